What follows belongs to an exercise in optimizing a design on an open flow for small area, a short achievable clock period and few clock cycles per item; a production flow would make more cautious choices.
At most, simulation tests tie the RTL to the original design; equivalence was not proved.
The runs stand in the order in which they began. Some may have run side by side, so a run need not build on the results above it, and the first need not be the original design.
The series may have gaps, and a smaller design here may also do less where the tests do not look.
For run 2, only the layout was checked, not whether the RTL still works.
Power figures rest on the tool's default switching activity, not on a simulated workload.

## flow/config.mk

```make
export PLATFORM = sky130hd
export DESIGN_NAME = tlb_page_table_translator
export DESIGN_NICKNAME = tlb_page_table_translator
export VERILOG_FILES = /design/flow/design.v
export SDC_FILE = /design/flow/constraint.sdc
export NUM_CORES = 4
export LEC_CHECK = 0
export CAP_MARGIN = 20
export CORE_MARGIN = 2
export CORE_UTILIZATION = 40
export PLACE_DENSITY = 0.6
export SLEW_MARGIN = 20
```

## flow/constraint.sdc

```tcl
create_clock -name core_clock -period 7.0 [get_ports {clk}]
set_input_delay 1.4000 -clock core_clock [delete_from_list [all_inputs] [get_ports {clk}]]
set_output_delay 1.4000 -clock core_clock [all_outputs]
set_load 0.01 [all_outputs]
```

## flow/design.v

```verilog
package tlbpt_pkg;
  localparam int unsigned ADDR_W     = 16;
  localparam int unsigned CNT_W      = 32;
  localparam int unsigned IN_DATA_W  = 16;
  localparam int unsigned OUT_DATA_W = 120;
  localparam int unsigned OUT_HIT_BIT   = 16;
  localparam int unsigned OUT_FAULT_BIT = 17;
  localparam int unsigned OUT_HTOT_LSB  = 18;
  localparam int unsigned OUT_MTOT_LSB  = 50;
  localparam int unsigned OUT_FTOT_LSB  = 82;
  localparam int unsigned OUT_USED_W    = 114;
  typedef enum logic [4:0] {
    ST_CLEAR   = 5'b00001,
    ST_IDLE    = 5'b00010,
    ST_PAGE    = 5'b00100,
    ST_LOOK    = 5'b01000,
    ST_RESOLVE = 5'b10000
  } state_t;
  typedef struct packed {
    logic clear;    
    logic load;     
    logic calc;     
    logic look;     
    logic commit;   
  } cmd_t;
  typedef struct packed {
    logic clear_last;   
    logic out_full;     
  } sts_t;
endpackage
module tlbpt_ctrl (
  input  logic            clk,
  input  logic            rst_n,
  input  logic            in_tvalid,
  output logic            in_tready,
  input  tlbpt_pkg::sts_t sts,
  output tlbpt_pkg::cmd_t cmd
);
  tlbpt_pkg::state_t state_r;
  tlbpt_pkg::state_t state_nxt;
  always_comb begin
    state_nxt = state_r;
    case (state_r)
      tlbpt_pkg::ST_CLEAR: begin
        if (sts.clear_last) begin
          state_nxt = tlbpt_pkg::ST_IDLE;
        end
      end
      tlbpt_pkg::ST_IDLE: begin
        if (in_tvalid) begin
          state_nxt = tlbpt_pkg::ST_PAGE;
        end
      end
      tlbpt_pkg::ST_PAGE: begin
        state_nxt = tlbpt_pkg::ST_LOOK;
      end
      tlbpt_pkg::ST_LOOK: begin
        state_nxt = tlbpt_pkg::ST_RESOLVE;
      end
      tlbpt_pkg::ST_RESOLVE: begin
        if (!sts.out_full) begin
          state_nxt = tlbpt_pkg::ST_IDLE;
        end
      end
      default: begin
        state_nxt = tlbpt_pkg::ST_CLEAR;
      end
    endcase
  end
  always_ff @(posedge clk) begin
    if (!rst_n) begin
      state_r <= tlbpt_pkg::ST_CLEAR;
    end else begin
      state_r <= state_nxt;
    end
  end
  assign in_tready  = (state_r == tlbpt_pkg::ST_IDLE);
  assign cmd.clear  = (state_r == tlbpt_pkg::ST_CLEAR);
  assign cmd.load   = in_tready && in_tvalid;
  assign cmd.calc   = (state_r == tlbpt_pkg::ST_PAGE);
  assign cmd.look   = (state_r == tlbpt_pkg::ST_LOOK);
  assign cmd.commit = (state_r == tlbpt_pkg::ST_RESOLVE) && !sts.out_full;
endmodule
module tlbpt_datapath #(
  parameter int unsigned TLB_ENTRIES = 16,
  parameter int unsigned PAGE_COUNT  = 256,
  parameter int unsigned FRAME_COUNT = 256,
  parameter int unsigned OFFSET_BITS = 8
) (
  input  logic                               clk,
  input  logic                               rst_n,
  input  tlbpt_pkg::cmd_t                    cmd,
  output tlbpt_pkg::sts_t                    sts,
  input  logic [tlbpt_pkg::IN_DATA_W-1:0]    in_tdata,
  output logic                               out_tvalid,
  input  logic                               out_tready,
  output logic [tlbpt_pkg::OUT_DATA_W-1:0]   out_tdata
);
  localparam int unsigned TLB_W   = (TLB_ENTRIES > 1) ? $clog2(TLB_ENTRIES) : 1;
  localparam int unsigned FILL_W  = $clog2(TLB_ENTRIES + 1);
  localparam int unsigned PAGE_W  = $clog2(PAGE_COUNT);
  localparam int unsigned FRAME_W = $clog2(FRAME_COUNT);
  localparam int unsigned RAW_W   = (OFFSET_BITS >= tlbpt_pkg::ADDR_W) ? 1
                                    : tlbpt_pkg::ADDR_W - OFFSET_BITS;
  localparam int unsigned DIV_S   = RAW_W + PAGE_W;
  localparam int unsigned DIV_M   = (1 << DIV_S) / PAGE_COUNT;
  localparam int unsigned M_W     = RAW_W + 1;
  localparam int unsigned PROD_W  = RAW_W + M_W;
  localparam int unsigned REM_W   = RAW_W + PAGE_W + 1;
  localparam int unsigned PHYS_W  = FRAME_W + OFFSET_BITS;
  localparam logic [M_W-1:0]     RECIP      = M_W'(DIV_M);
  localparam logic [REM_W-1:0]   PAGES      = REM_W'(PAGE_COUNT);
  localparam logic [PAGE_W-1:0]  PAGE_LAST  = PAGE_W'(PAGE_COUNT - 1);
  localparam logic [FRAME_W-1:0] FRAME_LAST = FRAME_W'(FRAME_COUNT - 1);
  localparam logic [TLB_W-1:0]   SLOT_LAST  = TLB_W'(TLB_ENTRIES - 1);
  localparam logic [FILL_W-1:0]  FILL_FULL  = FILL_W'(TLB_ENTRIES);
  logic [tlbpt_pkg::IN_DATA_W-1:0] va_r;
  logic [RAW_W-1:0]                raw_r;
  logic [PROD_W-1:0]               prod_r;
  logic [PAGE_W-1:0]               page_r;
  logic [RAW_W-1:0]                raw_in;
  logic [RAW_W-1:0]                quot;
  logic [REM_W-1:0]                rem;
  logic [REM_W-1:0]                rem_fix;
  logic [PAGE_W-1:0]               page_nxt;
  assign raw_in  = RAW_W'(in_tdata >> OFFSET_BITS);
  assign quot    = RAW_W'(prod_r >> DIV_S);
  assign rem     = REM_W'(raw_r) - REM_W'(REM_W'(quot) * PAGES);
  assign rem_fix = (rem >= PAGES) ? rem - PAGES : rem;
  assign page_nxt = PAGE_W'(rem_fix);
  always_ff @(posedge clk) begin
    if (cmd.load) begin
      va_r   <= in_tdata;
      raw_r  <= raw_in;
      prod_r <= PROD_W'(raw_in) * PROD_W'(RECIP);
    end
    if (cmd.calc) begin
      page_r <= page_nxt;
    end
  end
  logic [PAGE_W-1:0]      tag_r   [TLB_ENTRIES];
  logic [FRAME_W-1:0]     frame_r [TLB_ENTRIES];
  logic [TLB_ENTRIES-1:0] match_r;
  logic [TLB_ENTRIES-1:0] match_nxt;
  logic [FILL_W-1:0]      fill_r;
  logic [FILL_W-1:0]      fill_nxt;
  logic [TLB_W-1:0]       oldest_r;
  logic [TLB_W-1:0]       oldest_nxt;
  logic [TLB_W-1:0]       slot;
  logic [FRAME_W-1:0]     tlb_frame;
  logic                   hit;
  always_comb begin
    for (int i = 0; i < TLB_ENTRIES; i++) begin
      match_nxt[i] = (FILL_W'(i) < fill_r) && (tag_r[i] == page_r);
    end
  end
  always_comb begin
    tlb_frame = '0;
    for (int i = 0; i < TLB_ENTRIES; i++) begin
      tlb_frame = tlb_frame | (match_r[i] ? frame_r[i] : '0);
    end
  end
  assign hit = |match_r;
  always_comb begin
    fill_nxt   = fill_r;
    oldest_nxt = oldest_r;
    if (fill_r < FILL_FULL) begin
      slot     = fill_r[TLB_W-1:0];
      fill_nxt = fill_r + FILL_W'(1);
    end else begin
      slot       = oldest_r;
      oldest_nxt = (oldest_r == SLOT_LAST) ? '0 : oldest_r + TLB_W'(1);
    end
  end
  logic [FRAME_W:0]       pt_mem [PAGE_COUNT];
  logic [FRAME_W:0]       pt_rd_r;
  logic [PAGE_W-1:0]      clr_addr_r;
  logic [FRAME_W-1:0]     free_r;
  logic [FRAME_W-1:0]     free_nxt;
  logic                   fault;
  logic [FRAME_W-1:0]     frame_sel;
  logic                   pt_we;
  logic [PAGE_W-1:0]      pt_waddr;
  logic [FRAME_W:0]       pt_wdata;
  assign fault     = !hit && !pt_rd_r[FRAME_W];
  assign frame_sel = hit ? tlb_frame : (fault ? free_r : pt_rd_r[FRAME_W-1:0]);
  assign free_nxt  = (free_r == FRAME_LAST) ? '0 : free_r + FRAME_W'(1);
  assign pt_we    = cmd.clear || (cmd.commit && fault);
  assign pt_waddr = cmd.clear ? clr_addr_r : page_r;
  assign pt_wdata = cmd.clear ? '0 : {1'b1, free_r};
  always_ff @(posedge clk) begin
    if (pt_we) begin
      pt_mem[pt_waddr] <= pt_wdata;
    end
    if (cmd.look) begin
      pt_rd_r <= pt_mem[page_r];
      match_r <= match_nxt;
    end
    if (cmd.commit && !hit) begin
      tag_r[slot]   <= page_r;
      frame_r[slot] <= frame_sel;
    end
  end
  logic [tlbpt_pkg::CNT_W-1:0] hit_cnt_r;
  logic [tlbpt_pkg::CNT_W-1:0] miss_cnt_r;
  logic [tlbpt_pkg::CNT_W-1:0] fault_cnt_r;
  logic [tlbpt_pkg::CNT_W-1:0] hit_cnt_nxt;
  logic [tlbpt_pkg::CNT_W-1:0] miss_cnt_nxt;
  logic [tlbpt_pkg::CNT_W-1:0] fault_cnt_nxt;
  logic [PHYS_W-1:0]           phys_wide;
  logic                        out_valid_r;
  logic [tlbpt_pkg::OUT_DATA_W-1:0] out_data_r;
  always_comb begin
    hit_cnt_nxt   = hit_cnt_r;
    miss_cnt_nxt  = miss_cnt_r;
    fault_cnt_nxt = fault_cnt_r;
    if (hit) begin
      if (hit_cnt_r != '1) begin
        hit_cnt_nxt = hit_cnt_r + tlbpt_pkg::CNT_W'(1);
      end
    end else begin
      if (miss_cnt_r != '1) begin
        miss_cnt_nxt = miss_cnt_r + tlbpt_pkg::CNT_W'(1);
      end
      if (fault && (fault_cnt_r != '1)) begin
        fault_cnt_nxt = fault_cnt_r + tlbpt_pkg::CNT_W'(1);
      end
    end
  end
  assign phys_wide = {frame_sel, va_r[OFFSET_BITS-1:0]};
  always_ff @(posedge clk) begin
    if (!rst_n) begin
      clr_addr_r  <= '0;
      fill_r      <= '0;
      oldest_r    <= '0;
      free_r      <= '0;
      hit_cnt_r   <= '0;
      miss_cnt_r  <= '0;
      fault_cnt_r <= '0;
      out_valid_r <= 1'b0;
    end else begin
      if (cmd.clear) begin
        clr_addr_r <= clr_addr_r + PAGE_W'(1);
      end
      if (cmd.commit) begin
        hit_cnt_r   <= hit_cnt_nxt;
        miss_cnt_r  <= miss_cnt_nxt;
        fault_cnt_r <= fault_cnt_nxt;
        if (!hit) begin
          fill_r   <= fill_nxt;
          oldest_r <= oldest_nxt;
        end
        if (fault) begin
          free_r <= free_nxt;
        end
        out_valid_r <= 1'b1;
      end else if (out_tready) begin
        out_valid_r <= 1'b0;
      end
    end
  end
  always_ff @(posedge clk) begin
    if (cmd.commit) begin
      out_data_r <= {
        (tlbpt_pkg::OUT_DATA_W - tlbpt_pkg::OUT_USED_W)'(0),
        fault_cnt_nxt,
        miss_cnt_nxt,
        hit_cnt_nxt,
        fault,
        hit,
        tlbpt_pkg::ADDR_W'(phys_wide)
      };
    end
  end
  assign sts.clear_last = (clr_addr_r == PAGE_LAST);
  assign sts.out_full   = out_valid_r && !out_tready;
  assign out_tvalid     = out_valid_r;
  assign out_tdata      = out_data_r;
endmodule
module tlb_page_table_translator #(
  parameter int unsigned TLB_ENTRIES = 16,
  parameter int unsigned PAGE_COUNT  = 256,
  parameter int unsigned FRAME_COUNT = 256,
  parameter int unsigned OFFSET_BITS = 8
) (
  input  logic                             clk,
  input  logic                             rst_n,
  input  logic                             in_tvalid,
  output logic                             in_tready,
  input  logic [tlbpt_pkg::IN_DATA_W-1:0]  in_tdata,
  output logic                             out_tvalid,
  input  logic                             out_tready,
  output logic [tlbpt_pkg::OUT_DATA_W-1:0] out_tdata
);
  tlbpt_pkg::cmd_t cmd;
  tlbpt_pkg::sts_t sts;
  tlbpt_ctrl u_ctrl (
    .clk       (clk),
    .rst_n     (rst_n),
    .in_tvalid (in_tvalid),
    .in_tready (in_tready),
    .sts       (sts),
    .cmd       (cmd)
  );
  tlbpt_datapath #(
    .TLB_ENTRIES (TLB_ENTRIES),
    .PAGE_COUNT  (PAGE_COUNT),
    .FRAME_COUNT (FRAME_COUNT),
    .OFFSET_BITS (OFFSET_BITS)
  ) u_datapath (
    .clk        (clk),
    .rst_n      (rst_n),
    .cmd        (cmd),
    .sts        (sts),
    .in_tdata   (in_tdata),
    .out_tvalid (out_tvalid),
    .out_tready (out_tready),
    .out_tdata  (out_tdata)
  );
endmodule
```

## flow/run.sh

```bash
#!/bin/bash
# synth_recipe.tcl (not shown) runs the flow's synth.tcl, then flattens the netlist and writes it again
# the make line also repeats each setting of config.mk as NAME=value (left out here)
make -C /OpenROAD-flow-scripts/flow DESIGN_CONFIG=/design/flow/config.mk WORK_HOME=/design/flow/orfs CLKGATE_MAP_FILE= SYNTH_SCRIPT=/design/flow/synth_recipe.tcl finish
```

==> results of run 1 <==
logic make-up (layout without fill, tap and decap cells):
group                    Yosys count  after routing
XOR/XNOR                         286            286
AO/OA/AOI/OAI                    660            660
buffers and inverters            380            855
multiplexers                     722            722
AND/OR/NAND/NOR                 1046           1046
other                              1              8
adder cells (fa/ha/maj)            7              7
flip-flops                      2850           2850
flip-flops by register name, summed over array words and instances (netlist names), 9 cells and up:
register and count:
u_datapath.out_data_r 114, u_datapath.match_r 16, u_datapath.fault_cnt_r 32, u_datapath.frame_r 128, u_datapath.pt_mem 2304, u_datapath.pt_rd_r 9, u_datapath.miss_cnt_r 32, u_datapath.tag_r 128
u_datapath.hit_cnt_r 32
routing by layer:
metal,GRT usage,share of wire,vias up
li1,-,-,24700
met1,0.293,0.43,30500
met2,0.301,0.46,2750
met3,0.0359,0.082,440
met4,0.0570,0.028,0
met5,0,0,-
cells in the mapped netlist, drive strengths merged (45+ instances only):
cell       n  area [um2]
mux2i    224        2240
o221ai    60         526
dfxtp    127        2540
xnor2    189        1660
nor3      82         438
nand4     61         400
a22oi     82         616
buf      202        1220
nand3     81         405
o21ai     84         428
clkbuf   147         553
a221oi    57         499
nor2     426        1610
o22ai     66         413
nand2    157         589
a22o      67         587
nor4      45         307
edfxtp  2723       81800
xor2      97         850
a21oi    117         586
mux4     494       11100
critical path: stages, from the launching register on:
cell and delay (ps):
edfxtp_1 640, nor4_1 350, and4_1 300, inv_4 140, or3_1 680, o32ai_4 390, nand2_2 740, buf_4 470
nor2_1 600
worst max path at each step:
stage / start / to / slack, ps
3_5_place_dp: out_tready / u_datapath.pt_mem[65][2] / 1390
3_3_place_gp: out_tready / u_datapath.pt_mem[65][7] / 1470
6_report: u_datapath.match_r[5] / u_datapath.pt_mem[65][7] / 2280
2_1_floorplan: u_ctrl.state_r[1] / u_datapath.pt_mem[0][2] / -5
5_1_grt: u_ctrl.state_r[1] / u_datapath.pt_mem[68][1] / 2000
4_1_cts: u_datapath.match_r[5] / u_datapath.pt_mem[65][2] / 2250
final cells by class:
class,count,area (um2),area share
Antenna cell,2,5.00,0.0000393
Tap cell,3724,4660,0.0366
Inverter,31,131,0.00103
Sequential cell,2850,84300,0.662
Multi-Input combinational cell,2727,26000,0.204
Clock inverter,160,1350,0.0106
Timing Repair Buffer,297,2950,0.0232
Clock buffer,367,8070,0.0633
through the flow:
stage                     hold slack, ps  utilization  std cells  instance area (um2)  setup TNS (ps)
after floorplan                      400            -       5957               112000           -2350
after global placement               407        0.423       9626               118000               0
after detailed placement             412        0.423       9628               118000               0
after CTS                            426        0.457      10200               127000               0
after global routing                 437        0.457      10200               127000               0
final                                422        0.457      10200               127000               0
==> results.json, run 1 <==
{
  "fp.coreArea_um2": 279000,
  "crit_type": "flop to flop",
  "die_h_um": 533,
  "synth_compound_area_frac": 0.0420,
  "critPathMaxFanout": 13,
  "final_cell_mix": "2723 x edfxtp_1, 494 x mux4_2, 417 x nor2_1",
  "worst_ep_arrival_time_ps": 5260,
  "min_path_type": "flop to flop",
  "clockBufferDepth": 4,
  "yosysWarnings": 2,
  "cts-root-buf": "clkbuf_16",
  "num-fill-cells": 23200,
  "h-tree-depth": 5,
  "worstMarginPinSlew_ps": 1210,
  "yosys.area_share.simple": 0.0454,
  "reg2reg_from": "u_datapath.match_r[5]",
  "start_util": 0.402,
  "timing.final.crit_share": 0.675,
  "fin_nets": 6241,
  "die_area_um2": 284000,
  "final-max-slew-violation-count": 0,
  "dr.pass1.iters": 5,
  "fin_crit_ps": 4720,
  "muxShareOfSynthArea": 0.120,
  "grtUsageTotal": 0.198,
  "hold_buffers": 0,
  "holdCritStartpoint": "u_datapath.va_r[1]",
  "die_x_um": 533,
  "cts_buffers": 307,
  "worstPathRequired_ps": 7540,
  "critPathCaptureType": "flop",
  "slew_headroom": 0.191,
  "setup_slack_ps": 2280,
  "fin_skew_ps": 70.3,
  "drv_cap": 0,
  "antenna_found_initial": 5,
  "grt_pass1_wl_um": 415000,
  "status": "no timing/DRC/antenna violations",
  "io_buffers": 135,
  "async_flop_share": 0,
  "reg2reg_slack_ps": 2280,
  "cts_resized": 0,
  "grt_remaining_overflow": 0,
  "hold_depth": 0,
  "grt_pass1_vias": 57100,
  "yosysUniqueCellTypes": 83,
  "insertion_delay_ps": 940,
  "via_count": 58400,
  "synth_edf_count": 2723,
  "syn-cell-area_um2": 112000,
  "final_common_cell": "edfxtp_1",
  "drive_above_1_share": 0.181,
  "hold_path_end": "u_datapath.out_data_r[1]",
  "critPathLaunchType": "flop",
  "io-pin-count": 142,
  "synthFlopType": "edfxtp_1",
  "gp_congestion": 0.858,
  "ys_ff_latch": 2850,
  "r2r_cells": 8,
  "r2r_end": "u_datapath.pt_mem[65][7]",
  "syn-instance-count": 5952,
  "routed_wl_um": 287000,
  "syn_avg_cell_area_um2": 18.8,
  "rows": 194,
  "synth_comb_area_leader": "multiplexers",
  "via_per_inst": 5.75,
  "synthXorXnorAreaFrac": 0.0224,
  "synth_fa_ha_area_frac": 0.000782,
  "route.detailed.drc": 0,
  "ys_seq_area_frac": 0.753,
  "clock_sinks": 2850,
  "setup_viol": 0,
  "drtIter0Drc": 7036,
  "clkSlewWorstSetupHoldPaths_ps": 60,
  "rsz0062_at_grt": "no",
  "hold_viol": 0,
  "post_cts_buffers": 0,
  "cts_tree": "done",
  "grt_max_degree": 149,
  "area_delta_synth_final_pct": 13.8,
  "preCtsSetupSlack_ps": 1390,
  "fmax_mhz": 212,
  "final_antenna_net_count": 0,
  "post-dp-hpwl_um": 176000,
  "wl_per_cell_um": 28.3
}
Testbench counts, summed over its fixed seeds: cycles 50,056, items 12,000.
Power of run 1 is not shown: the default activity estimate is doubtful for this run.
==> inputs of run 2 (changes only) <==
==> flow/design.v (replaced) <==
package tlbpt_pkg;
  localparam int unsigned ADDR_W     = 16;
  localparam int unsigned CNT_W      = 32;
  localparam int unsigned IN_DATA_W  = 16;
  localparam int unsigned OUT_DATA_W = 120;
  localparam int unsigned PAGE_W     = 8;
  localparam int unsigned FRAME_W    = 8;
  localparam int unsigned OFF_W      = 8;
  localparam int unsigned FCNT_W     = PAGE_W + 1;
endpackage
module tlbpt_ctrl (
  input  logic clk,
  input  logic rst_n,
  input  logic in_tvalid,
  output logic in_tready,
  input  logic out_tready,
  output logic in_fire,     
  output logic a_commit,    
  output logic s_to_o,      
  output logic a_to_o,      
  output logic a_to_s,      
  output logic out_tvalid
);
  logic a_v, s_v, o_v;
  logic o_load;
  assign a_commit  = a_v && !s_v;
  assign in_tready = !a_v || !s_v;
  assign in_fire   = in_tvalid && in_tready;
  assign o_load    = !o_v || out_tready;
  assign s_to_o    = o_load && s_v;
  assign a_to_o    = o_load && a_commit;
  assign a_to_s    = !o_load && a_commit;
  always_ff @(posedge clk) begin
    if (!rst_n) begin
      a_v <= 1'b0;
      s_v <= 1'b0;
      o_v <= 1'b0;
    end else begin
      if (in_tready) begin
        a_v <= in_tvalid;
      end
      if (o_load) begin
        o_v <= s_v || a_commit;
        s_v <= 1'b0;
      end else if (a_commit) begin
        s_v <= 1'b1;
      end
    end
  end
  assign out_tvalid = o_v;
endmodule
module tlbpt_datapath #(
  parameter int unsigned TLB_ENTRIES = 16,
  parameter int unsigned PAGE_COUNT  = 256
) (
  input  logic        clk,
  input  logic        rst_n,
  input  logic [15:0] in_tdata,
  input  logic        in_fire,
  input  logic        a_commit,
  input  logic        s_to_o,
  input  logic        a_to_o,
  input  logic        a_to_s,
  output logic [tlbpt_pkg::OUT_DATA_W-1:0] out_tdata
);
  localparam int unsigned ADDR_W     = tlbpt_pkg::ADDR_W;
  localparam int unsigned CNT_W      = tlbpt_pkg::CNT_W;
  localparam int unsigned OUT_DATA_W = tlbpt_pkg::OUT_DATA_W;
  localparam int unsigned PAGE_W     = tlbpt_pkg::PAGE_W;
  localparam int unsigned FRAME_W    = tlbpt_pkg::FRAME_W;
  localparam int unsigned OFF_W      = tlbpt_pkg::OFF_W;
  localparam int unsigned FCNT_W     = tlbpt_pkg::FCNT_W;
  localparam int unsigned TLB_W      = $clog2(TLB_ENTRIES);
  localparam int unsigned HALF_W     = PAGE_W / 2;
  localparam int unsigned HALF_N     = 1 << HALF_W;
  logic [PAGE_W-1:0]  a_page;
  logic [OFF_W-1:0]   a_off;
  always_ff @(posedge clk) begin
    if (in_fire) begin
      a_page <= in_tdata[15:8];
      a_off  <= in_tdata[7:0];
    end
  end
  logic [HALF_N-1:0]     dec_lo, dec_hi;
  logic [PAGE_COUNT-1:0] sel;
  logic [PAGE_COUNT-1:0] pt_v;
  logic [FRAME_W-1:0]    pt_f [PAGE_COUNT];
  logic [FRAME_W-1:0]    free_r;
  logic                  rd_v;
  logic [FRAME_W-1:0]    rd_f;
  logic                  a_fault;
  always_comb begin
    for (int i = 0; i < HALF_N; i++) begin
      dec_lo[i] = (a_page[HALF_W-1:0] == HALF_W'(i));
      dec_hi[i] = (a_page[PAGE_W-1:HALF_W] == HALF_W'(i));
    end
  end
  for (genvar p = 0; p < PAGE_COUNT; p++) begin : g_pt
    logic we;
    assign sel[p] = dec_hi[p / HALF_N] && dec_lo[p % HALF_N];
    assign we     = a_commit && sel[p] && !pt_v[p];
    always_ff @(posedge clk) begin
      if (!rst_n) begin
        pt_v[p] <= 1'b0;
      end else if (we) begin
        pt_v[p] <= 1'b1;
      end
    end
    always_ff @(posedge clk) begin
      if (we) begin
        pt_f[p] <= free_r;
      end
    end
  end
  always_comb begin
    rd_v = 1'b0;
    rd_f = '0;
    for (int p = 0; p < PAGE_COUNT; p++) begin
      rd_v = rd_v | (sel[p] & pt_v[p]);
      rd_f = rd_f | ({FRAME_W{sel[p]}} & pt_f[p]);
    end
  end
  assign a_fault = !rd_v;
  logic [PAGE_W-1:0]      tag_r [TLB_ENTRIES];
  logic [TLB_W-1:0]       ptr_r;
  logic                   full_r;
  logic [TLB_ENTRIES-1:0] match;
  logic                   a_hit;
  logic [FRAME_W-1:0]     a_frame;
  always_comb begin
    for (int i = 0; i < TLB_ENTRIES; i++) begin
      match[i] = (full_r || (TLB_W'(i) < ptr_r)) && (tag_r[i] == a_page);
    end
  end
  assign a_hit   = |match;
  assign a_frame = rd_v ? rd_f : free_r;
  always_ff @(posedge clk) begin
    if (a_commit && !a_hit) begin
      tag_r[ptr_r] <= a_page;
    end
  end
  always_ff @(posedge clk) begin
    if (!rst_n) begin
      free_r <= '0;
      ptr_r  <= '0;
      full_r <= 1'b0;
    end else if (a_commit) begin
      if (a_fault) begin
        free_r <= free_r + FRAME_W'(1);
      end
      if (!a_hit) begin
        ptr_r <= ptr_r + TLB_W'(1);
        if (ptr_r == TLB_W'(TLB_ENTRIES - 1)) begin
          full_r <= 1'b1;
        end
      end
    end
  end
  logic [ADDR_W-1:0]  s_phys;
  logic               s_hit, s_fault;
  logic [ADDR_W-1:0]  o_phys;
  logic               o_hit, o_fault;
  logic [CNT_W-1:0]   hits_r, misses_r;
  logic [FCNT_W-1:0]  faults_r;
  logic               r_hit, r_fault, r_load;
  always_ff @(posedge clk) begin
    if (a_to_s) begin
      s_phys  <= {a_frame, a_off};
      s_hit   <= a_hit;
      s_fault <= a_fault;
    end
    if (s_to_o) begin
      o_phys  <= s_phys;
      o_hit   <= s_hit;
      o_fault <= s_fault;
    end else if (a_to_o) begin
      o_phys  <= {a_frame, a_off};
      o_hit   <= a_hit;
      o_fault <= a_fault;
    end
  end
  assign r_load  = s_to_o || a_to_o;
  assign r_hit   = s_to_o ? s_hit   : a_hit;
  assign r_fault = s_to_o ? s_fault : a_fault;
  always_ff @(posedge clk) begin
    if (!rst_n) begin
      hits_r   <= '0;
      misses_r <= '0;
      faults_r <= '0;
    end else if (r_load) begin
      if (r_hit) begin
        if (hits_r != '1) begin
          hits_r <= hits_r + CNT_W'(1);
        end
      end else begin
        if (misses_r != '1) begin
          misses_r <= misses_r + CNT_W'(1);
        end
        if (r_fault) begin
          faults_r <= faults_r + FCNT_W'(1);
        end
      end
    end
  end
  assign out_tdata = {
    (OUT_DATA_W - 3 * CNT_W - 2 - ADDR_W)'(0),
    CNT_W'(faults_r),
    misses_r,
    hits_r,
    o_fault,
    o_hit,
    o_phys
  };
endmodule
module tlb_page_table_translator #(
  parameter int unsigned TLB_ENTRIES = 16,
  parameter int unsigned PAGE_COUNT  = 256,
  parameter int unsigned FRAME_COUNT = 256,
  parameter int unsigned OFFSET_BITS = 8
) (
  input  logic                             clk,
  input  logic                             rst_n,
  input  logic                             in_tvalid,
  output logic                             in_tready,
  input  logic [tlbpt_pkg::IN_DATA_W-1:0]  in_tdata,
  output logic                             out_tvalid,
  input  logic                             out_tready,
  output logic [tlbpt_pkg::OUT_DATA_W-1:0] out_tdata
);
  logic in_fire, a_commit, s_to_o, a_to_o, a_to_s;
  tlbpt_ctrl u_ctrl (
    .clk        (clk),
    .rst_n      (rst_n),
    .in_tvalid  (in_tvalid),
    .in_tready  (in_tready),
    .out_tready (out_tready),
    .in_fire    (in_fire),
    .a_commit   (a_commit),
    .s_to_o     (s_to_o),
    .a_to_o     (a_to_o),
    .a_to_s     (a_to_s),
    .out_tvalid (out_tvalid)
  );
  tlbpt_datapath #(
    .TLB_ENTRIES (TLB_ENTRIES),
    .PAGE_COUNT  (PAGE_COUNT)
  ) u_datapath (
    .clk       (clk),
    .rst_n     (rst_n),
    .in_tdata  (in_tdata),
    .in_fire   (in_fire),
    .a_commit  (a_commit),
    .s_to_o    (s_to_o),
    .a_to_o    (a_to_o),
    .a_to_s    (a_to_s),
    .out_tdata (out_tdata)
  );
endmodule
--- a/flow/config.mk
+++ b/flow/config.mk
@@ -7,2 +7,3 @@
 export LEC_CHECK = 0
+export ABC_CLOCK_PERIOD_IN_PS = 2700
 export CAP_MARGIN = 20
@@ -11,2 +12,3 @@
 export PLACE_DENSITY = 0.6
+export SETUP_SLACK_MARGIN = 4.3
 export SLEW_MARGIN = 20
==> results.json, run 2 <==
{
  "status": "did not finish",
  "stop_stage": "global routing (5_1_grt)",
  "tool.error": "[ERROR GRT-0232] Routing congestion too high. Check the congestion heatmap in the GUI.",
  "synth_commonest_cells": "2228 x edfxtp_1, 748 x a22oi_1, 593 x nor2_1",
  "die_h_um": 501,
  "place_inst": 10300,
  "clockBufferDepth": 4,
  "synthFlopType": "edfxtp_1",
  "ys_ff_latch": 2573,
  "io-pin-count": 142,
  "synthTopCellsByArea": "edfxtp_1 68%, dfxtp_1 7.0%, a22oi_1 5.7%",
  "syn-instance-count": 6646,
  "yosysWarnings": 3,
  "gp_congestion": 1.30,
  "synth_most_common_cell": "edfxtp_1",
  "grt_max_degree": 147,
  "clock_sinks": 2573,
  "yosysTopAreaCell": "edfxtp_1",
  "yosysUniqueCellTypes": 79,
  "placed_cell_area_um2": 113000,
  "async_flop_share": 0,
  "start_util": 0.402,
  "io_buffers": 112,
  "cts-root-buf": "clkbuf_16",
  "rows": 182,
  "grt_remaining_overflow": 1,
  "die_x_um": 501,
  "syn_avg_cell_area_um2": 14.8,
  "grtUsageTotal": 0.649,
  "syn-cell-area_um2": 98600,
  "h-tree-depth": 5,
  "synth_edf_count": 2228,
  "cts_buffers": 298,
  "post-dp-hpwl_um": 534000,
  "synth_top_area_frac": 0.678,
  "ys_seq_area_frac": 0.748
}
## run 2: cell count changes after synthesis, sizes merged, moves of 74 or more
| cell | previous run | this run |
|---|---|---|
| a21oi | 117 | 276 |
| a22oi | 82 | 748 |
| a31oi | 3 | 94 |
| a32oi | 0 | 106 |
| clkbuf | 147 | 235 |
| dfxtp | 127 | 345 |
| edfxtp | 2723 | 2228 |
| mux2i | 224 | 29 |
| mux4 | 494 | 0 |
| nand2 | 157 | 270 |
| nor2 | 426 | 594 |
| nor3 | 82 | 223 |
| nor4 | 45 | 203 |
| xnor2 | 189 | 115 |
## run 2: power groups by stage
stage / Sequential [mW] / Combinational, mW / Clock (mW)
after floorplan: 16.9 / 0.545 / 0
after global placement: 16.9 / 1.25 / 0
after detailed placement: 16.9 / 1.25 / 0
after CTS: 16.6 / 1.65 / 15.5
## run 2: worst max-delay path by stage
stage                       endpoint  depth (start not counted)  slack, ps
4_1_cts        u_datapath.o_phys[10]                         14       2460
3_5_place_dp   u_datapath.o_phys[10]                         14        590
3_3_place_gp   u_datapath.o_phys[14]                         10       -210
2_1_floorplan  u_datapath.o_phys[12]                         11       3460
## run 2: cell families after synthesis
group / Yosys count / synth area share
other: 1 / 0.0000380
DFF: 2573 / 0.748
buffers and inverters: 482 / 0.0224
and+or+nand+nor: 1676 / 0.0843
xor gates and xnor gates: 186 / 0.0165
muxes: 55 / 0.00595
adders and majority gates: 8 / 0.00101
AOI/OAI and AO/OA: 1665 / 0.122
## run 2: routing by layer
layer	overflow	global-route usage
met5	0	0.424
met4	0	0.614
met3	0	0.544
met2	0	0.762
met1	1	0.653
## run 2: repair_timing
action | in CTS
pin swaps | 315
hold buffers | 0
setup endpoints to repair | 2665
setup buffers | 714
gates cloned | 44
gates resized for setup | 1587
## run 2: per-stage QoR
step | TNS [ps] | hold WS (ps) | setup WS, ps
after CTS | 0 | 456 | 2460
after detailed placement | 0 | 440 | 594
after global placement | -210 | 439 | -210
after floorplan | 0 | 426 | 3460
==> inputs of run 3 (changes only) <==
==> flow/design.v (replaced) <==
package tlbpt_pkg;
  localparam int unsigned ADDR_W     = 16;
  localparam int unsigned CNT_W      = 32;
  localparam int unsigned IN_DATA_W  = 16;
  localparam int unsigned OUT_DATA_W = 120;
  localparam int unsigned PAGE_W     = 8;
  localparam int unsigned FRAME_W    = 8;
  localparam int unsigned OFF_W      = 8;
  localparam int unsigned FCNT_W     = PAGE_W + 1;
endpackage
module tlbpt_ctrl (
  input  logic clk,
  input  logic rst_n,
  input  logic in_tvalid,
  output logic in_tready,
  input  logic out_tready,
  output logic in_fire,     
  output logic a_move,      
  output logic b_commit,    
  output logic o_load,      
  output logic s_to_o,      
  output logic b_to_o,      
  output logic b_to_s,      
  output logic out_tvalid
);
  logic a_v, b_v, s_v, o_v;
  logic a_v_nxt, b_v_nxt, s_v_nxt;
  logic rdy_r;
  logic b_take;
  assign b_commit  = b_v && !s_v;
  assign b_take    = !b_v || !s_v;
  assign in_tready = rdy_r;
  assign in_fire   = in_tvalid && in_tready;
  assign a_move    = a_v && b_take;
  assign o_load    = !o_v || out_tready;
  assign s_to_o    = o_load && s_v;
  assign b_to_o    = o_load && !s_v && b_commit;
  assign b_to_s    = !o_load && b_commit;
  always_comb begin
    a_v_nxt = in_tready ? in_tvalid : a_v;
    b_v_nxt = b_take ? a_v : b_v;
    s_v_nxt = o_load ? 1'b0 : (s_v || b_commit);
  end
  always_ff @(posedge clk) begin
    if (!rst_n) begin
      a_v   <= 1'b0;
      b_v   <= 1'b0;
      s_v   <= 1'b0;
      o_v   <= 1'b0;
      rdy_r <= 1'b1;
    end else begin
      a_v   <= a_v_nxt;
      b_v   <= b_v_nxt;
      s_v   <= s_v_nxt;
      rdy_r <= !a_v_nxt || !b_v_nxt || !s_v_nxt;
      if (o_load) begin
        o_v <= s_v || b_commit;
      end
    end
  end
  assign out_tvalid = o_v;
endmodule
module tlbpt_datapath #(
  parameter int unsigned TLB_ENTRIES = 16,
  parameter int unsigned PAGE_COUNT  = 256
) (
  input  logic        clk,
  input  logic        rst_n,
  input  logic [15:0] in_tdata,
  input  logic        in_fire,
  input  logic        a_move,
  input  logic        b_commit,
  input  logic        s_to_o,
  input  logic        b_to_o,
  input  logic        b_to_s,
  output logic [tlbpt_pkg::OUT_DATA_W-1:0] out_tdata
);
  localparam int unsigned ADDR_W     = tlbpt_pkg::ADDR_W;
  localparam int unsigned CNT_W      = tlbpt_pkg::CNT_W;
  localparam int unsigned OUT_DATA_W = tlbpt_pkg::OUT_DATA_W;
  localparam int unsigned PAGE_W     = tlbpt_pkg::PAGE_W;
  localparam int unsigned FRAME_W    = tlbpt_pkg::FRAME_W;
  localparam int unsigned OFF_W      = tlbpt_pkg::OFF_W;
  localparam int unsigned FCNT_W     = tlbpt_pkg::FCNT_W;
  localparam int unsigned TLB_W      = $clog2(TLB_ENTRIES);
  localparam int unsigned GRP_N      = 16;
  localparam int unsigned GRP_SIZE   = PAGE_COUNT / GRP_N;
  localparam int unsigned ENT_W      = FRAME_W + 1;    
  logic [PAGE_W-1:0]  a_page;
  logic [OFF_W-1:0]   a_off;
  always_ff @(posedge clk) begin
    if (in_fire) begin
      a_page <= in_tdata[15:8];
      a_off  <= in_tdata[7:0];
    end
  end
  logic [ENT_W-1:0]   pt [PAGE_COUNT];
  logic [FRAME_W-1:0] free_r;
  logic [PAGE_W-1:0]             b_page;
  logic [OFF_W-1:0]              b_off;
  logic [GRP_N-1:0]              b_hi;       
  logic [GRP_SIZE-1:0]           b_lo;       
  logic [GRP_N-1:0][ENT_W-1:0]   b_grp;      
  logic                          b_hit;
  logic                          b_pv;
  logic                          b_fault;
  logic                          b_ins;      
  logic                          b_alloc;    
  logic [GRP_N-1:0][ENT_W-1:0]   a_grp;
  logic [GRP_N-1:0]              a_hi;
  logic [GRP_SIZE-1:0]           a_lo;
  logic                          a_same;     
  logic                          a_same_lo;
  always_comb begin
    for (int i = 0; i < GRP_N; i++) begin
      a_hi[i] = (a_page[7:4] == 4'(i));
    end
    for (int i = 0; i < GRP_SIZE; i++) begin
      a_lo[i] = (a_page[3:0] == 4'(i));
    end
  end
  assign a_same_lo = (a_page[3:0] == b_page[3:0]);
  assign a_same    = a_same_lo && (a_page[7:4] == b_page[7:4]);
  for (genvar g = 0; g < GRP_N; g++) begin : g_rd
    logic [ENT_W-1:0] l1 [4];
    logic [ENT_W-1:0] l2;
    for (genvar k = 0; k < 4; k++) begin : g_l1
      always_comb begin
        case (a_page[1:0])
          2'd0:    l1[k] = pt[g * GRP_SIZE + 4 * k + 0];
          2'd1:    l1[k] = pt[g * GRP_SIZE + 4 * k + 1];
          2'd2:    l1[k] = pt[g * GRP_SIZE + 4 * k + 2];
          default: l1[k] = pt[g * GRP_SIZE + 4 * k + 3];
        endcase
      end
    end
    always_comb begin
      case (a_page[3:2])
        2'd0:    l2 = l1[0];
        2'd1:    l2 = l1[1];
        2'd2:    l2 = l1[2];
        default: l2 = l1[3];
      endcase
    end
    assign a_grp[g] = (b_alloc && a_same_lo && b_hi[g]) ? {1'b1, free_r} : l2;
  end
  logic [PAGE_W-1:0]      tag_r [TLB_ENTRIES];
  logic [TLB_ENTRIES-1:0] tv_r;       
  logic [TLB_ENTRIES-1:0] ptr_r;      
  logic [TLB_ENTRIES-1:0] a_match;
  logic                   a_hit;
  always_comb begin
    for (int i = 0; i < TLB_ENTRIES; i++) begin
      if (b_ins && ptr_r[i]) begin
        a_match[i] = a_same;
      end else begin
        a_match[i] = tv_r[i] && (tag_r[i] == a_page);
      end
    end
  end
  assign a_hit = |a_match;
  always_ff @(posedge clk) begin
    if (a_move) begin
      b_page <= a_page;
      b_off  <= a_off;
      b_hi   <= a_hi;
      b_lo   <= a_lo;
      b_grp  <= a_grp;
      b_hit  <= a_hit;
    end
  end
  logic [FRAME_W-1:0] b_pf;
  logic [FRAME_W-1:0] b_frame;
  always_comb begin
    b_pv = 1'b0;
    b_pf = '0;
    for (int g = 0; g < GRP_N; g++) begin
      b_pv = b_pv | (b_hi[g] & b_grp[g][FRAME_W]);
      b_pf = b_pf | ({FRAME_W{b_hi[g]}} & b_grp[g][FRAME_W-1:0]);
    end
  end
  assign b_fault = !b_pv;
  assign b_frame = b_pv ? b_pf : free_r;
  assign b_ins   = b_commit && !b_hit;
  assign b_alloc = b_commit && b_fault;
  for (genvar p = 0; p < PAGE_COUNT; p++) begin : g_pt
    logic we;
    assign we = b_commit && b_hi[p / GRP_SIZE] && b_lo[p % GRP_SIZE] && !pt[p][FRAME_W];
    always_ff @(posedge clk) begin
      if (!rst_n) begin
        pt[p][FRAME_W] <= 1'b0;
      end else if (we) begin
        pt[p][FRAME_W] <= 1'b1;
      end
    end
    always_ff @(posedge clk) begin
      if (we) begin
        pt[p][FRAME_W-1:0] <= free_r;
      end
    end
  end
  for (genvar i = 0; i < TLB_ENTRIES; i++) begin : g_tlb
    always_ff @(posedge clk) begin
      if (b_ins && ptr_r[i]) begin
        tag_r[i] <= b_page;
      end
    end
  end
  always_ff @(posedge clk) begin
    if (!rst_n) begin
      free_r <= '0;
      tv_r   <= '0;
      ptr_r  <= TLB_ENTRIES'(1);
    end else begin
      if (b_alloc) begin
        free_r <= free_r + FRAME_W'(1);
      end
      if (b_ins) begin
        tv_r  <= tv_r | ptr_r;
        ptr_r <= {ptr_r[TLB_ENTRIES-2:0], ptr_r[TLB_ENTRIES-1]};
      end
    end
  end
  logic [ADDR_W-1:0]  s_phys;
  logic               s_hit, s_fault;
  logic [ADDR_W-1:0]  o_phys;
  logic               o_hit, o_fault;
  logic [CNT_W-1:0]   hits_r, misses_r;
  logic [FCNT_W-1:0]  faults_r;
  logic               r_hit, r_fault, r_load;
  always_ff @(posedge clk) begin
    if (b_to_s) begin
      s_phys  <= {b_frame, b_off};
      s_hit   <= b_hit;
      s_fault <= b_fault;
    end
    if (s_to_o) begin
      o_phys  <= s_phys;
      o_hit   <= s_hit;
      o_fault <= s_fault;
    end else if (b_to_o) begin
      o_phys  <= {b_frame, b_off};
      o_hit   <= b_hit;
      o_fault <= b_fault;
    end
  end
  assign r_load  = s_to_o || b_to_o;
  assign r_hit   = s_to_o ? s_hit   : b_hit;
  assign r_fault = s_to_o ? s_fault : b_fault;
  always_ff @(posedge clk) begin
    if (!rst_n) begin
      hits_r   <= '0;
      misses_r <= '0;
      faults_r <= '0;
    end else if (r_load) begin
      if (r_hit) begin
        if (hits_r != '1) begin
          hits_r <= hits_r + CNT_W'(1);
        end
      end else begin
        if (misses_r != '1) begin
          misses_r <= misses_r + CNT_W'(1);
        end
        if (r_fault) begin
          faults_r <= faults_r + FCNT_W'(1);
        end
      end
    end
  end
  assign out_tdata = {
    (OUT_DATA_W - 3 * CNT_W - 2 - ADDR_W)'(0),
    CNT_W'(faults_r),
    misses_r,
    hits_r,
    o_fault,
    o_hit,
    o_phys
  };
endmodule
module tlb_page_table_translator #(
  parameter int unsigned TLB_ENTRIES = 16,
  parameter int unsigned PAGE_COUNT  = 256,
  parameter int unsigned FRAME_COUNT = 256,
  parameter int unsigned OFFSET_BITS = 8
) (
  input  logic                             clk,
  input  logic                             rst_n,
  input  logic                             in_tvalid,
  output logic                             in_tready,
  input  logic [tlbpt_pkg::IN_DATA_W-1:0]  in_tdata,
  output logic                             out_tvalid,
  input  logic                             out_tready,
  output logic [tlbpt_pkg::OUT_DATA_W-1:0] out_tdata
);
  logic in_fire, a_move, b_commit, o_load, s_to_o, b_to_o, b_to_s;
  tlbpt_ctrl u_ctrl (
    .clk        (clk),
    .rst_n      (rst_n),
    .in_tvalid  (in_tvalid),
    .in_tready  (in_tready),
    .out_tready (out_tready),
    .in_fire    (in_fire),
    .a_move     (a_move),
    .b_commit   (b_commit),
    .o_load     (o_load),
    .s_to_o     (s_to_o),
    .b_to_o     (b_to_o),
    .b_to_s     (b_to_s),
    .out_tvalid (out_tvalid)
  );
  tlbpt_datapath #(
    .TLB_ENTRIES (TLB_ENTRIES),
    .PAGE_COUNT  (PAGE_COUNT)
  ) u_datapath (
    .clk       (clk),
    .rst_n     (rst_n),
    .in_tdata  (in_tdata),
    .in_fire   (in_fire),
    .a_move    (a_move),
    .b_commit  (b_commit),
    .s_to_o    (s_to_o),
    .b_to_o    (b_to_o),
    .b_to_s    (b_to_s),
    .out_tdata (out_tdata)
  );
endmodule
--- a/flow/config.mk
+++ b/flow/config.mk
@@ -7,3 +7,2 @@
 export LEC_CHECK = 0
-export ABC_CLOCK_PERIOD_IN_PS = 2700
 export CAP_MARGIN = 20
@@ -12,3 +11,3 @@
 export PLACE_DENSITY = 0.6
-export SETUP_SLACK_MARGIN = 4.3
+export SETUP_SLACK_MARGIN = 3.8
 export SLEW_MARGIN = 20
==> results.json, run 3 <==
{
  "wl_met3_um": 27500,
  "io_buffers": 112,
  "irDropWorstVdd_mv": 0.173,
  "start_util": 0.402,
  "hold_viol": 0,
  "worst_ep_arrival_time_ps": 3890,
  "yosysUniqueCellTypes": 64,
  "die_x_um": 528,
  "hold_buffers": 0,
  "async_flop_share": 0,
  "clock_sinks": 2795,
  "final_cell_mix": "2421 x edfxtp_1, 619 x nor2_1, 585 x mux4_2",
  "wl_met1_um": 121000,
  "worstPathRequired_ps": 7670,
  "gp_congestion": 0.868,
  "critPathCaptureType": "flop",
  "synthFlopType": "edfxtp_1",
  "yosysTopAreaCell": "edfxtp_1",
  "min_path_type": "flop to flop",
  "ys_ff_latch": 2795,
  "fin_nets": 6531,
  "status": "no timing/DRC/antenna violations",
  "die_h_um": 528,
  "via_per_inst": 5.86,
  "syn_avg_cell_area_um2": 17.2,
  "clkSlewWorstSetupHoldPaths_ps": 60,
  "p_per_area_nw_per_um2": 282,
  "placed_cell_area_um2": 115000,
  "cts_tree": "done",
  "drive_above_1_share": 0.214,
  "syn-cell-area_um2": 110000,
  "grtUsageTotal": 0.213,
  "final_common_cell": "edfxtp_1",
  "yosysWarnings": 20,
  "io-pin-count": 142,
  "fmax_mhz": 311,
  "rsz0062_at_grt": "yes",
  "synth_most_common_cell": "edfxtp_1",
  "grt_pass1_wl_um": 429000,
  "route.detailed.drc": 0,
  "drv_cap": 0,
  "dr.pass1.iters": 9,
  "critPathLaunchType": "flop",
  "area_delta_synth_final_pct": 14.3,
  "h-tree-depth": 5,
  "top_layer_used": "met4",
  "cts_buffers": 304,
  "grt_max_degree": 235,
  "synthTopCellsByArea": "edfxtp_1 66%, mux4_2 12%, dfxtp_1 6.8%",
  "fin_tns_setup_ps": 0,
  "synth_edf_count": 2421,
  "fin_crit_ps": 3210,
  "critPathMaxFanout": 10,
  "regMostFlops": "u_datapath.pt",
  "ys_seq_area_frac": 0.731,
  "grt_remaining_overflow": 0,
  "synth_commonest_cells": "2421 x edfxtp_1, 667 x nor2_1, 585 x mux4_2",
  "num-fill-cells": 22900,
  "routed_wl_um": 302000,
  "drtIter0Drc": 7948,
  "fin_skew_ps": 66.9,
  "clockBufferDepth": 4,
  "holdWs_ps": 422,
  "crit_type": "flop to flop",
  "insertion_delay_ps": 980,
  "via_count": 60500,
  "slew_headroom": 0.182,
  "die_area_um2": 278000,
  "p_leak_nw": 40.4,
  "cts-root-buf": "clkbuf_16",
  "synth_top_area_frac": 0.663,
  "setup_viol": 0,
  "dr_wl_met2_um": 142000,
  "wl_per_cell_um": 29.3,
  "largest_reg_flops": 2304,
  "fp.coreArea_um2": 273000,
  "antenna_found_initial": 4,
  "timing.final.crit_share": 0.459,
  "reg_top3": "u_datapath.pt x2304, u_datapath.b_grp x144, u_datapath.tag_r x128",
  "rows": 192,
  "design_area_um2": 125000,
  "worstMarginPinSlew_ps": 1230,
  "post-dp-hpwl_um": 174000,
  "final-max-slew-violation-count": 0,
  "grt_pass1_vias": 58200,
  "final_antenna_net_count": 0,
  "syn-instance-count": 6375
}
[run 3: cell count changes after synthesis, sizes merged, moves of 66 or more]
cell,delta
a21oi,+80
a22o,-66
a22oi,-702
a31oi,-68
a32oi,-106
clkbuf,+78
edfxtp,+193
mux2,+113
mux4,+585
nand2,+123
nor2,+73
nor3,-205
nor4,-178
o22ai,-70
[run 3: final timing paths]
| kind | depth (start not counted) | end | start | slack (ps) |
|---|---|---|---|---|
| setup / recovery | 5 | u_datapath.o_phys[9] | u_datapath.b_hi[12] | 3790 |
| hold / removal | 0 | u_datapath.b_off[0] | u_datapath.a_off[0] | 420 |
| setup reg to reg | 5 | u_datapath.o_phys[9] | u_datapath.b_hi[12] | 3790 |
| hold reg to reg | 0 | u_datapath.b_off[0] | u_datapath.a_off[0] | 420 |
[run 3: stage by stage]
stage	std cells	power [mW]	util	setup WS, ps
after floorplan	6403	19.4	-	2880
after global placement	9740	19.9	0.420	3050
after detailed placement	9743	19.9	0.420	3110
after CTS	10300	35.6	0.458	3730
after global routing	10300	36.4	0.459	3770
final	10300	35.4	0.459	3790
[run 3: final cells by class]
type | count | area, um2 | area share
clock inverter | 134 | 1380 | 0.0110
sequential | 2795 | 80200 | 0.640
clock buffer | 397 | 8340 | 0.0665
timing repair buffer | 273 | 2930 | 0.0233
tap | 3589 | 4490 | 0.0358
inverter | 44 | 198 | 0.00158
antenna | 3 | 7.51 | 0.0000599
multi-input combinational | 3089 | 27800 | 0.222
[run 3: logic make-up after synthesis]
| logic type | after synthesis | share of synthesized area |
|---|---|---|
| AO/OA/AOI/OAI | 752 | 0.0427 |
| XOR/XNOR | 197 | 0.0157 |
| adder cells (fa/ha/maj) | 4 | 0.000456 |
| buffers and inverters | 521 | 0.0195 |
| flip-flops | 2795 | 0.731 |
| multiplexers | 781 | 0.140 |
| other | 1 | 0.0000342 |
| AND/OR/NAND/NOR | 1324 | 0.0512 |
[run 3: where the power goes]
part / switching [mW] / leakage, nW / internal [mW]
Sequential: 0.137 / 24.7 / 18.1
Combinational: 0.888 / 10.9 / 0.591
Clock: 6.37 / 4.73 / 9.36
Total: 7.39 / 40.4 / 28.0
[run 3: timing repair]
item / 4_1_cts / 5_1_grt
resized for setup: 179 / 29
pin swaps: 2 / 4
setup buffers: 16 / 12
hold endpoints to repair: 0 / 0
endpoints found under the setup margin: 1836 / 377
gates cloned: 9 / 4
[run 3: per-layer routing]
layer / track usage / up-vias
met5: 0 / -
met4: 0.0731 / 0
met3: 0.0408 / 578
met2: 0.337 / 3079
met1: 0.294 / 31700
li1: - / 25200
[run 3: critical path, cell delays in order, from the launching register on]
cell and delay, ps:
edfxtp_1 620, a22o_1 410, a221oi_1 710, nand4_1 480
mux2_2 440, mux2_2 280
Testbench counts for the RTL of run 3, summed over its fixed seeds: cycles 12,024, items 12,000.
==> inputs of run 4 (changes only) <==
--- a/flow/design.v
+++ b/flow/design.v
@@ -90,2 +90,3 @@
   logic [OFF_W-1:0]   a_off;
+  logic [15:0]        a_lo;       
   always_ff @(posedge clk) begin
@@ -94,2 +95,5 @@
       a_off  <= in_tdata[7:0];
+      for (int i = 0; i < 16; i++) begin
+        a_lo[i] <= (in_tdata[11:8] == 4'(i));
+      end
     end
@@ -110,3 +114,2 @@
   logic [GRP_N-1:0]              a_hi;
-  logic [GRP_SIZE-1:0]           a_lo;
   logic                          a_same;     
@@ -117,5 +120,2 @@
     end
-    for (int i = 0; i < GRP_SIZE; i++) begin
-      a_lo[i] = (a_page[3:0] == 4'(i));
-    end
   end
@@ -123,24 +123,12 @@
   assign a_same    = a_same_lo && (a_page[7:4] == b_page[7:4]);
-  for (genvar g = 0; g < GRP_N; g++) begin : g_rd
-    logic [ENT_W-1:0] l1 [4];
-    logic [ENT_W-1:0] l2;
-    for (genvar k = 0; k < 4; k++) begin : g_l1
-      always_comb begin
-        case (a_page[1:0])
-          2'd0:    l1[k] = pt[g * GRP_SIZE + 4 * k + 0];
-          2'd1:    l1[k] = pt[g * GRP_SIZE + 4 * k + 1];
-          2'd2:    l1[k] = pt[g * GRP_SIZE + 4 * k + 2];
-          default: l1[k] = pt[g * GRP_SIZE + 4 * k + 3];
-        endcase
+  always_comb begin
+    for (int g = 0; g < GRP_N; g++) begin
+      a_grp[g] = '0;
+      for (int j = 0; j < GRP_SIZE; j++) begin
+        a_grp[g] = a_grp[g] | ({ENT_W{a_lo[j]}} & pt[g * GRP_SIZE + j]);
+      end
+      if (b_alloc && a_same_lo && b_hi[g]) begin
+        a_grp[g] = {1'b1, free_r};
       end
     end
-    always_comb begin
-      case (a_page[3:2])
-        2'd0:    l2 = l1[0];
-        2'd1:    l2 = l1[1];
-        2'd2:    l2 = l1[2];
-        default: l2 = l1[3];
-      endcase
-    end
-    assign a_grp[g] = (b_alloc && a_same_lo && b_hi[g]) ? {1'b1, free_r} : l2;
   end
@@ -196,3 +184,3 @@
     always_ff @(posedge clk) begin
-      if (we) begin
+      if (!pt[p][FRAME_W]) begin
         pt[p][FRAME_W-1:0] <= free_r;
--- a/flow/config.mk
+++ b/flow/config.mk
@@ -9,5 +9,7 @@
 export CORE_MARGIN = 2
-export CORE_UTILIZATION = 40
-export PLACE_DENSITY = 0.6
-export SETUP_SLACK_MARGIN = 3.8
+export CORE_UTILIZATION = 50
+export CTS_CLUSTER_DIAMETER = 100
+export CTS_CLUSTER_SIZE = 24
+export PLACE_DENSITY = 0.65
+export SETUP_SLACK_MARGIN = 4.3
 export SLEW_MARGIN = 20
==> results.json, run 4 <==
{
  "critPathLaunchType": "flop",
  "p_total_mw": 28.6,
  "clock_sinks": 2811,
  "wl_per_cell_um": 31.6,
  "worstMarginPinSlew_ps": 1210,
  "crit_path_max_incr_delay_ps": 420,
  "clockBufferDepth": 3,
  "die_area_um2": 212000,
  "crit_type": "flop to output pin",
  "rsz0062_at_grt": "yes",
  "critPathCaptureType": "output pin",
  "holdWs_ps": 438,
  "reg2reg_slack_ps": 4300,
  "fin_tns_setup_ps": 0,
  "hold_viol": 0,
  "grtUsageTotal": 0.277,
  "insertion_delay_ps": 850,
  "synth_top_area_frac": 0.703,
  "crit_slowest_cell": "edfxtp_1",
  "p_per_area_nw_per_um2": 252,
  "grt_max_degree": 225,
  "syn-instance-count": 6613,
  "syn-cell-area_um2": 104000,
  "post-dp-hpwl_um": 165000,
  "drive_above_1_share": 0.0948,
  "ys_ff_latch": 2811,
  "route.detailed.drc": 0,
  "grt_pass1_wl_um": 423000,
  "r2r_end": "u_datapath.b_grp[130]",
  "cts-root-buf": "clkbuf_16",
  "startpoint": "u_datapath.o_phys[12]",
  "regMostFlops": "u_datapath.pt",
  "via_count": 62200,
  "grt_remaining_overflow": 0,
  "hold_buffers": 0,
  "area_delta_synth_final_pct": 8.89,
  "fin_skew_ps": 36.8,
  "final-max-slew-violation-count": 0,
  "synth_commonest_cells": "2437 x edfxtp_1, 576 x a22oi_1, 569 x nor2_1",
  "crit_end": "out_tdata[12]",
  "dr.pass1.iters": 8,
  "routed_wl_um": 300000,
  "fin_crit_ps": 2820,
  "yosysUniqueCellTypes": 63,
  "antenna_found_initial": 5,
  "worst_ep_arrival_time_ps": 1420,
  "io_buffers": 112,
  "worstPathRequired_ps": 5600,
  "fp.coreArea_um2": 207000,
  "grt_pass1_vias": 58100,
  "cts_buffers": 135,
  "p_leak_nw": 41.9,
  "preCtsSetupSlack_ps": 2890,
  "reg_top3": "u_datapath.pt x2304, u_datapath.b_grp x144, u_datapath.tag_r x128",
  "critPathMaxFanout": 1,
  "largest_reg_flops": 2304,
  "via_per_inst": 6.57,
  "h-tree-depth": 4,
  "die_x_um": 460,
  "yosysTopAreaCell": "edfxtp_1",
  "synthFlopType": "edfxtp_1",
  "irDropWorstVdd_mv": 0.278,
  "final_common_cell": "edfxtp_1",
  "final_cell_mix": "2437 x edfxtp_1, 576 x a22oi_1, 567 x nor2_1",
  "drv_cap": 0,
  "synthTopCellsByArea": "edfxtp_1 70%, dfxtp_1 7.2%, a22oi_1 4.2%",
  "fmax_mhz": 355,
  "final_antenna_net_count": 0,
  "crit_buf_inv": 1,
  "min_path_type": "flop to flop",
  "slew_headroom": 0.190,
  "status": "no timing/DRC/antenna violations",
  "setup_slack_ps": 4180,
  "setup_viol": 0,
  "syn_avg_cell_area_um2": 15.7,
  "worstPathCellList": "buf_2",
  "yosysWarnings": 4,
  "drtIter0Drc": 9553,
  "die_h_um": 460,
  "clkSlewWorstSetupHoldPaths_ps": 100,
  "gp_congestion": 0.886,
  "cts_tree": "done",
  "cp.depth": 1,
  "crit_family": "flip-flops",
  "reg2reg_from": "u_datapath.a_lo[0]",
  "instances_no_fill": 9470,
  "r2r_cells": 7,
  "ys_seq_area_frac": 0.775,
  "synth_edf_count": 2437,
  "place_inst": 9083,
  "start_util": 0.503,
  "fin_nets": 6672,
  "timing.final.crit_share": 0.403,
  "io-pin-count": 142,
  "rows": 167,
  "async_flop_share": 0,
  "synth_most_common_cell": "edfxtp_1"
}
run 4: changes by cell type in the layout (fill, tap and decap cells not counted), moves of 73 or more:
| cell | before | now |
|---|---|---|
| mux2_2 | 139 | 25 |
| a22o_1 | 45 | 324 |
| a22oi_1 | 46 | 576 |
| buf_4 | 108 | 193 |
| clkbuf_16 | 314 | 138 |
| nand2_1 | 390 | 71 |
| buf_6 | 14 | 88 |
| a221oi_1 | 64 | 323 |
| dlygate4sd2_1 | 92 | 0 |
| and3_1 | 14 | 87 |
| mux4_2 | 585 | 0 |
| inv_1 | 37 | 275 |
| nand4_1 | 61 | 143 |
run 4: kinds of logic after synthesis:
logic type	after synthesis	synth area share
DFF	2811	0.775
AOI/OAI and AO/OA	1679	0.121
and+or+nand+nor	1135	0.0542
buffers and inverters	757	0.0291
xor gates and xnor gates	193	0.0162
muxes	33	0.00348
adders and majority gates	4	0.000481
other	1	0.0000360
run 4: worst min path at each step:
stage | slack [ps] | endpoint | cells past startpoint | start
2_1_floorplan | 400 | u_datapath.b_off[0] | 0 | u_datapath.a_off[0]
3_3_place_gp | 400 | u_datapath.b_off[4] | 0 | u_datapath.a_off[4]
3_5_place_dp | 410 | u_datapath.b_off[4] | 0 | u_datapath.a_off[4]
4_1_cts | 440 | u_datapath.b_off[4] | 0 | u_datapath.a_off[4]
5_1_grt | 440 | u_datapath.b_off[2] | 0 | u_datapath.a_off[2]
6_report | 440 | u_datapath.b_off[3] | 0 | u_datapath.a_off[3]
run 4: what timing repair did:
item	4_1_cts	5_1_grt
endpoints found under the setup margin	625	253
setup buffers	100	30
cloned	0	1
hold endpoints to repair	0	0
pin swaps	1	1
gates resized for setup	598	26
run 4: cell type report:
| cell class | count | area [um2] |
|---|---|---|
| Clock inverter | 12 | 135 |
| Antenna cell | 6 | 15.0 |
| Fill cell | 16100 | 93600 |
| Clock buffer | 237 | 3800 |
| Sequential cell | 2811 | 80900 |
| Multi-Input combinational cell | 3073 | 20600 |
| Inverter | 278 | 1070 |
| Timing Repair Buffer | 349 | 3390 |
| Tap cell | 2704 | 3380 |
run 4: power breakdown:
group | total [mW] | internal (mW) | switching, mW
Sequential | 18.5 | 18.3 | 0.173
Clock | 8.92 | 3.77 | 5.15
Combinational | 1.22 | 0.285 | 0.935
Total | 28.6 | 22.3 | 6.26
run 4: metrics by stage:
step,util,cell area (um2)
4_1_cts,0.546,113000
2_1_floorplan,-,104000
6_report,0.548,113000
3_3_place_gp,0.521,108000
3_5_place_dp,0.521,108000
5_1_grt,0.548,113000
run 4: per-layer routing:
layer | share of wire | wire (um) | GRT usage
met3 | 0.12 | 35000 | 0.0550
met1 | 0.39 | 118000 | 0.398
met2 | 0.46 | 137000 | 0.428
met5 | 0.00013 | 40 | 0
met4 | 0.032 | 9650 | 0.0825
Testbench counts for the RTL of run 4, summed over its fixed seeds: cycles 12,024, items 12,000.
==> inputs of run 5 (changes only) <==
--- a/flow/design.v
+++ b/flow/design.v
@@ -85,8 +85,10 @@
   localparam int unsigned TLB_W      = $clog2(TLB_ENTRIES);
-  localparam int unsigned GRP_N      = 16;
+  localparam int unsigned GRP_N      = 8;
   localparam int unsigned GRP_SIZE   = PAGE_COUNT / GRP_N;
   localparam int unsigned ENT_W      = FRAME_W + 1;    
+  localparam int unsigned LO_W       = $clog2(GRP_SIZE);
+  localparam int unsigned HI_W       = PAGE_W - LO_W;
   logic [PAGE_W-1:0]  a_page;
   logic [OFF_W-1:0]   a_off;
-  logic [15:0]        a_lo;       
+  logic [GRP_SIZE-1:0] a_lo;      
   always_ff @(posedge clk) begin
@@ -95,4 +97,4 @@
       a_off  <= in_tdata[7:0];
-      for (int i = 0; i < 16; i++) begin
-        a_lo[i] <= (in_tdata[11:8] == 4'(i));
+      for (int i = 0; i < GRP_SIZE; i++) begin
+        a_lo[i] <= (in_tdata[8 +: LO_W] == LO_W'(i));
       end
@@ -105,3 +107,2 @@
   logic [GRP_N-1:0]              b_hi;       
-  logic [GRP_SIZE-1:0]           b_lo;       
   logic [GRP_N-1:0][ENT_W-1:0]   b_grp;      
@@ -118,7 +119,7 @@
     for (int i = 0; i < GRP_N; i++) begin
-      a_hi[i] = (a_page[7:4] == 4'(i));
+      a_hi[i] = (a_page[PAGE_W-1:LO_W] == HI_W'(i));
     end
   end
-  assign a_same_lo = (a_page[3:0] == b_page[3:0]);
-  assign a_same    = a_same_lo && (a_page[7:4] == b_page[7:4]);
+  assign a_same_lo = (a_page[LO_W-1:0] == b_page[LO_W-1:0]);
+  assign a_same    = a_same_lo && (a_page[PAGE_W-1:LO_W] == b_page[PAGE_W-1:LO_W]);
   always_comb begin
@@ -154,3 +155,2 @@
       b_hi   <= a_hi;
-      b_lo   <= a_lo;
       b_grp  <= a_grp;
@@ -175,3 +175,4 @@
     logic we;
-    assign we = b_commit && b_hi[p / GRP_SIZE] && b_lo[p % GRP_SIZE] && !pt[p][FRAME_W];
+    assign we = b_commit && b_hi[p / GRP_SIZE] && (b_page[LO_W-1:0] == LO_W'(p % GRP_SIZE))
+                && !pt[p][FRAME_W];
     always_ff @(posedge clk) begin
==> results.json, run 5 <==
{
  "via_per_inst": 6.88,
  "grt_pass1_vias": 58700,
  "grt_remaining_overflow": 0,
  "area_delta_synth_final_pct": 10.4,
  "r2r_cells": 7,
  "antenna_found_initial": 11,
  "via_count": 63600,
  "drive_above_1_share": 0.113,
  "dr.pass1.iters": 6,
  "yosysWarnings": 4,
  "fp.coreArea_um2": 200000,
  "p_leak_nw": 41.3,
  "grtUsageTotal": 0.310,
  "reg2reg_from": "u_datapath.a_lo[3]",
  "clkSlewWorstSetupHoldPaths_ps": 90,
  "final_cell_mix": "2357 x edfxtp_1, 580 x a22oi_1, 371 x nor2_1",
  "reg2reg_slack_ps": 4170,
  "hold_viol": 0,
  "design_area_um2": 111000,
  "p_seq_frac": 0.640,
  "worst_ep_arrival_time_ps": 1550,
  "grt_max_degree": 226,
  "yosysTopAreaCell": "edfxtp_1",
  "slew_headroom": 0.173,
  "post-dp-hpwl_um": 176000,
  "crit_buf_inv": 1,
  "io-pin-count": 142,
  "worstMarginPinSlew_ps": 1240,
  "fmax_mhz": 339,
  "crit_family": "flip-flops",
  "routed_wl_um": 340000,
  "hold_buffers": 0,
  "crit_slowest_cell": "edfxtp_1",
  "fin_skew_ps": 47.0,
  "grt_pass1_wl_um": 449000,
  "regMostFlops": "u_datapath.pt",
  "fin_tns_setup_ps": 0,
  "rsz0062_at_grt": "yes",
  "wl_per_cell_um": 36.8,
  "gp_congestion": 0.876,
  "drv_cap": 0,
  "clock_sinks": 2731,
  "p_per_area_nw_per_um2": 247,
  "syn-cell-area_um2": 101000,
  "crit_path_max_incr_delay_ps": 520,
  "holdCritStartpoint": "u_datapath.a_off[2]",
  "final-max-slew-violation-count": 0,
  "async_flop_share": 0,
  "synth_edf_count": 2357,
  "final_antenna_net_count": 0,
  "hold_depth": 0,
  "p_comb_frac": 0.039,
  "power.share.clock": 0.321,
  "io_buffers": 112,
  "p_sw_frac": 0.221,
  "worstPathCellList": "buf_2",
  "yosysUniqueCellTypes": 59,
  "min_path_type": "flop to flop",
  "die_x_um": 453,
  "clockBufferDepth": 3,
  "ys_ff_latch": 2731,
  "r2r_end": "u_datapath.b_grp[59]",
  "rows": 164,
  "synthFlopType": "edfxtp_1",
  "cts_buffers": 132,
  "synth_top_area_frac": 0.703,
  "hold_path_end": "u_datapath.b_off[2]",
  "syn-instance-count": 6401,
  "die_area_um2": 205000,
  "h-tree-depth": 4,
  "status": "no timing/DRC/antenna violations",
  "insertion_delay_ps": 870,
  "fin_crit_ps": 2950,
  "critPathMaxFanout": 1,
  "switchingPower_mw": 6.06,
  "cts_tree": "done",
  "route.detailed.drc": 0,
  "irDropWorstVdd_mv": 0.262,
  "syn_avg_cell_area_um2": 15.7,
  "start_util": 0.504,
  "placed_cell_area_um2": 105000,
  "largest_reg_flops": 2304,
  "ys_seq_area_frac": 0.778,
  "fin_nets": 6508,
  "final_common_cell": "edfxtp_1",
  "intPower_mw": 21.4,
  "reg_top3": "u_datapath.pt x2304, u_datapath.tag_r x128, u_datapath.b_grp x72",
  "synth_most_common_cell": "edfxtp_1",
  "setup_viol": 0,
  "die_h_um": 453,
  "synthTopCellsByArea": "edfxtp_1 70%, dfxtp_1 7.4%, a22oi_1 4.3%",
  "cts-root-buf": "clkbuf_16",
  "worstPathRequired_ps": 5600,
  "crit_type": "flop to output pin",
  "critPathCaptureType": "output pin",
  "drtIter0Drc": 11800,
  "critPathLaunchType": "flop",
  "timing.final.crit_share": 0.422,
  "synth_commonest_cells": "2357 x edfxtp_1, 580 x a22oi_1, 377 x nor2_1"
}
==> run 5: cell count changes after synthesis, moves of 38 or more <==
cell / change
nand2_1: +38
nand3_1: +55
a21oi_1: -62
nor2_1: -192
a41oi_1: -56
a31oi_1: +40
edfxtp_1: -80
nor3_1: +74
nand4_1: +115
and3_1: -66
==> run 5: timing repair <==
| action | 4_1_cts | 5_1_grt |
|---|---|---|
| setup buffers | 94 | 38 |
| endpoints found under the hold margin | 0 | 0 |
| pin swaps | 16 | 27 |
| resized for setup | 701 | 105 |
| setup endpoints to repair | 499 | 409 |
| cloned | 1 | 18 |
==> run 5: final cells by class <==
type	count	area, um2
antenna	4	10.0
clock buffer	218	3630
clock inverter	19	270
fill	15500	88700
inverter	280	1080
multi-input combinational	2957	20200
sequential	2731	78500
tap	2656	3320
timing repair buffer	382	4110
==> run 5: logic make-up after synthesis <==
kind of cell	after synthesis	synth area share
flops	2731	0.778
compound gates	1567	0.117
simple gates	1133	0.0561
buf+inv	741	0.0290
xor+xnor	199	0.0173
mux	25	0.00270
fa+ha+maj	4	0.000497
other cells	1	0.0000373
==> run 5: worst max path at each step <==
stage,start,endpoint,depth (start not counted)
detailed placement,out_tready,u_datapath.faults_r[2],8
global route,u_datapath.o_phys[14],out_tdata[14],1
global placement,out_tready,u_datapath.faults_r[2],8
floorplan,in_tvalid,u_datapath.a_lo[0],2
finish,u_datapath.o_phys[14],out_tdata[14],1
CTS,u_datapath.o_phys[14],out_tdata[14],1
==> run 5: routing by layer <==
layer / track usage / wire (um) / part of all wire
met1: 0.418 / 119000 / 0.35
met3: 0.0705 / 48000 / 0.14
met2: 0.489 / 154000 / 0.45
met5: 0 / 71 / 0.00021
met4: 0.129 / 18600 / 0.055
==> run 5: metrics by stage <==
| stage | power, mW | utilization | worst slack [ps] | hold WS (ps) | instances |
|---|---|---|---|---|---|
| after global routing | 28.0 | 0.556 | 4020 | 438 | 9243 |
| final | 27.5 | 0.556 | 4050 | 427 | 9247 |
| after detailed placement | 18.9 | 0.524 | 3120 | 406 | 8855 |
| after floorplan | 18.4 | - | 3040 | 400 | 6429 |
| after global placement | 18.8 | 0.524 | 3140 | 404 | 8855 |
| after CTS | 27.3 | 0.551 | 3990 | 429 | 9187 |
==> run 5: power by group through the flow <==
stage	combinational (mW)	clock, mW	sequential, mW
2_1_floorplan	0.416	0	17.9
3_3_place_gp	0.878	0	18.0
3_5_place_dp	0.886	0	18.0
4_1_cts	0.925	8.79	17.6
5_1_grt	1.05	9.33	17.6
6_report	1.07	8.81	17.6
Testbench counts for the RTL of run 5, summed over its fixed seeds: cycles 12,024, items 12,000.
==> inputs of run 6 (changes only) <==
--- a/flow/design.v
+++ b/flow/design.v
@@ -225,3 +225,9 @@
     end
-    if (s_to_o) begin
+  end
+  always_ff @(posedge clk) begin
+    if (!rst_n) begin
+      o_phys  <= '0;
+      o_hit   <= 1'b0;
+      o_fault <= 1'b0;
+    end else if (s_to_o) begin
       o_phys  <= s_phys;
--- a/flow/config.mk
+++ b/flow/config.mk
@@ -13,3 +13,3 @@
 export PLACE_DENSITY = 0.65
-export SETUP_SLACK_MARGIN = 4.3
+export SETUP_SLACK_MARGIN = 4.4
 export SLEW_MARGIN = 20
==> results.json, run 6 <==
{
  "grt_pass1_vias": 58400,
  "cts-root-buf": "clkbuf_16",
  "die_h_um": 454,
  "irDropWorstVdd_mv": 0.259,
  "gp_congestion": 0.888,
  "clkSlewWorstSetupHoldPaths_ps": 100,
  "final_common_cell": "edfxtp_1",
  "fmax_mhz": 366,
  "ys_seq_area_frac": 0.772,
  "synth_edf_count": 2339,
  "synth_most_common_cell": "edfxtp_1",
  "drive_above_1_share": 0.112,
  "yosysUniqueCellTypes": 61,
  "rows": 165,
  "critPathMaxFanout": 2,
  "largest_reg_flops": 2304,
  "ys_ff_latch": 2731,
  "synthTopCellsByArea": "edfxtp_1 69%, dfxtp_1 7.8%, a22oi_1 4.3%",
  "power.share.clock": 0.329,
  "yosysTopAreaCell": "edfxtp_1",
  "synth_commonest_cells": "2339 x edfxtp_1, 580 x a22oi_1, 392 x dfxtp_1",
  "die_area_um2": 206000,
  "p_per_area_nw_per_um2": 240,
  "grt_pass1_wl_um": 454000,
  "hold_viol": 0,
  "critPathLaunchType": "flop",
  "p_seq_frac": 0.654,
  "hold_path_end": "u_datapath.b_off[2]",
  "switchingPower_mw": 5.55,
  "grt_max_degree": 146,
  "yosysWarnings": 4,
  "start_util": 0.502,
  "worstPathCellList": "buf_6",
  "rsz0062_at_grt": "yes",
  "area_delta_synth_final_pct": 10.5,
  "clock_sinks": 2731,
  "regMostFlops": "u_datapath.pt",
  "antenna_found_initial": 9,
  "crit_buf_inv": 1,
  "io_buffers": 112,
  "crit_type": "flop to output pin",
  "crit_family": "flip-flops",
  "r2r_cells": 6,
  "worstPathRequired_ps": 5600,
  "syn-instance-count": 6388,
  "syn_avg_cell_area_um2": 15.8,
  "route.detailed.drc": 0,
  "via_count": 63000,
  "drv_cap": 0,
  "via_per_inst": 6.81,
  "reg2reg_slack_ps": 4300,
  "fin_crit_ps": 2730,
  "crit_path_max_incr_delay_ps": 380,
  "reg2reg_from": "u_datapath.a_lo[21]",
  "grt_remaining_overflow": 0,
  "holdCritStartpoint": "u_datapath.a_off[2]",
  "dr.pass1.iters": 7,
  "final-max-slew-violation-count": 0,
  "insertion_delay_ps": 840,
  "fin_skew_ps": 44.9,
  "worst_ep_arrival_time_ps": 1330,
  "synthFlopType": "edfxtp_1",
  "routed_wl_um": 331000,
  "drtIter0Drc": 11100,
  "fp.coreArea_um2": 202000,
  "timing.final.crit_share": 0.390,
  "design_area_um2": 112000,
  "cts_buffers": 133,
  "final_antenna_net_count": 0,
  "worstMarginPinSlew_ps": 1310,
  "h-tree-depth": 4,
  "p_sw_frac": 0.207,
  "clockBufferDepth": 3,
  "placed_cell_area_um2": 105000,
  "post-dp-hpwl_um": 185000,
  "grtUsageTotal": 0.314,
  "cts_tree": "done",
  "async_flop_share": 0,
  "wl_per_cell_um": 35.7,
  "fin_nets": 6512,
  "io-pin-count": 142,
  "final_cell_mix": "2339 x edfxtp_1, 580 x a22oi_1, 304 x a22o_1",
  "r2r_end": "u_datapath.b_grp[48]",
  "hold_depth": 0,
  "min_path_type": "flop to flop",
  "setup_viol": 0,
  "syn-cell-area_um2": 101000,
  "hold_buffers": 0,
  "status": "no timing/DRC/antenna violations",
  "critPathCaptureType": "output pin",
  "reg_top3": "u_datapath.pt x2304, u_datapath.tag_r x128, u_datapath.b_grp x72",
  "fin_tns_setup_ps": 0,
  "p_leak_nw": 41.4,
  "p_comb_frac": 0.017,
  "synth_top_area_frac": 0.694,
  "intPower_mw": 21.3,
  "slew_headroom": 0.126,
  "crit_slowest_cell": "dfxtp_4",
  "die_x_um": 454
}
## run 6: cell count changes after synthesis, moves of 19 or more
cell / delta
a21oi_1: -137
nand3_1: -120
a21boi_0: +38
o21a_1: +168
buf_1: -19
a31oi_1: -31
nor2_1: -82
and2_1: +63
nor2b_1: +103
## run 6: what timing repair did
| action | in CTS | in global routing |
|---|---|---|
| setup buffers | 102 | 13 |
| pin swaps | 23 | 34 |
| gates cloned | 1 | 3 |
| endpoints found under the setup margin | 305 | 345 |
| gates resized for setup | 778 | 104 |
## run 6: area by class of cell
class,instances,area (um2)
Inverter,275,1030
Timing Repair Buffer,365,3860
Clock inverter,18,290
Fill cell,15600,89900
Sequential cell,2731,78300
Multi-Input combinational cell,2982,21300
Clock buffer,213,3630
Tap cell,2672,3340
Antenna cell,1,2.50
## run 6: stage by stage
step | utilization | hold slack (ps) | worst slack, ps | std cells | power (mW)
after global placement | 0.522 | 408 | 2990 | 8902 | 18.4
after floorplan | - | 400 | 4160 | 6416 | 18.2
after CTS | 0.551 | 425 | 4120 | 9239 | 26.8
after detailed placement | 0.522 | 406 | 2920 | 8905 | 18.4
after global routing | 0.554 | 430 | 4230 | 9257 | 27.4
final | 0.554 | 418 | 4270 | 9257 | 26.9
## run 6: worst max-delay path by stage
stage          slack, ps                  start                endpoint  cells past startpoint
2_1_floorplan       4160             out_tready  u_datapath.faults_r[3]                      8
3_3_place_gp        2990             out_tready  u_datapath.faults_r[3]                      7
3_5_place_dp        2920             out_tready  u_datapath.faults_r[3]                      7
4_1_cts             4120             u_ctrl.b_v        u_datapath.b_hit                      7
5_1_grt             4230     u_datapath.o_fault           out_tdata[17]                      1
6_report            4270  u_datapath.hits_r[27]           out_tdata[45]                      1
## run 6: power by group through the flow
stage / registers (mW) / clock network, mW / logic (mW)
final: 17.6 / 8.84 / 0.456
after global routing: 17.6 / 9.38 / 0.468
after CTS: 17.6 / 8.84 / 0.435
after detailed placement: 18.0 / 0 / 0.414
after global placement: 18.0 / 0 / 0.408
after floorplan: 17.9 / 0 / 0.228
## run 6: cell families (layout without fill, tap and decap cells)
kind of cell,after synthesis,in the layout,share of synthesized area
xor gates and xnor gates,195,195,0.0169
muxes,1,1,0.0000989
DFF,2731,2731,0.772
buffers and inverters,703,871,0.0276
and+or+nand+nor,1109,1109,0.0573
other,1,30,0.0000371
adders and majority gates,4,4,0.000495
AOI/OAI and AO/OA,1644,1644,0.126
## run 6: layer usage
| metal | track usage | vias to the layer above | part of all wire |
|---|---|---|---|
| li1 | - | 25200 | - |
| met4 | 0.119 | 16 | 0.045 |
| met1 | 0.428 | 32100 | 0.36 |
| met2 | 0.493 | 4891 | 0.46 |
| met5 | 0 | - | 0.00034 |
| met3 | 0.0733 | 820 | 0.13 |
Testbench counts for the RTL of run 6, summed over its fixed seeds: cycles 12,024, items 12,000.
==> inputs of run 7 (changes only) <==
--- a/flow/config.mk
+++ b/flow/config.mk
@@ -9,6 +9,6 @@
 export CORE_MARGIN = 2
-export CORE_UTILIZATION = 50
+export CORE_UTILIZATION = 55
 export CTS_CLUSTER_DIAMETER = 100
 export CTS_CLUSTER_SIZE = 24
-export PLACE_DENSITY = 0.65
+export PLACE_DENSITY = 0.7
 export SETUP_SLACK_MARGIN = 4.4
==> results.json, run 7 <==
{
  "irDropWorstVdd_mv": 0.286,
  "setup_viol": 0,
  "timing.final.crit_share": 0.395,
  "rows": 157,
  "p_comb_frac": 0.017,
  "crit_path_max_incr_delay_ps": 410,
  "io-pin-count": 142,
  "preCtsSetupSlack_ps": 2990,
  "grt_max_degree": 193,
  "fin_tns_setup_ps": 0,
  "synth_top_area_frac": 0.694,
  "grt_remaining_overflow": 0,
  "cts_buffers": 132,
  "crit_slowest_cell": "dfxtp_4",
  "syn-instance-count": 6388,
  "final_common_cell": "edfxtp_1",
  "area_delta_synth_final_pct": 9.98,
  "multi_input_area_um2": 21100,
  "intPower_mw": 21.3,
  "die_h_um": 433,
  "cp.depth": 1,
  "area.sequential_um2": 78400,
  "dr.pass1.iters": 6,
  "post-dp-hpwl_um": 180000,
  "die_area_um2": 187000,
  "p_leak_nw": 41.3,
  "hold_buffers": 0,
  "synth_most_common_cell": "edfxtp_1",
  "worstMarginPinSlew_ps": 1140,
  "crit_buf_inv": 1,
  "drive_above_1_share": 0.113,
  "fp.coreArea_um2": 183000,
  "via_per_inst": 6.98,
  "power.share.clock": 0.325,
  "yosysWarnings": 4,
  "worstPathRequired_ps": 5600,
  "worstPathCellList": "buf_6",
  "critPathCaptureType": "output pin",
  "critPathMaxFanout": 5,
  "drtIter0Drc": 11600,
  "p_total_mw": 26.7,
  "insertion_delay_ps": 850,
  "grt_pass1_wl_um": 445000,
  "final-max-slew-violation-count": 0,
  "route.detailed.drc": 0,
  "rsz0062_at_grt": "yes",
  "status": "no timing/DRC/antenna violations",
  "num-fill-cells": 13200,
  "min_path_type": "flop to flop",
  "slew_headroom": 0.240,
  "fin_nets": 6530,
  "clock_sinks": 2731,
  "clkSlewWorstSetupHoldPaths_ps": 100,
  "yosysUniqueCellTypes": 61,
  "hold_depth": 0,
  "p_sw_frac": 0.203,
  "yosysTopAreaCell": "edfxtp_1",
  "async_flop_share": 0,
  "start_util": 0.553,
  "critPathLaunchType": "flop",
  "cts-root-buf": "clkbuf_16",
  "largest_reg_flops": 2304,
  "routed_wl_um": 323000,
  "die_x_um": 433,
  "synth_commonest_cells": "2339 x edfxtp_1, 580 x a22oi_1, 392 x dfxtp_1",
  "gp_congestion": 0.901,
  "syn-cell-area_um2": 101000,
  "synthFlopType": "edfxtp_1",
  "cts_tree": "done",
  "grtUsageTotal": 0.337,
  "setup_slack_ps": 4230,
  "fmax_mhz": 362,
  "h-tree-depth": 4,
  "regMostFlops": "u_datapath.pt",
  "p_per_area_nw_per_um2": 240,
  "synth_edf_count": 2339,
  "antenna_found_initial": 9,
  "crit_type": "flop to output pin",
  "wl_per_cell_um": 35.7,
  "via_count": 63300,
  "synthTopCellsByArea": "edfxtp_1 69%, dfxtp_1 7.8%, a22oi_1 4.3%",
  "final_antenna_net_count": 0,
  "grt_pass1_vias": 59500,
  "hold_viol": 0,
  "ys_seq_area_frac": 0.772,
  "reg_top3": "u_datapath.pt x2304, u_datapath.tag_r x128, u_datapath.b_grp x72",
  "clockBufferDepth": 3,
  "syn_avg_cell_area_um2": 15.8,
  "switchingPower_mw": 5.43,
  "ys_ff_latch": 2731,
  "final_cell_mix": "2339 x edfxtp_1, 580 x a22oi_1, 304 x a22o_1",
  "crit_family": "flip-flops",
  "fin_skew_ps": 48.3,
  "worst_ep_arrival_time_ps": 1370,
  "r2r_cells": 7,
  "io_buffers": 112,
  "p_seq_frac": 0.658,
  "drv_cap": 0,
  "fin_crit_ps": 2770
}
-- run 7: per-stage QoR --
stage | util | instances | cell area, um2 | hold slack, ps
2_1_floorplan | - | 6416 | 101000 | 400
3_3_place_gp | 0.574 | 8691 | 105000 | 406
3_5_place_dp | 0.574 | 8691 | 105000 | 405
4_1_cts | 0.605 | 9020 | 111000 | 431
5_1_grt | 0.608 | 9058 | 111000 | 452
6_report | 0.608 | 9063 | 111000 | 431
-- run 7: per-layer routing --
metal | vias up | part of all wire | track usage
li1 | 25300 | - | -
met1 | 31800 | 0.35 | 0.447
met2 | 5240 | 0.45 | 0.522
met3 | 1010 | 0.14 | 0.0807
met4 | 10 | 0.060 | 0.170
met5 | - | 0.00028 | 0
-- run 7: worst paths after layout --
check	startpoint	end	slack, ps
setup reg to reg	u_datapath.b_hit	u_datapath.b_hit	4330
setup / recovery	u_datapath.hits_r[8]	out_tdata[26]	4230
hold / removal	u_datapath.a_off[0]	u_datapath.b_off[0]	430
hold reg to reg	u_datapath.a_off[0]	u_datapath.b_off[0]	430
-- run 7: final cells by class --
class,instances,share of cell area
diodes,5,0.000112
clock buffers,208,0.0324
clock inverters,14,0.00146
inverters,275,0.00929
multi-input cells,2982,0.190
flip-flops and latches,2731,0.704
well taps,2464,0.0277
repair buffers,384,0.0347
-- run 7: kinds of logic (layout without fill, tap and decap cells) --
group | after synthesis | in the layout | share of synthesized area
adder cells (fa/ha/maj) | 4 | 4 | 0.000495
AND/OR/NAND/NOR | 1109 | 1109 | 0.0573
AO/OA/AOI/OAI | 1644 | 1644 | 0.126
flip-flops | 2731 | 2731 | 0.772
XOR/XNOR | 195 | 195 | 0.0169
other | 1 | 34 | 0.0000371
multiplexers | 1 | 1 | 0.0000989
buffers and inverters | 703 | 881 | 0.0276
-- run 7: what timing repair did --
action	in CTS	in global routing
setup endpoints to repair	333	285
cloned	2	4
setup buffers	105	33
hold endpoints to repair	0	0
gates resized for setup	751	79
pin swaps	15	33
-- run 7: power groups by stage --
stage	Clock, mW	Sequential [mW]	Combinational [mW]
after detailed placement	0	18.0	0.408
after global placement	0	18.0	0.402
after CTS	8.62	17.6	0.428
after global routing	9.15	17.6	0.466
after floorplan	0	17.9	0.228
final	8.67	17.6	0.456
==> inputs of run 8 (changes only) <==
--- a/flow/config.mk
+++ b/flow/config.mk
@@ -9,6 +9,6 @@
 export CORE_MARGIN = 2
-export CORE_UTILIZATION = 55
+export CORE_UTILIZATION = 50
 export CTS_CLUSTER_DIAMETER = 100
-export CTS_CLUSTER_SIZE = 24
-export PLACE_DENSITY = 0.7
+export CTS_CLUSTER_SIZE = 28
+export PLACE_DENSITY = 0.65
 export SETUP_SLACK_MARGIN = 4.4
==> results.json, run 8 <==
{
  "startpoint": "u_datapath.o_fault",
  "regMostFlops": "u_datapath.pt",
  "area_delta_synth_final_pct": 9.94,
  "yosysUniqueCellTypes": 61,
  "final_cell_mix": "2339 x edfxtp_1, 580 x a22oi_1, 304 x a22o_1",
  "irDropWorstVdd_mv": 0.197,
  "routed_wl_um": 331000,
  "grt_pass1_wl_um": 453000,
  "ys_seq_area_frac": 0.772,
  "antenna_found_initial": 9,
  "fin_crit_ps": 2730,
  "io-pin-count": 142,
  "syn_avg_cell_area_um2": 15.8,
  "syn-instance-count": 6388,
  "synth_top_area_frac": 0.694,
  "worst_ep_arrival_time_ps": 1330,
  "holdCritStartpoint": "u_datapath.a_off[2]",
  "multi_input_area_um2": 21300,
  "worstMarginPinSlew_ps": 1310,
  "setup_viol": 0,
  "clock_sinks": 2731,
  "yosysTopAreaCell": "edfxtp_1",
  "synth_commonest_cells": "2339 x edfxtp_1, 580 x a22oi_1, 392 x dfxtp_1",
  "dr.pass1.iters": 8,
  "final-max-slew-violation-count": 0,
  "area.sequential_um2": 78300,
  "p_leak_nw": 41.1,
  "hold_buffers": 0,
  "via_count": 62800,
  "r2r_end": "u_datapath.b_grp[3]",
  "yosysWarnings": 4,
  "fp.coreArea_um2": 202000,
  "die_h_um": 454,
  "crit_slowest_cell": "dfxtp_4",
  "drive_above_1_share": 0.109,
  "fin_nets": 6499,
  "timing.final.crit_share": 0.390,
  "final_antenna_net_count": 0,
  "fmax_mhz": 366,
  "critPathCaptureType": "output pin",
  "grt_max_degree": 146,
  "synthFlopType": "edfxtp_1",
  "crit_path_max_incr_delay_ps": 390,
  "die_x_um": 454,
  "post-dp-hpwl_um": 185000,
  "crit_family": "flip-flops",
  "syn-cell-area_um2": 101000,
  "p_per_area_nw_per_um2": 233,
  "gp_congestion": 0.888,
  "instances_no_fill": 9231,
  "io_buffers": 112,
  "r2r_cells": 7,
  "async_flop_share": 0,
  "via_per_inst": 6.81,
  "rsz0062_at_grt": "yes",
  "num-fill-cells": 15700,
  "drv_cap": 0,
  "synthTopCellsByArea": "edfxtp_1 69%, dfxtp_1 7.8%, a22oi_1 4.3%",
  "fin_skew_ps": 38.8,
  "worstPathRequired_ps": 5600,
  "reg_top3": "u_datapath.pt x2304, u_datapath.tag_r x128, u_datapath.b_grp x72",
  "reg2reg_from": "u_datapath.a_lo[26]",
  "synth_most_common_cell": "edfxtp_1",
  "synth_edf_count": 2339,
  "final_core_util": 0.551,
  "grt_pass1_vias": 58100,
  "insertion_delay_ps": 840,
  "critPathMaxFanout": 2,
  "design_area_um2": 111000,
  "die_area_um2": 206000,
  "crit_type": "flop to output pin",
  "cts_buffers": 108,
  "drtIter0Drc": 11200,
  "ys_ff_latch": 2731,
  "hold_path_end": "u_datapath.b_off[2]",
  "clkSlewWorstSetupHoldPaths_ps": 120,
  "min_path_type": "flop to flop",
  "clockBufferDepth": 3,
  "reg2reg_slack_ps": 4320,
  "hold_viol": 0,
  "placed_cell_area_um2": 105000,
  "grtUsageTotal": 0.313,
  "h-tree-depth": 3,
  "rows": 165,
  "wl_per_cell_um": 35.9,
  "hold_depth": 0,
  "cts-root-buf": "clkbuf_16",
  "critPathLaunchType": "flop",
  "slew_headroom": 0.126,
  "largest_reg_flops": 2304,
  "start_util": 0.502,
  "grt_remaining_overflow": 0,
  "route.detailed.drc": 0,
  "worstPathCellList": "buf_6",
  "status": "no timing/DRC/antenna violations",
  "place_inst": 8905,
  "p_total_mw": 25.9,
  "crit_buf_inv": 1,
  "fin_tns_setup_ps": 0,
  "final_common_cell": "edfxtp_1",
  "cts_tree": "done"
}
==> run 8: repair_timing <==
action                                  4_1_cts  5_1_grt
endpoints found under the setup margin      320      318
setup buffers                               103       20
resized for setup                           792      102
pin swaps                                    26       37
cloned                                        1        7
==> run 8: where the power goes <==
group	leakage, nW	switching, mW	total [mW]	internal (mW)
clock network	1.49	4.89	7.90	3.01
logic	8.40	0.338	0.458	0.120
registers	31.2	0.0531	17.6	17.5
==> run 8: how the worst max path moves through the flow <==
stage,to,slack (ps),depth (start not counted)
floorplan,u_datapath.faults_r[3],4160,8
global placement,u_datapath.faults_r[3],2990,7
detailed placement,u_datapath.faults_r[3],2920,7
CTS,u_datapath.b_hit,4120,7
global route,u_datapath.b_hit,4250,7
finish,out_tdata[17],4270,1
==> run 8: stage by stage <==
step | hold WS (ps) | setup WS, ps
3_3_place_gp | 408 | 2990
6_report | 420 | 4270
3_5_place_dp | 406 | 2920
5_1_grt | 430 | 4250
2_1_floorplan | 400 | 4160
4_1_cts | 425 | 4120
==> run 8: cell type report <==
type | count | share of cell area
diodes | 2 | 0.0000450
clock buffers | 183 | 0.0272
clock inverters | 9 | 0.000911
inverters | 275 | 0.00929
multi-input cells | 2982 | 0.192
flip-flops and latches | 2731 | 0.704
well taps | 2672 | 0.0301
repair buffers | 377 | 0.0366
==> run 8: logic make-up after synthesis <==
kind of cell | count (synthesis) | share of synthesized area
compound gates | 1644 | 0.126
flops | 2731 | 0.772
fa+ha+maj | 4 | 0.000495
other cells | 1 | 0.0000371
buf+inv | 703 | 0.0276
mux | 1 | 0.0000989
simple gates | 1109 | 0.0573
xor+xnor | 195 | 0.0169
==> run 8: per-layer routing <==
layer | vias up | wire length [um] | global-route usage
li1 | 25200 | - | -
met1 | 32100 | 120000 | 0.431
met2 | 4887 | 152000 | 0.492
met3 | 676 | 44800 | 0.0660
met4 | 4 | 13800 | 0.117
met5 | - | 24 | 0

[what the ideal ports hide]
No port has a modelled driver above. Below, the same layouts with a new extraction and two added sets of constraints.
Step 1 (the two cells are an assumption about what drives the block):
set clk [get_ports {clk}]
set_driving_cell -lib_cell sky130_fd_sc_hd__clkbuf_16 $clk
set_driving_cell -lib_cell sky130_fd_sc_hd__buf_2 [delete_from_list [all_inputs] $clk]
Step 2, shift: input delay + t, output delay - t, t = (earliest + latest rising clock arrival at the registers) / 2. This alone moves slack from input paths to output paths.
a / b / c = no drivers / after step 1 / after step 2; a / b = the first two.
run | t, ns | slack for setup (ns) | worst setup path after step 2 | worst register clock-pin slew, ns | pins driven straight from the clock port
run 1 | 1.004 | 2.276 / 2.276 / 1.425 | input to register | 0.07 / 0.07 | 1
run 3 | 1.025 | 3.788 / 3.788 / 3.204 | input to register | 0.06 / 0.06 | 1
run 4 | 0.924 | 4.180 / 4.083 / 3.525 | input to register | 0.10 / 0.10 | 1
run 5 | 0.944 | 4.047 / 3.950 / 3.435 | input to register | 0.10 / 0.10 | 1
run 6 | 0.916 | 4.269 / 4.183 / 3.543 | input to register | 0.10 / 0.10 | 1
run 7 | 0.918 | 4.235 / 4.146 / 3.838 | input to register | 0.11 / 0.11 | 1
run 8 | 0.899 | 4.271 / 4.183 / 3.840 | input to register | 0.12 / 0.12 | 1
After both steps setup and hold are still met in every run listed. For run 1, which loses most, drivers alone change the setup slack by 0.000 ns; drivers and shift together by -0.851 ns.
